From an optimization exercise on the open Yosys and OpenROAD flow, aimed at small area, a short achievable clock period and few clock cycles; shortcuts taken in it are not production practice.
The RTL was checked by simulation tests, not by an equivalence proof against the original design.
Order is by start time. A run may have started before the one above it ended, and the first run may already hold edits.
The series may have gaps, and a smaller design here may also do less where the tests do not look.
Power figures rest on the tool's default switching activity, not on a simulated workload.

File: flow/config.mk
export PLATFORM = sky130hd
export DESIGN_NAME = stream_distinct_filter
export DESIGN_NICKNAME = stream_distinct_filter
export VERILOG_FILES = /design/flow/design.v
export SDC_FILE = /design/flow/constraint.sdc
export NUM_CORES = 4
export LEC_CHECK = 0
export CAP_MARGIN = 20
export CORE_MARGIN = 2
export CORE_UTILIZATION = 45
export SLEW_MARGIN = 20
File: flow/constraint.sdc
create_clock -name core_clock -period 10.0 [get_ports {clock}]
set_input_delay 2.0000 -clock core_clock [delete_from_list [all_inputs] [get_ports {clock}]]
set_output_delay 2.0000 -clock core_clock [all_outputs]
set_load 0.01 [all_outputs]
File: flow/design.v
`default_nettype none
package sdf_pkg;
   localparam int MAX_DISTINCT_DEF = 256;
   localparam int VALUE_W          = 32;
   localparam int COUNT_OUT_W      = 9;
   typedef struct packed {
      logic rd_en;
      logic wr_en;
   } mem_ctl_type;
endpackage
`default_nettype wire
`default_nettype none
module sdf_table #(
   parameter int DEPTH = sdf_pkg::MAX_DISTINCT_DEF
) (
   input  wire                             clock,
   input  wire                             clr,        
   input  wire                             ins,        
   input  wire [sdf_pkg::VALUE_W-1:0]      ins_data,
   input  wire [sdf_pkg::VALUE_W-1:0]      query,
   output logic                            hit,        
   output logic                            tail_free   
);
   logic [DEPTH-1:0][sdf_pkg::VALUE_W-1:0] ring;
   logic [DEPTH-1:0]                       vld;
   logic [DEPTH-1:0]                       match;
   always_ff @(posedge clock) begin
      ring <= {ring[DEPTH-2:0], (ins ? ins_data : ring[DEPTH-1])};
      vld  <= {vld[DEPTH-2:0], (ins | vld[DEPTH-1])} & {DEPTH{!clr}};
   end
   always_comb begin
      for (int p = 0; p < DEPTH; p++) begin
         match[p] = vld[p] && (ring[p] == query);
      end
   end
   assign hit       = |match;
   assign tail_free = !vld[DEPTH-1];
endmodule
`default_nettype wire
`default_nettype none
module sdf_search #(
   parameter int MAX_DISTINCT = sdf_pkg::MAX_DISTINCT_DEF,
   parameter int CW           = $clog2(MAX_DISTINCT + 1),
   parameter int QD           = 4        
) (
   input  wire                                clock,
   input  wire                                reset,
   input  wire                                start,
   input  wire signed [sdf_pkg::VALUE_W-1:0]  req_value,
   input  wire                                req_first_of_job,
   output logic                               busy,
   output logic                               tab_clr,
   output logic                               tab_ins,
   output logic [sdf_pkg::VALUE_W-1:0]        tab_ins_data,
   output logic [sdf_pkg::VALUE_W-1:0]        tab_query,
   input  wire                                tab_hit,
   input  wire                                tab_tail_free,
   output logic                               rsp_valid,
   output logic signed [sdf_pkg::VALUE_W-1:0] rsp_echo_value,
   output logic                               rsp_is_new,
   output logic [sdf_pkg::COUNT_OUT_W-1:0]    rsp_distinct_count,
   output logic                               rsp_overflow
);
   localparam int QW = $clog2(QD + 1);
   logic                          s_vld;
   logic [sdf_pkg::VALUE_W-1:0]   s_val;
   logic                          s_fj;
   logic                          busy_ff;
   logic                          take;
   logic [QD-1:0]                        pq_vld;
   logic [QD-1:0][sdf_pkg::VALUE_W-1:0]  pq_val;
   logic [QD-1:0]                        pq_match;
   logic [QD-1:0]                        pq_pop;    
   logic [QD-1:0]                        pq_push;   
   logic [sdf_pkg::VALUE_W-1:0]          pq_head;
   logic                                 pq_any;
   logic [CW-1:0]   count_ff;
   logic [CW-1:0]   base;
   logic            hit;
   logic            full;
   logic            add;
   logic [CW-1:0]   count_nx;
   logic                                 o_vld;
   logic [sdf_pkg::VALUE_W-1:0]          o_val;
   logic                                 o_new;
   logic [sdf_pkg::COUNT_OUT_W-1:0]      o_cnt;
   logic                                 o_ovf;
   assign take = start && !busy_ff && !reset;
   always_comb begin
      for (int k = 0; k < QD; k++) pq_match[k] = pq_vld[k] && (pq_val[k] == s_val);
   end
   assign hit      = !s_fj && (tab_hit || (|pq_match));
   assign base     = s_fj ? '0 : count_ff;
   assign full     = (base == CW'(MAX_DISTINCT));
   assign add      = s_vld && !hit && !full;
   assign count_nx = base + CW'(add);
   always_comb begin
      pq_pop  = '0;
      pq_head = pq_val[0];
      for (int k = QD - 1; k >= 0; k--) begin
         if (pq_vld[k]) begin
            pq_pop  = QD'(1) << k;
            pq_head = pq_val[k];
         end
      end
      pq_any = |pq_vld;
      if (!(pq_any && tab_tail_free)) pq_pop = '0;
      pq_push = '0;
      for (int k = QD - 1; k >= 0; k--) begin
         if (!pq_vld[k]) pq_push = QD'(1) << k;
      end
      if (!add) pq_push = '0;
   end
   assign tab_clr      = reset || (s_vld && s_fj);
   assign tab_ins      = pq_any && tab_tail_free;
   assign tab_ins_data = pq_head;
   assign tab_query    = s_val;
   always_ff @(posedge clock) begin
      s_val <= req_value;
      s_fj  <= req_first_of_job;
      o_val <= s_val;
      o_new <= !hit;
      o_cnt <= sdf_pkg::COUNT_OUT_W'(count_nx);
      o_ovf <= !hit && full;
      for (int k = 0; k < QD; k++) begin
         if (pq_push[k]) pq_val[k] <= s_val;
      end
   end
   logic [QW+1:0] room_need;
   always_comb begin
      room_need = (QW+2)'(s_vld) + (QW+2)'(!busy_ff) - (QW+2)'(pq_any && tab_tail_free);
      for (int k = 0; k < QD; k++) room_need = room_need + (QW+2)'(pq_vld[k]);
   end
   always_ff @(posedge clock) begin
      if (reset) begin
         s_vld    <= 1'b0;
         o_vld    <= 1'b0;
         count_ff <= '0;
         pq_vld   <= '0;
         busy_ff  <= 1'b0;
      end else begin
         s_vld    <= take;
         o_vld    <= s_vld;
         if (s_vld) count_ff <= count_nx;
         if (s_vld && s_fj) pq_vld <= pq_push;
         else               pq_vld <= (pq_vld & ~pq_pop) | pq_push;
         busy_ff  <= (room_need >= (QW+2)'(QD));
      end
   end
   assign busy               = busy_ff;
   assign rsp_valid          = o_vld;
   assign rsp_echo_value     = o_val;
   assign rsp_is_new         = o_new;
   assign rsp_distinct_count = o_cnt;
   assign rsp_overflow       = o_ovf;
endmodule
`default_nettype wire
`default_nettype none
module stream_distinct_filter #(
   parameter int MAX_DISTINCT = sdf_pkg::MAX_DISTINCT_DEF
) (
   input  wire                                clock,
   input  wire                                reset,
   input  wire                                start,
   output logic                               busy,
   input  wire signed [sdf_pkg::VALUE_W-1:0]  req_value,
   input  wire                                req_first_of_job,
   output logic                               rsp_valid,
   output logic signed [sdf_pkg::VALUE_W-1:0] rsp_echo_value,
   output logic                               rsp_is_new,
   output logic [sdf_pkg::COUNT_OUT_W-1:0]    rsp_distinct_count,
   output logic                               rsp_overflow
);
   logic                         tab_clr;
   logic                         tab_ins;
   logic [sdf_pkg::VALUE_W-1:0]  tab_ins_data;
   logic [sdf_pkg::VALUE_W-1:0]  tab_query;
   logic                         tab_hit;
   logic                         tab_tail_free;
   sdf_search #(
      .MAX_DISTINCT (MAX_DISTINCT)
   ) u_search (
      .clock              (clock),
      .reset              (reset),
      .start              (start),
      .req_value          (req_value),
      .req_first_of_job   (req_first_of_job),
      .busy               (busy),
      .tab_clr            (tab_clr),
      .tab_ins            (tab_ins),
      .tab_ins_data       (tab_ins_data),
      .tab_query          (tab_query),
      .tab_hit            (tab_hit),
      .tab_tail_free      (tab_tail_free),
      .rsp_valid          (rsp_valid),
      .rsp_echo_value     (rsp_echo_value),
      .rsp_is_new         (rsp_is_new),
      .rsp_distinct_count (rsp_distinct_count),
      .rsp_overflow       (rsp_overflow)
   );
   sdf_table #(
      .DEPTH (MAX_DISTINCT)
   ) u_table (
      .clock     (clock),
      .clr       (tab_clr),
      .ins       (tab_ins),
      .ins_data  (tab_ins_data),
      .query     (tab_query),
      .hit       (tab_hit),
      .tail_free (tab_tail_free)
   );
endmodule
`default_nettype wire
File: flow/run.sh
#!/bin/bash
# synth_recipe.tcl (not shown) runs the flow's synth.tcl, then flattens the netlist and writes it again
# the make line also repeats each setting of config.mk as NAME=value (left out here)
make -C /OpenROAD-flow-scripts/flow DESIGN_CONFIG=/design/flow/config.mk WORK_HOME=/design/flow/orfs CLKGATE_MAP_FILE= SYNTH_SCRIPT=/design/flow/synth_recipe.tcl finish
==> results of run 1 <==
[per-layer routing]
layer	part of all wire	global-route usage	vias to the layer above
met2	0.43	0.4484	6462
met5	0.00021	0	-
met3	0.075	0.05765	1317
met4	0.037	0.09793	28
li1	-	-	72170
met1	0.46	0.4187	81620
[final cells by class]
class | count | share of cell area
sequential | 8668 | 0.5537
multi-input combinational | 12000 | 0.3023
clock buffer | 1239 | 0.07869
tap | 8120 | 0.03216
timing repair buffer | 530 | 0.01851
clock inverter | 301 | 0.01347
antenna | 89 | 0.0007049
inverter | 43 | 0.0005109
[state kept, by name, summed over array words and instances, names as in the netlist, 4 cells and up]
name	count
u_table.ring	8192
u_table.vld	256
u_search.pq_val	128
u_search.o_val	32
u_search.s_val	32
u_search.count_ff	9
u_search.o_cnt	9
u_search.pq_vld	4
[worst max-delay path: stages (launching register included)]
cell and delay (ps):
dfxtp_4 1020, buf_4 630, xnor2_1 180, nand4_1 140, nor4_1 420, nand4_1 920
o22ai_1 1200, nor4_2 210, nand4_1 400, nor4_2 130, buf_4 220, a21oi_2 380
nor2_1 80, ha_1 230, ha_1 220, and3_1 220, nand3_1 110, xor2_1 160
nor2_1 70, mux2i_1 160, nor2_1 60
[cells in the final DEF, fill, tap and decap left out, drive strengths merged, types with 2 or more instances in the layout]
cell type	n
o211ai	4
nand2	41
a2bb2oi	2
xor2	5713
buf	450
o22ai	54
dfxtp	8540
clkdlybuf4s50	80
bufinv	78
diode	89
a21oi	74
nand3	394
nor2b	3
o2111ai	10
fa	3
and2	255
nand4	814
mux2i	9
clkinv	185
o21ai	47
and4	3
nor2	56
nor3	364
nor4	1438
xnor2	2571
edfxtp	128
a2111oi	9
ha	8
a41oi	4
clkbuf	1239
a222oi	5
clkinvlp	21
and3	42
inv	60
or4	28
a22oi	35
[report_power, final]
group | switching (mW) | leakage [nW] | total, mW | internal, mW
registers | 0.784 | 70.2 | 36.1 | 35.3
clock network | 13.8 | 14.3 | 33.0 | 19.3
logic | 2.41 | 41.5 | 3.83 | 1.42
[stage by stage]
stage | total power, mW | std cells | util | instance area [sq um]
after floorplan | 39.20 | 21710 | - | 277800
after global placement | 40.63 | 29350 | 0.4653 | 286200
after detailed placement | 40.61 | 29360 | 0.4658 | 286500
after CTS | 73.11 | 30900 | 0.5132 | 315700
after global routing | 74.85 | 30960 | 0.5135 | 315900
final | 72.97 | 30990 | 0.5136 | 315900
[cells in the mapped netlist (2+ instances only)]
library cell,instances,share of area
o22ai_1,53,0.0012
clkbuf_1,58,0.00078
mux2i_1,9,0.00032
o2111ai_1,10,0.00032
a41oi_1,3,0.000095
xor2_1,5713,0.18
a222oi_1,5,0.00018
buf_4,664,0.018
clkinv_1,2,0.000027
o21ai_0,44,0.00079
fa_1,3,0.00022
ha_1,8,0.00036
xnor2_1,2571,0.081
dfxtp_1,8540,0.62
nor2_1,56,0.00076
nor4_1,1436,0.032
o21ai_1,3,0.000054
edfxtp_1,128,0.014
and3_1,42,0.00095
nand4_1,814,0.018
nor2b_1,3,0.000068
buf_2,39,0.00070
a21oi_1,73,0.0013
buf_6,224,0.0091
and2_1,255,0.0057
o211ai_1,4,0.00011
nor4_2,2,0.000090
and4_1,3,0.000095
a2111oi_0,9,0.00028
buf_1,6,0.000081
inv_1,41,0.00055
nand3_1,394,0.0071
a22oi_1,35,0.00095
nor3_1,364,0.0066
a2bb2oi_1,2,0.000063
nand2_1,41,0.00055
or4_1,28,0.00076
[kinds of logic after synthesis]
family,synth area share
xor+xnor,0.2612
buf+inv,0.02920
simple gates,0.07352
mux,0.0003244
compound gates,0.005784
fa+ha+maj,0.0005766
flops,0.6294
[worst max-delay path by stage]
stage | endpoint | cells after the start
floorplan | u_search.pq_val[32] | 13
global placement | u_search.count_ff[6] | 20
detailed placement | u_search.count_ff[8] | 20
CTS | u_search.count_ff[8] | 20
global route | u_search.count_ff[8] | 20
finish | u_search.count_ff[8] | 20
==> impl_metrics.toml, run 1 <==
[status]
status = "timing/DRC/antenna clean"

[logic_synthesis]
synth-main-ff-cell = "dfxtp_1"
syn-num-nets = 21750
syn_area_per_cell_sq_um = 12.80
syn_area_sq_um = 277800
synth_cells = 21710
synth_edf_count = 128
synth-seq-area-share = 0.6294
yosysWarnings = 2
async_flop_share = 0
yosys.cell_types.count = 57
ys_seq_elements = 8668

[clock_tree]
insertion_delay_ps = 1180
root_buffer = "clkbuf_16"
htreeDepth = 6
numCtsBuffers = 831
cts_tree = "built"
ctsResizeCount = 0
cts_setup_buffers = 0
clkSinkCount = 8668
clk_path_buf_depth = 4
ctsHoldBuffers = 0
clk_pin_slew_ps = 60

[min_path]
worstHoldStart = "u_table.ring[5838]"
min_path_cells = 0
holdPathEnd = "u_table.ring[5870]"
min_path_type = "reg -> reg"

[route]
route.detailed.drc = 0
viasPerCell = 5.214
num_vias = 161600
routed_wl_um = 949300
drt_iter0_drc = 15400
first_pass_iters = 8
avgRoutedWirePerCell_um = 30.63
antenna_left = 0

[floorplanning]
std_cell_rows = 288
die_h_um = 789.6
core_area_sq_um = 615100
start_util = 0.4515
ioPinCount = 81
die-area_sq_um = 623500
die_x_um = 789.6

[final_layout]
drive_gt1_frac = 0.08590
regArea_sq_um = 174900
multi_input_area_sq_um = 95500
num-fill-cells = 52680
nets = 22120
areaGrowthSynthToFinish_pct = 13.75

[global_route]
grt_max_degree = 91
grt_pass1_wl_um = 1305000
gr-total-overflow = 0
first_global_vias = 163400
grt.total_usage = 0.2942
antenna_found_initial = 83

[timing]
hold_ws_ps = 316.7
slew_viol_final = 0
slew-limit-headroom = 0.1362
layout_min_cycle_time_ps = 7542
setup_slack_ps = 2458
hold_viol = 0
setup_viol = 0
rsz0062_at_grt = "false"
clock_skew_ps = 81.59
tightest_slew_ps = 1292
fmax_ghz = 0.1326
fin_setup_tns_ps = 0
fin_crit_sh = 0.7542

[power_and_ir_drop]
p_leak_nw = 126.1
powerDensity_nw_per_um2 = 231.0
vdd_drop_max_mv = 0.1807

[worst_setup_path]
r2r_start = "u_search.s_val[29]"
rr_worst_depth = 20
arrival_ps = 8570
critPathLaunchType = "flop"
endpoint_kind = "flop"
crit_type = "reg -> reg"
r2r_slack_ps = 2460
regToRegEndpoint = "u_search.count_ff[8]"
critical_path_required_ps = 11030
critPathMaxFanout = 25
crit_path_start = "u_search.s_val[29]"

[place]
post-place-ws_ps = 2747
gp_congestion = 0.9580
io_buffers = 80
hpwl_um = 665100

[flow_run]
maxCapViolCount = 0
Testbench counts, summed over its fixed seeds: cycles 14,430.
==> run 2, diff against run 1 <==
--- a/flow/design.v
+++ b/flow/design.v
@@ -12,5 +12,7 @@
 `default_nettype none
 module sdf_table #(
-   parameter int DEPTH = sdf_pkg::MAX_DISTINCT_DEF
+   parameter int DEPTH = sdf_pkg::MAX_DISTINCT_DEF,
+   parameter int NGRP  = 16,
+   parameter int NTAIL = 4
 ) (
    input  wire                             clock,
@@ -19,7 +21,8 @@
    input  wire [sdf_pkg::VALUE_W-1:0]      ins_data,
    input  wire [sdf_pkg::VALUE_W-1:0]      query,
-   output logic                            hit,        
-   output logic                            tail_free   
+   output logic [NGRP-1:0]                 grp_hit,    
+   output logic [NTAIL-1:0]                tail_free   
 );
+   localparam int GS = DEPTH / NGRP;
    logic [DEPTH-1:0][sdf_pkg::VALUE_W-1:0] ring;
    logic [DEPTH-1:0]                       vld;
@@ -33,7 +36,11 @@
          match[p] = vld[p] && (ring[p] == query);
       end
-   end
-   assign hit       = |match;
-   assign tail_free = !vld[DEPTH-1];
+      for (int g = 0; g < NGRP; g++) begin
+         grp_hit[g] = |match[g*GS +: GS];
+      end
+      for (int k = 0; k < NTAIL; k++) begin
+         tail_free[k] = !vld[DEPTH-1-k];
+      end
+   end
 endmodule
 `default_nettype wire
@@ -42,5 +49,6 @@
    parameter int MAX_DISTINCT = sdf_pkg::MAX_DISTINCT_DEF,
    parameter int CW           = $clog2(MAX_DISTINCT + 1),
-   parameter int QD           = 4        
+   parameter int NGRP         = 16,
+   parameter int QD           = 2        
 ) (
    input  wire                                clock,
@@ -54,6 +62,6 @@
    output logic [sdf_pkg::VALUE_W-1:0]        tab_ins_data,
    output logic [sdf_pkg::VALUE_W-1:0]        tab_query,
-   input  wire                                tab_hit,
-   input  wire                                tab_tail_free,
+   input  wire  [NGRP-1:0]                    tab_grp_hit,
+   input  wire  [3:0]                         tab_tail_free,
    output logic                               rsp_valid,
    output logic signed [sdf_pkg::VALUE_W-1:0] rsp_echo_value,
@@ -62,17 +70,30 @@
    output logic                               rsp_overflow
 );
-   localparam int QW = $clog2(QD + 1);
+   localparam int QW = $clog2(QD + 1) + 1;
+   logic                          busy_ff;
+   logic                          take;
    logic                          s_vld;
    logic [sdf_pkg::VALUE_W-1:0]   s_val;
    logic                          s_fj;
-   logic                          busy_ff;
-   logic                          take;
+   logic                          m_vld;
+   logic [sdf_pkg::VALUE_W-1:0]   m_val;
+   logic                          m_fj;
+   logic [NGRP-1:0]               m_grp;
+   logic                          m_pend;
+   logic                          o_vld;
+   logic [sdf_pkg::VALUE_W-1:0]   o_val;
+   logic                          o_fj;
+   logic                          o_ins;
+   logic                          o_new;
+   logic [sdf_pkg::COUNT_OUT_W-1:0] o_cnt;
+   logic                          o_ovf;
    logic [QD-1:0]                        pq_vld;
    logic [QD-1:0][sdf_pkg::VALUE_W-1:0]  pq_val;
-   logic [QD-1:0]                        pq_match;
    logic [QD-1:0]                        pq_pop;    
    logic [QD-1:0]                        pq_push;   
    logic [sdf_pkg::VALUE_W-1:0]          pq_head;
    logic                                 pq_any;
+   logic                                 o_pend;
+   logic                                 s_pend;
    logic [CW-1:0]   count_ff;
    logic [CW-1:0]   base;
@@ -81,19 +102,20 @@
    logic            add;
    logic [CW-1:0]   count_nx;
-   logic                                 o_vld;
-   logic [sdf_pkg::VALUE_W-1:0]          o_val;
-   logic                                 o_new;
-   logic [sdf_pkg::COUNT_OUT_W-1:0]      o_cnt;
-   logic                                 o_ovf;
+   logic            clr;
    assign take = start && !busy_ff && !reset;
-   always_comb begin
-      for (int k = 0; k < QD; k++) pq_match[k] = pq_vld[k] && (pq_val[k] == s_val);
-   end
-   assign hit      = !s_fj && (tab_hit || (|pq_match));
-   assign base     = s_fj ? '0 : count_ff;
+   assign clr  = m_vld && m_fj;
+   assign o_pend = o_vld && o_ins;
+   always_comb begin
+      s_pend = o_pend && (o_val == s_val);
+      for (int k = 0; k < QD; k++) s_pend = s_pend || (pq_vld[k] && (pq_val[k] == s_val));
+   end
+   assign hit      = !m_fj && ((!(o_vld && o_fj) && ((|m_grp) || m_pend)) ||
+                               (o_pend && (o_val == m_val)));
+   assign base     = m_fj ? '0 : count_ff;
    assign full     = (base == CW'(MAX_DISTINCT));
-   assign add      = s_vld && !hit && !full;
+   assign add      = m_vld && !hit && !full;
    assign count_nx = base + CW'(add);
    always_comb begin
+      pq_any  = |pq_vld;
       pq_pop  = '0;
       pq_head = pq_val[0];
@@ -104,35 +126,47 @@
          end
       end
-      pq_any = |pq_vld;
-      if (!(pq_any && tab_tail_free)) pq_pop = '0;
+      tab_ins = tab_tail_free[0] && (pq_any || o_pend);
+      if (!tab_tail_free[0]) pq_pop = '0;
       pq_push = '0;
       for (int k = QD - 1; k >= 0; k--) begin
-         if (!pq_vld[k]) pq_push = QD'(1) << k;
-      end
-      if (!add) pq_push = '0;
-   end
-   assign tab_clr      = reset || (s_vld && s_fj);
-   assign tab_ins      = pq_any && tab_tail_free;
-   assign tab_ins_data = pq_head;
+         if (!pq_vld[k] || pq_pop[k]) pq_push = QD'(1) << k;
+      end
+      if (!(o_pend && (pq_any || !tab_tail_free[0]))) pq_push = '0;
+   end
+   assign tab_clr      = reset || clr;
+   assign tab_ins_data = pq_any ? pq_head : o_val;
    assign tab_query    = s_val;
+   logic [QW-1:0] wq;
+   logic [3:0]    wp;
+   always_comb begin
+      wp = {take, s_vld, m_vld, o_pend};
+      wq = '0;
+      for (int k = 0; k < QD; k++) wq = wq + QW'(pq_vld[k]);
+      for (int k = 0; k < 4; k++) begin
+         wq = wq + QW'(wp[k]);
+         if (tab_tail_free[k] && (wq != '0)) wq = wq - QW'(1);
+      end
+   end
    always_ff @(posedge clock) begin
-      s_val <= req_value;
-      s_fj  <= req_first_of_job;
-      o_val <= s_val;
-      o_new <= !hit;
-      o_cnt <= sdf_pkg::COUNT_OUT_W'(count_nx);
-      o_ovf <= !hit && full;
+      s_val  <= req_value;
+      s_fj   <= req_first_of_job;
+      m_val  <= s_val;
+      m_fj   <= s_fj;
+      m_grp  <= tab_grp_hit;
+      m_pend <= s_pend;
+      o_val  <= m_val;
+      o_fj   <= m_fj;
+      o_ins  <= add;
+      o_new  <= !hit;
+      o_cnt  <= sdf_pkg::COUNT_OUT_W'(count_nx);
+      o_ovf  <= !hit && full;
       for (int k = 0; k < QD; k++) begin
-         if (pq_push[k]) pq_val[k] <= s_val;
-      end
-   end
-   logic [QW+1:0] room_need;
-   always_comb begin
-      room_need = (QW+2)'(s_vld) + (QW+2)'(!busy_ff) - (QW+2)'(pq_any && tab_tail_free);
-      for (int k = 0; k < QD; k++) room_need = room_need + (QW+2)'(pq_vld[k]);
+         if (pq_push[k]) pq_val[k] <= o_val;
+      end
    end
    always_ff @(posedge clock) begin
       if (reset) begin
          s_vld    <= 1'b0;
+         m_vld    <= 1'b0;
          o_vld    <= 1'b0;
          count_ff <= '0;
@@ -141,9 +175,10 @@
       end else begin
          s_vld    <= take;
-         o_vld    <= s_vld;
-         if (s_vld) count_ff <= count_nx;
-         if (s_vld && s_fj) pq_vld <= pq_push;
-         else               pq_vld <= (pq_vld & ~pq_pop) | pq_push;
-         busy_ff  <= (room_need >= (QW+2)'(QD));
+         m_vld    <= s_vld;
+         o_vld    <= m_vld;
+         if (m_vld) count_ff <= count_nx;
+         if (clr) pq_vld <= '0;
+         else     pq_vld <= (pq_vld & ~pq_pop) | pq_push;
+         busy_ff  <= (wq >= QW'(QD));
       end
    end
@@ -176,6 +211,6 @@
    logic [sdf_pkg::VALUE_W-1:0]  tab_ins_data;
    logic [sdf_pkg::VALUE_W-1:0]  tab_query;
-   logic                         tab_hit;
-   logic                         tab_tail_free;
+   logic [15:0]                  tab_grp_hit;
+   logic [3:0]                   tab_tail_free;
    sdf_search #(
       .MAX_DISTINCT (MAX_DISTINCT)
@@ -191,5 +226,5 @@
       .tab_ins_data       (tab_ins_data),
       .tab_query          (tab_query),
-      .tab_hit            (tab_hit),
+      .tab_grp_hit        (tab_grp_hit),
       .tab_tail_free      (tab_tail_free),
       .rsp_valid          (rsp_valid),
@@ -207,5 +242,5 @@
       .ins_data  (tab_ins_data),
       .query     (tab_query),
-      .hit       (tab_hit),
+      .grp_hit   (tab_grp_hit),
       .tail_free (tab_tail_free)
    );
--- a/flow/config.mk
+++ b/flow/config.mk
@@ -8,4 +8,5 @@
 export CAP_MARGIN = 20
 export CORE_MARGIN = 2
-export CORE_UTILIZATION = 45
+export CORE_UTILIZATION = 60
+export SETUP_SLACK_MARGIN = 5
 export SLEW_MARGIN = 20
==> impl_metrics.toml, run 2 <==
[status]
status = "timing/DRC/antenna clean"

[timing]
rsz0062_at_grt = "true"
fin_setup_tns_ps = 0
setup_viol = 0
fin_crit_sh = 0.5168
layout_min_cycle_time_ps = 5168
hold_viol = 0
slew-limit-headroom = 0.2537
tightest_slew_ps = 1119
fmax_ghz = 0.1935
clock_skew_ps = 51.02
slew_viol_final = 0

[floorplanning]
die_h_um = 679.3
ioPinCount = 81
core_area_sq_um = 455200
die-area_sq_um = 461400
std_cell_rows = 248
die_x_um = 679.3
start_util = 0.6011

[worst_setup_path]
crit_type = "reg -> reg"
endpoint_kind = "flop"
max_stage_delay_ps = 560
critPathLaunchType = "flop"
crit_slowest_cell = "fa_1"
arrival_ps = 6140
critPathMaxFanout = 4
critical_path_required_ps = 10970
cp_common_cell = "ha_4"
rr_worst_depth = 26

[route]
avgRoutedWirePerCell_um = 28.35
drt_iter0_drc = 13100
num_vias = 156300
route.detailed.drc = 0
antenna_left = 0
viasPerCell = 5.452
first_pass_iters = 5
routed_wl_um = 812800

[logic_synthesis]
synth_cells = 21730
synth-main-ff-cell = "dfxtp_1"
synth_area_leaders = "dfxtp_1 63%, xor2_1 25%, nor4_1 4.2%"
syn_area_sq_um = 273600
yosysWarnings = 2
syn-num-nets = 21790
async_flop_share = 0
synth_top_area_frac = 0.6286
synthTopCellsByCount = "8,591 x dfxtp_1, 7,766 x xor2_1, 1,854 x nor4_1"
ys_seq_elements = 8655
synth-seq-area-share = 0.6356
synth_most_common_cell = "dfxtp_1"
yosys.cell_types.count = 48
synth_edf_count = 64
synth_top_cell_by_area = "dfxtp_1"
syn_area_per_cell_sq_um = 12.59

[global_route]
gr-total-overflow = 0
grt_max_degree = 144
grt_pass1_wl_um = 1153000
antenna_found_initial = 34
first_global_vias = 160400
grt.total_usage = 0.3424

[clock_tree]
clk_pin_slew_ps = 60
clkSinkCount = 8655
root_buffer = "clkbuf_16"
clk_path_buf_depth = 4
numCtsBuffers = 807
htreeDepth = 6
cts_tree = "built"
insertion_delay_ps = 1130
ctsHoldBuffers = 0

[final_layout]
largestRegisters = "u_table.ring (8192), u_table.vld (256), u_search.pq_val (64)"
drive_gt1_frac = 0.07513
nets = 22020
layout_commonest_cell = "dfxtp_1"
num-fill-cells = 33790
regArea_sq_um = 174000
layout_common_cells = "8,555 x dfxtp_1, 7,765 x xor2_1, 1,853 x nor4_1"
largest_register_ffs = 8192
multi_input_area_sq_um = 95190
areaGrowthSynthToFinish_pct = 12.78
regMostFlops = "u_table.ring"

[flow_run]
maxCapViolCount = 0

[min_path]
min_path_type = "reg -> reg"
min_path_cells = 0

[power_and_ir_drop]
power_mw = 69.46
vdd_drop_max_mv = 0.2071
p_leak_nw = 132.5
powerDensity_nw_per_um2 = 225.1

[place]
io_buffers = 80
hpwl_um = 552000
gp_congestion = 0.8901
[run 2: path summary, 6_finish.rpt]
check / startpoint / end / slack (ps)
min reg2reg: u_search.s_fj / u_search.m_fj / 330
max: u_search.pq_vld[1] / u_search.busy_ff / 4830
min: u_search.s_fj / u_search.m_fj / 330
max reg2reg: u_search.pq_vld[1] / u_search.busy_ff / 4830
[run 2: repair_timing]
item,CTS,global route
pin swaps,15,6
cloned,0,0
endpoints found under the setup margin,1,1
setup buffers,10,1
gates resized for setup,27,2
[run 2: kinds of logic (layout without fill, tap and decap cells)]
group                    count (synthesis)  in the layout  share of synthesized area
AO/OA/AOI/OAI                          173            173                   0.003828
XOR/XNOR                              8260           8260                     0.2644
adder cells (fa/ha/maj)                 22             22                   0.001033
buffers and inverters                 1027           1924                    0.01747
flip-flops                            8655           8655                     0.6356
multiplexers                            46             46                   0.001774
other                                    0             39                          0
AND/OR/NAND/NOR                       3547           3547                    0.07590
[run 2: stage by stage]
stage                     cells  hold WS (ps)  worst slack [ps]  area (sq um)  utilization
after global routing      28660         347.6              4617        308600       0.6778
after detailed placement  27140         312.1              4330        280700       0.6166
final                     28670         326.4              4832        308600       0.6779
after floorplan           21730         309.6              5011        273700            -
after global placement    27140         313.3              4214        280700       0.6166
after CTS                 28630         327.0              4847        308400       0.6776
[run 2: layout make-up]
cell class / count / share of cell area
diodes: 39 / 0.0003163
clock buffers: 1216 / 0.07928
clock inverters: 255 / 0.009999
inverters: 50 / 0.0006244
multi-input cells: 12050 / 0.3085
flip-flops and latches: 8655 / 0.5640
well taps: 6000 / 0.02433
repair buffers: 403 / 0.01295
[run 2: power breakdown]
part	switching [mW]	leakage, nW	total [mW]	internal (mW)
clock network	13.1	13.6	31.6	18.5
registers	0.176	69.8	34.7	34.6
logic	2.07	49.2	3.11	1.04
[run 2: routing by layer]
metal,global-route usage,vias up,share of wire
met5,0,-,0.00010
met4,0.1005,10,0.030
met3,0.04996,1271,0.059
met2,0.5503,5109,0.46
met1,0.4809,78120,0.45
li1,-,71760,-
[run 2: worst max-delay path: cells and delay by family, from the launching register on]
family,cells,cell delay [ps]
AOI/OAI and AO/OA,4,830
muxes,1,490
DFF,1,340
adders and majority gates,11,2420
xor gates and xnor gates,3,320
buffers and inverters,4,310
and+or+nand+nor,3,350
Testbench counts for the RTL of run 2, summed over its fixed seeds: cycles 14,489.
==> run 3, diff against run 2 <==
--- a/flow/design.v
+++ b/flow/design.v
@@ -25,10 +25,13 @@
 );
    localparam int GS = DEPTH / NGRP;
+   localparam logic [DEPTH-1:0] INV = {(DEPTH/2){2'b10}};
    logic [DEPTH-1:0][sdf_pkg::VALUE_W-1:0] ring;
+   logic [DEPTH-1:0]                       vst;    
    logic [DEPTH-1:0]                       vld;
    logic [DEPTH-1:0]                       match;
+   assign vld = vst ^ INV;
    always_ff @(posedge clock) begin
       ring <= {ring[DEPTH-2:0], (ins ? ins_data : ring[DEPTH-1])};
-      vld  <= {vld[DEPTH-2:0], (ins | vld[DEPTH-1])} & {DEPTH{!clr}};
+      vst  <= ({vld[DEPTH-2:0], (ins | vld[DEPTH-1])} & {DEPTH{!clr}}) ^ INV;
    end
    always_comb begin
@@ -70,5 +73,4 @@
    output logic                               rsp_overflow
 );
-   localparam int QW = $clog2(QD + 1) + 1;
    logic                          busy_ff;
    logic                          take;
@@ -103,4 +105,5 @@
    logic [CW-1:0]   count_nx;
    logic            clr;
+   logic            rst_q;     
    assign take = start && !busy_ff && !reset;
    assign clr  = m_vld && m_fj;
@@ -134,19 +137,21 @@
       if (!(o_pend && (pq_any || !tab_tail_free[0]))) pq_push = '0;
    end
-   assign tab_clr      = reset || clr;
+   assign tab_clr      = rst_q || clr;
    assign tab_ins_data = pq_any ? pq_head : o_val;
    assign tab_query    = s_val;
-   logic [QW-1:0] wq;
+   localparam int WT = QD + 4;
+   logic [WT-1:0] wq;
    logic [3:0]    wp;
    always_comb begin
       wp = {take, s_vld, m_vld, o_pend};
       wq = '0;
-      for (int k = 0; k < QD; k++) wq = wq + QW'(pq_vld[k]);
+      for (int k = 0; k < QD; k++) if (pq_vld[k]) wq = {wq[WT-2:0], 1'b1};
       for (int k = 0; k < 4; k++) begin
-         wq = wq + QW'(wp[k]);
-         if (tab_tail_free[k] && (wq != '0)) wq = wq - QW'(1);
+         if (wp[k] && !tab_tail_free[k])       wq = {wq[WT-2:0], 1'b1};
+         else if (!wp[k] && tab_tail_free[k])  wq = {1'b0, wq[WT-1:1]};
       end
    end
    always_ff @(posedge clock) begin
+      rst_q  <= reset;
       s_val  <= req_value;
       s_fj   <= req_first_of_job;
@@ -180,5 +185,5 @@
          if (clr) pq_vld <= '0;
          else     pq_vld <= (pq_vld & ~pq_pop) | pq_push;
-         busy_ff  <= (wq >= QW'(QD));
+         busy_ff  <= wq[QD-1];
       end
    end
==> flow/flow/run.sh (new file) <==
#!/bin/bash
set -euo pipefail
bash standard.sh SETUP_SLACK_MARGIN=6.6 finish > standard_flow.log 2>&1
==> flow/standard.sh (new file) <==
#!/bin/bash
# synth_recipe.tcl (not shown) runs the flow's synth.tcl, then flattens the netlist and writes it again
# the make line also repeats each setting of config.mk as NAME=value (left out here)
make -C /OpenROAD-flow-scripts/flow DESIGN_CONFIG=/design/flow/config.mk WORK_HOME=/design/flow/orfs CLKGATE_MAP_FILE= SYNTH_SCRIPT=/design/flow/synth_recipe.tcl "${@:-finish}"
--- a/flow/config.mk
+++ b/flow/config.mk
@@ -9,4 +9,7 @@
 export CORE_MARGIN = 2
 export CORE_UTILIZATION = 60
-export SETUP_SLACK_MARGIN = 5
+export CTS_BUF_LIST = sky130_fd_sc_hd__clkbuf_16
+export CTS_CLUSTER_DIAMETER = 80
+export CTS_CLUSTER_SIZE = 25
 export SLEW_MARGIN = 20
+export TNS_END_PERCENT = 10
removed: flow/run.sh
==> impl_metrics.toml, run 3 <==
[global_route]
gr-total-overflow = 0
antenna_found_initial = 26
grt.total_usage = 0.3371
first_global_vias = 156100
grt_pass1_wl_um = 1147000
grt_max_degree = 79

[logic_synthesis]
async_flop_share = 0
syn_area_per_cell_sq_um = 12.75
synth_edf_count = 64
syn_area_sq_um = 277300
synth-main-ff-cell = "dfxtp_1"
synth_top_area_frac = 0.6204
synth-seq-area-share = 0.6273
synth_cells = 21740
synthTopCellsByCount = "8,592 x dfxtp_1, 5,427 x xor2_1, 2,811 x xnor2_1"
synth_top_cell_by_area = "dfxtp_1"
yosys.cell_types.count = 61
ys_seq_elements = 8656
yosysWarnings = 2
synth_area_leaders = "dfxtp_1 62%, xor2_1 17%, xnor2_1 8.9%"
synth_most_common_cell = "dfxtp_1"
syn-num-nets = 21780

[route]
num_vias = 153600
wl_met3_um = 43340
antenna_left = 0
dr_wl_met2_um = 375100
drt_iter0_drc = 14020
top_layer = "met5"
routed_wl_um = 824900
viasPerCell = 5.507
route.detailed.drc = 0
wl_met1_um = 373900
first_pass_iters = 8
avgRoutedWirePerCell_um = 29.57

[power_and_ir_drop]
powerDensity_nw_per_um2 = 191.1
vdd_drop_max_mv = 0.1820
power_mw = 55.94
p_leak_nw = 114.7

[clock_tree]
ctsHoldBuffers = 0
clk_path_buf_depth = 4
numCtsBuffers = 389
htreeDepth = 5
insertion_delay_ps = 1020
root_buffer = "clkbuf_16"
clk_pin_slew_ps = 100
clkSinkCount = 8656
cts_tree = "built"

[final_layout]
largestRegisters = "u_table.ring (8192), u_table.vst (256), u_search.pq_val (64)"
regMostFlops = "u_table.ring"
nets = 21630
final_cell_area_sq_um = 292800
layout_commonest_cell = "dfxtp_1"
largest_register_ffs = 8192
fin_cells = 27890
drive_gt1_frac = 0.04190
layout_common_cells = "8,521 x dfxtp_1, 5,427 x xor2_1, 2,809 x xnor2_1"
areaGrowthSynthToFinish_pct = 5.589

[timing]
clock_skew_ps = 39.02
fin_setup_tns_ps = 0
fmax_ghz = 0.2451
setup_viol = 0
hold_ws_ps = 336.9
tightest_slew_ps = 1192
slew_viol_final = 0
layout_min_cycle_time_ps = 4080
slew-limit-headroom = 0.2043
rsz0062_at_grt = "true"
fin_crit_sh = 0.4080
hold_viol = 0

[worst_setup_path]
crit_type = "reg -> reg"
rr_worst_depth = 14
endpoint_kind = "flop"
critical_path_required_ps = 10880
r2r_start = "u_search.m_grp[7]"
worstSetupEndpoint = "u_search.count_ff[6]"
critPathLaunchType = "flop"
regToRegEndpoint = "u_search.count_ff[6]"
critPathMaxFanout = 3
r2r_slack_ps = 5920
arrival_ps = 4960
crit_path_start = "u_search.m_grp[7]"

[floorplanning]
start_util = 0.6025
ioPinCount = 81
core_area_sq_um = 460200
die-area_sq_um = 467600
std_cell_rows = 249
die_x_um = 683.8
die_h_um = 683.8

[status]
status = "timing/DRC/antenna clean"

[place]
place_inst = 27250
gp_congestion = 0.9105
place_area_sq_um = 279800
hpwl_um = 556600
io_buffers = 80

[flow_run]
maxCapViolCount = 0

[min_path]
min_path_type = "reg -> reg"
## run 3: layer usage
layer	track usage	up-vias
met5	0	-
met4	0.1161	6
met3	0.03054	1143
met2	0.5441	4891
met1	0.4770	76990
li1	-	70570
## run 3: worst min-delay path by stage
stage | startpoint | end | slack [ps] | depth (start not counted)
floorplan | u_search.s_fj | u_search.m_fj | 310 | 0
global placement | u_search.s_fj | u_search.m_fj | 310 | 0
detailed placement | u_search.s_fj | u_search.m_fj | 320 | 0
CTS | u_search.s_fj | u_search.m_fj | 340 | 0
global route | u_table.ring[739] | u_table.ring[771] | 340 | 0
finish | u_search.s_fj | u_search.m_fj | 340 | 0
## run 3: logic make-up after synthesis
logic type,count (synthesis),share of synthesized area
flip-flops,8656,0.6273
AO/OA/AOI/OAI,234,0.005731
AND/OR/NAND/NOR,3535,0.07269
adder cells (fa/ha/maj),2,0.00009024
multiplexers,38,0.001372
XOR/XNOR,8238,0.2602
buffers and inverters,1039,0.03259
## run 3: critical path, stage by stage, from the launching register on
cell and delay (ps):
dfxtp_2 350, nor4_4 650, buf_4 220, nand4_1 450, o41ai_4 700, a21o_1 300
and3_4 240, ha_4 170, ha_4 140, and3_4 200, nand3_2 70, xor2_1 150
nor2_1 70, mux2i_1 150, nor2_1 60
## run 3: area by class of cell
class                           instances  area (sq um)
Fill cell                           36140        167400
Tap cell                             6149          7694
Sequential cell                      8656        174200
Inverter                               52         197.7
Clock buffer                          409         10230
Antenna cell                           72         180.2
Timing Repair Buffer                  447          5298
Clock inverter                         61         447.9
Multi-Input combinational cell      12050         94540
## run 3: per-stage QoR
stage / worst slack, ps / util
floorplan: 6278 / -
global placement: 4715 / 0.6080
detailed placement: 5228 / 0.6080
CTS: 5923 / 0.6319
global route: 5963 / 0.6362
finish: 5920 / 0.6362
## run 3: timing repair
| action | in CTS | in global routing |
|---|---|---|
| endpoints found under the setup margin | 82 | 80 |
| gates resized for setup | 102 | 167 |
| pin swaps | 7 | 8 |
| setup buffers | 6 | 89 |
| gates cloned | 0 | 8 |
## run 3: report_power, final
part / switching, mW / total, mW / internal [mW]
logic: 2.14 / 3.24 / 1.10
registers: 0.109 / 34.6 / 34.5
clock network: 10.6 / 18.1 / 7.46
Testbench counts for the RTL of run 3, summed over its fixed seeds: cycles 14,489.
==> run 4, diff against run 3 <==
--- a/flow/config.mk
+++ b/flow/config.mk
@@ -8,5 +8,5 @@
 export CAP_MARGIN = 20
 export CORE_MARGIN = 2
-export CORE_UTILIZATION = 60
+export CORE_UTILIZATION = 70
 export CTS_BUF_LIST = sky130_fd_sc_hd__clkbuf_16
 export CTS_CLUSTER_DIAMETER = 80
==> impl_metrics.toml, run 4 <==
[status]
status = "timing/DRC/antenna clean"

[clock_tree]
cts_tree = "built"
clk_path_buf_depth = 4
ctsHoldBuffers = 0
root_buffer = "clkbuf_16"
clkSinkCount = 8656
clk_pin_slew_ps = 100
insertion_delay_ps = 1030
htreeDepth = 5
numCtsBuffers = 384

[global_route]
grt_util_met1 = 0.5123
grt_pass1_wl_um = 1112000
first_global_vias = 158900
grt.total_usage = 0.3812
grt.busiest_layer = "met2"
met2_usage = 0.6166
gr-total-overflow = 0
grt_max_degree = 86
grt_util_met3 = 0.05405
antenna_found_initial = 15

[worst_setup_path]
crit_slowest_cell = "dfxtp_4"
endpoint_kind = "flop"
crit_path_start = "u_search.s_val[18]"
critPathMaxFanout = 67
critPathLaunchType = "flop"
crit_type = "reg -> reg"
critical_path_required_ps = 10890
max_stage_delay_ps = 670
critical_path.top_delay_family = "simple AND/OR/NAND/NOR gates"
arrival_ps = 4620
r2r_start = "u_search.s_val[18]"
critical_path_buf_inv_count = 2
path_cells = "buf_16 -> buf_6 -> xnor2_1 -> nand4_1 -> nor4_1 -> nand3_1 -> o2111ai_1 -> or4_1"

[floorplanning]
die_x_um = 633.4
std_cell_rows = 231
core_area_sq_um = 395100
ioPinCount = 81
die-area_sq_um = 401100
start_util = 0.7018
die_h_um = 633.4

[timing]
slew-limit-headroom = 0.1665
fin_setup_tns_ps = 0
slew_viol_final = 0
hold_viol = 0
fmax_ghz = 0.2678
rsz0062_at_grt = "true"
layout_min_cycle_time_ps = 3733
tightest_slew_ps = 1250
clock_skew_ps = 28.74
setup_viol = 0
fin_crit_sh = 0.3733

[route]
drt_iter0_drc = 14500
routed_wl_um = 789900
viasPerCell = 5.831
route.detailed.drc = 0
first_pass_iters = 7
num_vias = 156700
avgRoutedWirePerCell_um = 29.39
antenna_left = 0

[power_and_ir_drop]
internal_power_mw = 42.73
vdd_drop_max_mv = 0.1838
pwr-share-clk = 0.316
powerDensity_nw_per_um2 = 190.2
p_leak_nw = 114.3
p_comb_frac = 0.058
switchingPower_mw = 12.56
pwr-share-seq = 0.626
p_sw_frac = 0.2271

[logic_synthesis]
syn_area_per_cell_sq_um = 12.75
synth_area_leaders = "dfxtp_1 62%, xor2_1 17%, xnor2_1 8.9%"
synth_most_common_cell = "dfxtp_1"
synthTopCellsByCount = "8,592 x dfxtp_1, 5,427 x xor2_1, 2,811 x xnor2_1"
yosys.cell_types.count = 61
synth_edf_count = 64
synth_top_area_frac = 0.6204
async_flop_share = 0
syn_area_sq_um = 277300
synth_top_cell_by_area = "dfxtp_1"
yosysWarnings = 2
synth_cells = 21740
ys_seq_elements = 8656
syn-num-nets = 21780
synth-main-ff-cell = "dfxtp_1"
synth-seq-area-share = 0.6273

[final_layout]
layout_commonest_cell = "dfxtp_1"
nets = 21630
num-fill-cells = 27330
regMostFlops = "u_table.ring"
largest_register_ffs = 8192
drive_gt1_frac = 0.04246
largestRegisters = "u_table.ring (8192), u_table.vst (256), u_search.pq_val (64)"
layout_common_cells = "8,520 x dfxtp_1, 5,427 x xor2_1, 2,811 x xnor2_1"
fin_util = 0.7358
areaGrowthSynthToFinish_pct = 4.847

[min_path]
min_path_type = "reg -> reg"
worstHoldStart = "u_search.s_fj"

[place]
hpwl_um = 520100
gp_congestion = 0.9346
io_buffers = 80

[flow_run]
maxCapViolCount = 0
## run 4: cell counts after synthesis
No cell type changed its count.
## run 4: kinds of logic after synthesis
group,Yosys count,synth area share
flip-flops,8656,0.6273
XOR/XNOR,8238,0.2602
AND/OR/NAND/NOR,3535,0.07269
buffers and inverters,1039,0.03259
AO/OA/AOI/OAI,234,0.005731
multiplexers,38,0.001372
adder cells (fa/ha/maj),2,0.00009024
## run 4: per-stage QoR
step	cells	setup WS, ps	hold slack (ps)	area (sq um)	power, mW
floorplan	21740	6278	309.6	277300	37.67
global placement	26330	5248	310.6	278500	38.39
detailed placement	26330	5753	313.5	278500	38.42
CTS	26830	6371	336.8	290000	55.17
global route	26870	6207	353.4	290700	56.62
finish	26880	6267	338.9	290700	55.29
## run 4: cell type report
type                       count  area (sq um)  share of cell area
inverter                      52         212.7           0.0007317
timing repair buffer         446          5146             0.01770
sequential                  8656        174200              0.5992
antenna                       11         27.53          0.00009469
clock inverter                24         130.1           0.0004476
clock buffer                 397          9935             0.03417
multi-input combinational  12050         94520              0.3251
tap                         5242          6559             0.02256
## run 4: final timing paths
path | to | slack, ps | cells after the start
worst min-delay path | u_search.m_fj | 340 | 0
worst min register to register | u_search.m_fj | 340 | 0
worst max-delay path | u_search.m_grp[10] | 6270 | 8
worst max register to register | u_search.m_grp[10] | 6270 | 8
## run 4: per-layer routing
metal  up-vias  share of wire
li1      70430              -
met1     78060           0.42
met2      6425           0.46
met3      1759          0.070
met4        16          0.050
met5         -        0.00012
## run 4: power groups by stage
stage | Combinational, mW | Sequential, mW | Clock, mW
after CTS | 3.09 | 34.6 | 17.5
after global routing | 3.34 | 34.6 | 18.7
final | 3.20 | 34.6 | 17.5
after global placement | 2.91 | 35.5 | 0
after floorplan | 2.31 | 35.4 | 0
after detailed placement | 2.93 | 35.5 | 0
## run 4: repair_timing
| item | in CTS | in global routing |
|---|---|---|
| cloned | 5 | 5 |
| setup endpoints to repair | 76 | 74 |
| pin swaps | 5 | 3 |
| gates resized for setup | 358 | 76 |
| setup buffers | 71 | 30 |
==> run 5, diff against run 4 <==
--- a/flow/design.v
+++ b/flow/design.v
@@ -83,4 +83,5 @@
    logic [NGRP-1:0]               m_grp;
    logic                          m_pend;
+   logic                          m_eqp;     
    logic                          o_vld;
    logic [sdf_pkg::VALUE_W-1:0]   o_val;
@@ -99,5 +100,5 @@
    logic                                 s_pend;
    logic [CW-1:0]   count_ff;
-   logic [CW-1:0]   base;
+   logic [CW-1:0]   count_p1;   
    logic            hit;
    logic            full;
@@ -114,9 +115,11 @@
    end
    assign hit      = !m_fj && ((!(o_vld && o_fj) && ((|m_grp) || m_pend)) ||
-                               (o_pend && (o_val == m_val)));
-   assign base     = m_fj ? '0 : count_ff;
-   assign full     = (base == CW'(MAX_DISTINCT));
+                               (o_pend && m_eqp));
+   assign full     = !m_fj && (count_ff == CW'(MAX_DISTINCT));
    assign add      = m_vld && !hit && !full;
-   assign count_nx = base + CW'(add);
+   always_comb begin
+      if (m_fj) count_nx = CW'(add);
+      else      count_nx = add ? count_p1 : count_ff;
+   end
    always_comb begin
       pq_any  = |pq_vld;
@@ -160,4 +163,5 @@
       m_grp  <= tab_grp_hit;
       m_pend <= s_pend;
+      m_eqp  <= (s_val == m_val);
       o_val  <= m_val;
       o_fj   <= m_fj;
@@ -176,4 +180,5 @@
          o_vld    <= 1'b0;
          count_ff <= '0;
+         count_p1 <= CW'(1);
          pq_vld   <= '0;
          busy_ff  <= 1'b0;
@@ -182,5 +187,8 @@
          m_vld    <= s_vld;
          o_vld    <= m_vld;
-         if (m_vld) count_ff <= count_nx;
+         if (m_vld) begin
+            count_ff <= count_nx;
+            count_p1 <= count_nx + CW'(1);
+         end
          if (clr) pq_vld <= '0;
          else     pq_vld <= (pq_vld & ~pq_pop) | pq_push;
==> flow/flow/run.sh (replaced) <==
#!/bin/bash
set -euo pipefail
bash standard.sh SETUP_SLACK_MARGIN=6.8 "BUFFER_PORTS_ARGS=-buffer_cell sky130_fd_sc_hd__buf_2" finish > standard_flow.log 2>&1
==> impl_metrics.toml, run 5 <==
[logic_synthesis]
yosys.cell_types.count = 68
synth_edf_count = 64
synth_top_area_frac = 0.6244
synth-seq-area-share = 0.6314
yosysWarnings = 2
ys_seq_elements = 8666
async_flop_share = 0
syn_area_sq_um = 275800
synthTopCellsByCount = "8,602 x dfxtp_1, 4,236 x xnor2_1, 4,015 x xor2_1"
synth-main-ff-cell = "dfxtp_1"
syn_area_per_cell_sq_um = 12.76
syn-num-nets = 21650
synth_cells = 21620
synth_most_common_cell = "dfxtp_1"
synth_top_cell_by_area = "dfxtp_1"
synth_area_leaders = "dfxtp_1 62%, xnor2_1 13%, xor2_1 13%"

[final_layout]
nets = 21650
layout_common_cells = "8,527 x dfxtp_1, 4,236 x xnor2_1, 4,015 x xor2_1"
drive_gt1_frac = 0.05343
regMostFlops = "u_table.ring"
layout_commonest_cell = "dfxtp_1"
num-fill-cells = 26220
fin_cells = 26900
areaGrowthSynthToFinish_pct = 6.554
largest_register_ffs = 8192
largestRegisters = "u_table.ring (8192), u_table.vst (256), u_search.pq_val (64)"

[clock_tree]
clk_path_buf_depth = 4
numCtsBuffers = 384
htreeDepth = 5
insertion_delay_ps = 1050
ctsHoldBuffers = 0
clkSinkCount = 8666
root_buffer = "clkbuf_16"
clk_pin_slew_ps = 90
cts_tree = "built"

[power_and_ir_drop]
powerDensity_nw_per_um2 = 189.9
vdd_drop_max_mv = 0.2229
p_leak_nw = 110.2

[timing]
rsz0062_at_grt = "true"
tightest_slew_ps = 1228
slew-limit-headroom = 0.1738
fin_crit_sh = 0.3524
fin_setup_tns_ps = 0
setup_viol = 0
layout_min_cycle_time_ps = 3524
setup_slack_ps = 6476
slew_viol_final = 0
fmax_ghz = 0.2838
hold_viol = 0
clock_skew_ps = 49.84

[place]
place_inst = 26210
io_buffers = 80
post-place-ws_ps = 5587
gp_congestion = 0.9795
hpwl_um = 546800

[floorplanning]
core_area_sq_um = 392200
ioPinCount = 81
start_util = 0.7031
std_cell_rows = 230
die_h_um = 631.7
die_x_um = 631.7
die-area_sq_um = 399000

[route]
avgRoutedWirePerCell_um = 31.60
route.detailed.drc = 0
drt_iter0_drc = 18890
routed_wl_um = 850000
viasPerCell = 5.998
antenna_left = 0
num_vias = 161300
first_pass_iters = 8

[worst_setup_path]
max_stage_delay_ps = 370
path_depth = 1
critPathMaxFanout = 2
critical_path_buf_inv_count = 1
critical_path.top_delay_family = "flip-flops"
arrival_ps = 1520
critPathLaunchType = "flop"
rr_worst_depth = 10
critical_path_required_ps = 8000
crit_slowest_cell = "dfxtp_4"
path_cells = "buf_2"
crit_type = "reg -> out"
endpoint_kind = "output port"

[global_route]
first_global_vias = 161300
antenna_found_initial = 48
grt_max_degree = 76
gr-total-overflow = 0
grt.total_usage = 0.4144
grt_pass1_wl_um = 1184000

[min_path]
min_path_cells = 0
min_path_type = "reg -> reg"

[status]
status = "timing/DRC/antenna clean"

[flow_run]
maxCapViolCount = 0
==> run 5: cell types whose count changed after synthesis, moves of 234 or more <==
cell	before	now
buf_4	449	683
xnor2_1	2811	4236
xor2_1	5427	4015
nand4_1	836	1237
buf_6	435	114
nor3_1	448	169
==> run 5: layout make-up <==
cell class              instances  area, sq um  area share
flip-flops and latches       8666       174400      0.5934
multi-input cells           11910        94570      0.3218
clock buffers                 398         9960     0.03389
repair buffers                601         8018     0.02728
well taps                    5220         6531     0.02223
inverters                      44        175.2   0.0005961
clock inverters                33        171.4   0.0005833
diodes                         21        52.55   0.0001788
==> run 5: path summary, 6_finish.rpt <==
path                      startpoint                 end  slack (ps)
setup / recovery   u_search.o_val[3]   rsp_echo_value[3]        6480
hold / removal    u_table.ring[1955]  u_table.ring[1987]         340
setup reg to reg  u_search.s_val[14]   u_search.m_grp[0]        6510
hold reg to reg   u_table.ring[1955]  u_table.ring[1987]         340
==> run 5: power by group <==
part	switching (mW)	leakage, nW	internal (mW)
sequential	0.0640	69.9	34.6
clock	10.5	5.08	7.14
combinational	2.32	35.2	1.28
==> run 5: per-layer routing <==
layer / share of wire / up-vias / track usage
met5: 0.00028 / - / 0
met4: 0.061 / 28 / 0.2163
met1: 0.41 / 79880 / 0.5622
li1: - / 70640 / -
met3: 0.092 / 2091 / 0.08025
met2: 0.44 / 8697 / 0.6325
==> run 5: cell families after synthesis <==
| family | Yosys count | synth area share |
|---|---|---|
| and+or+nand+nor | 3343 | 0.07106 |
| AOI/OAI and AO/OA | 280 | 0.006619 |
| xor gates and xnor gates | 8251 | 0.2620 |
| muxes | 39 | 0.001415 |
| buffers and inverters | 1035 | 0.02745 |
| adders and majority gates | 1 | 0.00004536 |
| DFF | 8666 | 0.6314 |
==> run 5: what timing repair did <==
item,in CTS,in global routing
gates resized for setup,396,82
gates cloned,28,5
setup endpoints to repair,104,99
setup buffers,191,12
pin swaps,3,4
==> run 5: per-stage QoR <==
step           hold slack (ps)  instance area, sq um  power, mW    util
2_1_floorplan            309.6                275800      37.71       -
3_3_place_gp             313.0                278300      38.54  0.7095
3_5_place_dp             318.1                278300      38.56  0.7095
4_1_cts                  340.6                293200      55.61  0.7476
5_1_grt                  351.9                293800      57.06  0.7491
6_report                 335.6                293900      55.82  0.7492
Testbench counts for the RTL of run 5, summed over its fixed seeds: cycles 14,489.
==> run 6, diff against run 5 <==
--- a/flow/design.v
+++ b/flow/design.v
@@ -106,5 +106,5 @@
    logic [CW-1:0]   count_nx;
    logic            clr;
-   logic            rst_q;     
+   logic            tclr_ff;   
    assign take = start && !busy_ff && !reset;
    assign clr  = m_vld && m_fj;
@@ -140,5 +140,5 @@
       if (!(o_pend && (pq_any || !tab_tail_free[0]))) pq_push = '0;
    end
-   assign tab_clr      = rst_q || clr;
+   assign tab_clr      = tclr_ff;
    assign tab_ins_data = pq_any ? pq_head : o_val;
    assign tab_query    = s_val;
@@ -156,5 +156,5 @@
    end
    always_ff @(posedge clock) begin
-      rst_q  <= reset;
+      tclr_ff <= reset || (s_vld && s_fj);
       s_val  <= req_value;
       s_fj   <= req_first_of_job;
--- a/flow/config.mk
+++ b/flow/config.mk
@@ -8,5 +8,5 @@
 export CAP_MARGIN = 20
 export CORE_MARGIN = 2
-export CORE_UTILIZATION = 70
+export CORE_UTILIZATION = 75
 export CTS_BUF_LIST = sky130_fd_sc_hd__clkbuf_16
 export CTS_CLUSTER_DIAMETER = 80
==> impl_metrics.toml, run 6 <==
[status]
status = "timing/DRC/antenna clean"

[worst_setup_path]
arrival_ps = 4620
critPathMaxFanout = 27
path_cells = "buf_4 -> buf_6 -> xor2_1 -> nor4_1 -> nand4_1 -> or4_1 -> nor4_2 -> nor4_1 -> nand4_1"
crit_path_start = "u_search.s_val[10]"
r2r_slack_ps = 6330
crit_slowest_cell = "buf_4"
path_depth = 9
critPathLaunchType = "flop"
r2r_start = "u_search.s_val[10]"
crit_type = "reg -> reg"
rr_worst_depth = 9
max_stage_delay_ps = 540
worstSetupEndpoint = "u_search.m_grp[7]"
critical_path_required_ps = 10950
endpoint_kind = "flop"
regToRegEndpoint = "u_search.m_grp[7]"
critical_path.top_delay_family = "simple AND/OR/NAND/NOR gates"
critical_path_buf_inv_count = 2

[power_and_ir_drop]
power_mw = 55.71
p_leak_nw = 107.6
powerDensity_nw_per_um2 = 189.7
vdd_drop_max_mv = 0.1996

[logic_synthesis]
synth_comb_area_leader = "XOR/XNOR gates"
async_flop_share = 0
syn_area_per_cell_sq_um = 12.79
syn_area_sq_um = 276200
synth_cells = 21590
yosysWarnings = 2
synth_xor_area_frac = 0.2611
synth_top_area_frac = 0.6235
synth_most_common_cell = "dfxtp_1"
synthAdderAreaFrac = 0.00004530
ys_seq_elements = 8666
synth-main-ff-cell = "dfxtp_1"
syn-num-nets = 21630
synth-seq-area-share = 0.6305
synth_mux_area_frac = 0.001486
yosys.cell_types.count = 65
synth_compound_area_frac = 0.006411
synth_top_cell_by_area = "dfxtp_1"
synthTopCellsByCount = "8,602 x dfxtp_1, 4,871 x xnor2_1, 3,363 x xor2_1"
synth_area_leaders = "dfxtp_1 62%, xnor2_1 15%, xor2_1 11%"
synthSimpleGateAreaFrac = 0.07236
synth_edf_count = 64

[timing]
rsz0062_at_grt = "true"
tightest_slew_ps = 1206
clock_skew_ps = 42.97
slew_viol_final = 0
slew-limit-headroom = 0.1954
layout_min_cycle_time_ps = 3670
fmax_ghz = 0.2725
fin_setup_tns_ps = 0
setup_viol = 0
fin_crit_sh = 0.3670
hold_viol = 0

[floorplanning]
ioPinCount = 81
die_h_um = 610.8
start_util = 0.7544
std_cell_rows = 222
die-area_sq_um = 373100
die_x_um = 610.8
core_area_sq_um = 366100

[global_route]
grt.total_usage = 0.4280
antenna_found_initial = 42
gr-total-overflow = 0
grt_max_degree = 78
grt_pass1_wl_um = 1153000
first_global_vias = 163000

[final_layout]
num-fill-cells = 22140
nets = 21620
largest_register_ffs = 8192
layout_common_cells = "8,527 x dfxtp_1, 4,870 x xnor2_1, 3,363 x xor2_1"
fin_cells = 26470
layout_commonest_cell = "dfxtp_1"
largestRegisters = "u_table.ring (8192), u_table.vst (256), u_search.pq_val (64)"
regMostFlops = "u_table.ring"
drive_gt1_frac = 0.05466
areaGrowthSynthToFinish_pct = 6.318

[route]
routed_wl_um = 826400
route.detailed.drc = 0
num_vias = 162400
avgRoutedWirePerCell_um = 31.22
drt_iter0_drc = 19220
first_pass_iters = 6
viasPerCell = 6.133
antenna_left = 0

[clock_tree]
ctsHoldBuffers = 0
htreeDepth = 5
numCtsBuffers = 384
clk_pin_slew_ps = 100
clkSinkCount = 8666
cts_tree = "built"
root_buffer = "clkbuf_16"
insertion_delay_ps = 1030
clk_path_buf_depth = 4

[flow_run]
maxCapViolCount = 0

[place]
place_inst = 25820
io_buffers = 80
gp_congestion = 0.9692
hpwl_um = 539900

[min_path]
min_path_type = "reg -> reg"
[run 6: cells by family after synthesis]
kind of cell / Yosys count
compound gates: 267
xor+xnor: 8234
fa+ha+maj: 1
buf+inv: 1044
flops: 8666
mux: 41
simple gates: 3338
[run 6: timing repair]
item / in CTS / in global routing
setup buffers: 139 / 16
setup endpoints to repair: 87 / 78
pin swaps: 4 / 4
gates resized for setup: 371 / 147
gates cloned: 29 / 10
[run 6: layout make-up]
class	count	area, sq um	share of cell area
clock buffers	396	9910	0.03375
repair buffers	600	7779	0.02649
diodes	33	82.58	0.0002812
well taps	4816	6026	0.02052
flip-flops and latches	8666	174400	0.5939
inverters	52	210.2	0.0007159
multi-input cells	11880	95090	0.3239
clock inverters	29	143.9	0.0004900
[run 6: report_power, final]
| group | internal (mW) | switching [mW] |
|---|---|---|
| Sequential | 34.6 | 0.0713 |
| Combinational | 1.31 | 2.31 |
| Clock | 7.10 | 10.4 |
[run 6: worst min-delay path by stage]
| stage | from | to | slack, ps | cells after the start |
|---|---|---|---|---|
| after floorplan | u_search.s_val[0] | u_search.m_val[0] | 330 | 0 |
| after global placement | u_table.ring[7941] | u_table.ring[7973] | 340 | 0 |
| after detailed placement | u_table.ring[220] | u_table.ring[252] | 340 | 0 |
| after CTS | u_search.m_val[30] | u_search.o_val[30] | 350 | 0 |
| after global routing | u_table.ring[175] | u_table.ring[207] | 360 | 0 |
| final | u_table.ring[2289] | u_table.ring[2321] | 340 | 0 |
[run 6: metal layers]
metal  wire length, um  GRT usage  vias to the layer above
met5               140          0                        -
met4             50340     0.2218                       22
met3             84240    0.09110                     2198
met2            360400     0.6532                     9099
met1            331300     0.5767                    80370
li1                  -          -                    70670
[run 6: through the flow]
stage          area (sq um)  worst slack [ps]  hold WS, ps    util
2_1_floorplan        276200              6449        325.8       -
3_3_place_gp         278400              5241        339.2  0.7604
3_5_place_dp         278400              5510        341.0  0.7605
4_1_cts              292500              6406        351.2  0.7990
5_1_grt              293600              6400        357.3  0.8019
6_report             293600              6330        344.6  0.8020
Testbench counts for the RTL of run 6, summed over its fixed seeds: cycles 14,489.
==> run 7, diff against run 6 <==
--- a/flow/design.v
+++ b/flow/design.v
@@ -13,5 +13,5 @@
 module sdf_table #(
    parameter int DEPTH = sdf_pkg::MAX_DISTINCT_DEF,
-   parameter int NGRP  = 16,
+   parameter int NGRP  = 32,
    parameter int NTAIL = 4
 ) (
@@ -21,4 +21,5 @@
    input  wire [sdf_pkg::VALUE_W-1:0]      ins_data,
    input  wire [sdf_pkg::VALUE_W-1:0]      query,
+   input  wire [sdf_pkg::VALUE_W-1:0]      query_n,    
    output logic [NGRP-1:0]                 grp_hit,    
    output logic [NTAIL-1:0]                tail_free   
@@ -37,5 +38,6 @@
    always_comb begin
       for (int p = 0; p < DEPTH; p++) begin
-         match[p] = vld[p] && (ring[p] == query);
+         if (p < DEPTH / 2) match[p] = vld[p] && (ring[p] == query);
+         else               match[p] = vld[p] && ((ring[p] ^ query_n) == '1);
       end
       for (int g = 0; g < NGRP; g++) begin
@@ -52,5 +54,5 @@
    parameter int MAX_DISTINCT = sdf_pkg::MAX_DISTINCT_DEF,
    parameter int CW           = $clog2(MAX_DISTINCT + 1),
-   parameter int NGRP         = 16,
+   parameter int NGRP         = 32,
    parameter int QD           = 2        
 ) (
@@ -65,4 +67,5 @@
    output logic [sdf_pkg::VALUE_W-1:0]        tab_ins_data,
    output logic [sdf_pkg::VALUE_W-1:0]        tab_query,
+   output logic [sdf_pkg::VALUE_W-1:0]        tab_query_n,
    input  wire  [NGRP-1:0]                    tab_grp_hit,
    input  wire  [3:0]                         tab_tail_free,
@@ -77,4 +80,5 @@
    logic                          s_vld;
    logic [sdf_pkg::VALUE_W-1:0]   s_val;
+   logic [sdf_pkg::VALUE_W-1:0]   s_val_n;   
    logic                          s_fj;
    logic                          m_vld;
@@ -101,4 +105,5 @@
    logic [CW-1:0]   count_ff;
    logic [CW-1:0]   count_p1;   
+   logic [CW-1:0]   count_p2;   
    logic            hit;
    logic            full;
@@ -143,4 +148,5 @@
    assign tab_ins_data = pq_any ? pq_head : o_val;
    assign tab_query    = s_val;
+   assign tab_query_n  = s_val_n;
    localparam int WT = QD + 4;
    logic [WT-1:0] wq;
@@ -158,4 +164,5 @@
       tclr_ff <= reset || (s_vld && s_fj);
       s_val  <= req_value;
+      s_val_n <= ~req_value;
       s_fj   <= req_first_of_job;
       m_val  <= s_val;
@@ -181,4 +188,5 @@
          count_ff <= '0;
          count_p1 <= CW'(1);
+         count_p2 <= CW'(2);
          pq_vld   <= '0;
          busy_ff  <= 1'b0;
@@ -189,5 +197,11 @@
          if (m_vld) begin
             count_ff <= count_nx;
-            count_p1 <= count_nx + CW'(1);
+            if (m_fj) begin
+               count_p1 <= add ? CW'(2) : CW'(1);
+               count_p2 <= add ? CW'(3) : CW'(2);
+            end else if (add) begin
+               count_p1 <= count_p2;
+               count_p2 <= count_p2 + CW'(1);
+            end
          end
          if (clr) pq_vld <= '0;
@@ -224,5 +238,6 @@
    logic [sdf_pkg::VALUE_W-1:0]  tab_ins_data;
    logic [sdf_pkg::VALUE_W-1:0]  tab_query;
-   logic [15:0]                  tab_grp_hit;
+   logic [sdf_pkg::VALUE_W-1:0]  tab_query_n;
+   logic [31:0]                  tab_grp_hit;
    logic [3:0]                   tab_tail_free;
    sdf_search #(
@@ -239,4 +254,5 @@
       .tab_ins_data       (tab_ins_data),
       .tab_query          (tab_query),
+      .tab_query_n        (tab_query_n),
       .tab_grp_hit        (tab_grp_hit),
       .tab_tail_free      (tab_tail_free),
@@ -255,4 +271,5 @@
       .ins_data  (tab_ins_data),
       .query     (tab_query),
+      .query_n   (tab_query_n),
       .grp_hit   (tab_grp_hit),
       .tail_free (tab_tail_free)
==> flow/flow/run.sh (replaced) <==
#!/bin/bash
set -euo pipefail
bash standard.sh SETUP_SLACK_MARGIN=6.6 "BUFFER_PORTS_ARGS=-buffer_cell sky130_fd_sc_hd__buf_2" finish > standard_flow.log 2>&1
--- a/flow/config.mk
+++ b/flow/config.mk
@@ -8,5 +8,5 @@
 export CAP_MARGIN = 20
 export CORE_MARGIN = 2
-export CORE_UTILIZATION = 75
+export CORE_UTILIZATION = 70
 export CTS_BUF_LIST = sky130_fd_sc_hd__clkbuf_16
 export CTS_CLUSTER_DIAMETER = 80
==> impl_metrics.toml, run 7 <==
[status]
status = "timing/DRC/antenna clean"

[timing]
hold_viol = 0
slew_viol_final = 0
fin_setup_tns_ps = 0
setup_viol = 0
fmax_ghz = 0.2745
fin_crit_sh = 0.3643
layout_min_cycle_time_ps = 3643
slew-limit-headroom = 0.09496
rsz0062_at_grt = "true"
clock_skew_ps = 36.08
tightest_slew_ps = 1358

[power_and_ir_drop]
powerDensity_nw_per_um2 = 191.1
vdd_drop_max_mv = 0.1793
p_leak_nw = 111.2

[logic_synthesis]
synth_top_area_frac = 0.6262
synth-main-ff-cell = "dfxtp_1"
ys_seq_elements = 8723
syn-num-nets = 21720
synth_cells = 21680
synthTopCellsByCount = "8,659 x dfxtp_1, 4,298 x xor2_1, 3,945 x xnor2_1"
synth_edf_count = 64
synth_area_leaders = "dfxtp_1 63%, xor2_1 14%, xnor2_1 12%"
yosys.cell_types.count = 64
syn_area_per_cell_sq_um = 12.77
synth_top_cell_by_area = "dfxtp_1"
syn_area_sq_um = 276800
synth_most_common_cell = "dfxtp_1"
async_flop_share = 0
synth-seq-area-share = 0.6332
yosysWarnings = 2

[place]
gp_congestion = 0.9133
hpwl_um = 518100
io_buffers = 80

[worst_setup_path]
endpoint_kind = "flop"
critical_path_buf_inv_count = 2
critPathMaxFanout = 55
path_cells = "buf_12 -> buf_8 -> xor2_1 -> nor4_1 -> nand4_1 -> or4_1 -> nor4_2 -> or4_1"
crit_slowest_cell = "nor4_2"
crit_type = "reg -> reg"
critical_path.top_delay_family = "simple AND/OR/NAND/NOR gates"
critPathLaunchType = "flop"
arrival_ps = 4600
critical_path_required_ps = 10960
r2r_slack_ps = 6360
max_stage_delay_ps = 560
cp_common_cell = "or4_1"

[route]
viasPerCell = 5.889
routed_wl_um = 799300
antenna_left = 0
first_pass_iters = 8
wl_met3_um = 61820
top_layer = "met5"
route.detailed.drc = 0
wl_met1_um = 338700
drt_iter0_drc = 16390
dr_wl_met2_um = 362200
avgRoutedWirePerCell_um = 29.74
num_vias = 158300

[final_layout]
layout_common_cells = "8,558 x dfxtp_1, 4,298 x xor2_1, 3,945 x xnor2_1"
fin_util = 0.7459
nets = 21630
drive_gt1_frac = 0.04937
largestRegisters = "u_table.ring (8192), u_table.vst (256), u_search.pq_val (64)"
layout_commonest_cell = "dfxtp_1"
regMostFlops = "u_table.ring"
areaGrowthSynthToFinish_pct = 5.931
largest_register_ffs = 8192

[floorplanning]
die-area_sq_um = 400500
ioPinCount = 81
std_cell_rows = 230
core_area_sq_um = 393100
die_x_um = 632.8
start_util = 0.7042
die_h_um = 632.8

[global_route]
grt.total_usage = 0.3799
grt_pass1_wl_um = 1111000
grt_max_degree = 117
first_global_vias = 158800
gr-total-overflow = 0
antenna_found_initial = 31

[flow_run]
maxCapViolCount = 0

[clock_tree]
numCtsBuffers = 387
htreeDepth = 5
root_buffer = "clkbuf_16"
clkSinkCount = 8723
insertion_delay_ps = 1030
clk_path_buf_depth = 4
clk_pin_slew_ps = 100
cts_tree = "built"

[min_path]
min_path_type = "reg -> reg"
-- run 7: cell types whose count changed in the layout (fill, tap and decap cells not counted), sizes merged, moves of 41 or more --
cell and change:
or4 -41, xnor2 -926, nor4 +110, buf -43
nand4 -83, nor3 +49, nand3 -80, xor2 +935
dfxtp +57
-- run 7: area by class of cell --
class                           instances  area [sq um]
Sequential cell                      8723        175600
Antenna cell                            6         15.01
Timing Repair Buffer                  530          6111
Clock buffer                          404         10110
Fill cell                           26620         99870
Inverter                               66         247.7
Tap cell                             5220          6531
Clock inverter                         44         230.2
Multi-Input combinational cell      11890         94350
-- run 7: cell families (layout without fill, tap and decap cells) --
| logic type | after synthesis | count (layout) | synth area share |
|---|---|---|---|
| xor+xnor | 8243 | 8243 | 0.2608 |
| mux | 32 | 32 | 0.001157 |
| simple gates | 3321 | 3321 | 0.07137 |
| fa+ha+maj | 2 | 2 | 0.00008135 |
| buf+inv | 1071 | 1044 | 0.02656 |
| other cells | 0 | 6 | 0 |
| flops | 8723 | 8723 | 0.6332 |
| compound gates | 289 | 289 | 0.006857 |
-- run 7: routing by layer --
metal	up-vias	global-route usage
met2	7223	0.6084
met4	18	0.1502
met3	1666	0.05330
li1	70650	-
met5	-	0
met1	78730	0.5228
-- run 7: worst paths after layout --
| check | startpoint | to | depth (start not counted) |
|---|---|---|---|
| max | u_search.s_val[14] | u_search.m_grp[9] | 8 |
| min | u_table.ring[4263] | u_table.ring[4295] | 0 |
| max reg2reg | u_search.s_val[14] | u_search.m_grp[9] | 8 |
| min reg2reg | u_table.ring[4263] | u_table.ring[4295] | 0 |
-- run 7: per-stage QoR --
stage	power [mW]	area (sq um)	setup WS [ps]	hold slack (ps)	instances
6_report	56.03	293200	6357	351.2	26880
5_1_grt	57.36	293200	6425	348.4	26880
4_1_cts	55.81	291100	6400	346.2	26740
3_5_place_dp	38.79	279500	5520	342.1	26230
3_3_place_gp	38.77	279500	5571	334.8	26230
2_1_floorplan	37.95	276800	6905	325.8	21680
-- run 7: where the power goes --
group / internal, mW / switching, mW / leakage [nW]
sequential: 34.8 / 0.194 / 70.4
clock: 7.25 / 10.5 / 5.21
combinational: 1.20 / 2.09 / 35.6
-- run 7: timing repair --
| item | in CTS | in global routing |
|---|---|---|
| gates cloned | 2 | 14 |
| hold buffers | 0 | 0 |
| pin swaps | 3 | 2 |
| endpoints found under the setup margin | 116 | 89 |
| setup buffers | 57 | 122 |
| resized for setup | 152 | 140 |
Testbench counts for the RTL of run 7, summed over its fixed seeds: cycles 14,489.
==> run 8, diff against run 7 <==
==> flow/flow/run.sh (replaced) <==
#!/bin/bash
set -euo pipefail
bash standard.sh SETUP_SLACK_MARGIN=6.55 "BUFFER_PORTS_ARGS=-buffer_cell sky130_fd_sc_hd__buf_2" finish > standard_flow.log 2>&1
--- a/flow/config.mk
+++ b/flow/config.mk
@@ -10,6 +10,6 @@
 export CORE_UTILIZATION = 70
 export CTS_BUF_LIST = sky130_fd_sc_hd__clkbuf_16
-export CTS_CLUSTER_DIAMETER = 80
-export CTS_CLUSTER_SIZE = 25
+export CTS_CLUSTER_DIAMETER = 90
+export CTS_CLUSTER_SIZE = 28
 export SLEW_MARGIN = 20
 export TNS_END_PERCENT = 10
==> impl_metrics.toml, run 8 <==
[logic_synthesis]
syn_area_per_cell_sq_um = 12.77
yosysWarnings = 2
async_flop_share = 0
synth_cells = 21680
synth_edf_count = 64
synth-main-ff-cell = "dfxtp_1"
synth_top_area_frac = 0.6262
synth_mux_area_frac = 0.001157
yosys.cell_types.count = 64
synth-seq-area-share = 0.6332
synth_compound_area_frac = 0.006857
synthSimpleGateAreaFrac = 0.07137
synth_xor_area_frac = 0.2608
syn-num-nets = 21720
ys_seq_elements = 8723
synthAdderAreaFrac = 0.00008136
synthTopCellsByCount = "8,659 x dfxtp_1, 4,298 x xor2_1, 3,945 x xnor2_1"
synth_top_cell_by_area = "dfxtp_1"
synth_comb_area_leader = "XOR/XNOR gates"
syn_area_sq_um = 276800
synth_area_leaders = "dfxtp_1 63%, xor2_1 14%, xnor2_1 12%"
synth_most_common_cell = "dfxtp_1"

[timing]
slew-limit-headroom = 0.2557
fin_crit_sh = 0.3681
fin_setup_tns_ps = 0
setup_viol = 0
hold_viol = 0
clock_skew_ps = 38.96
tightest_slew_ps = 1116
layout_min_cycle_time_ps = 3681
hold_ws_ps = 343.4
fmax_ghz = 0.2716
rsz0062_at_grt = "true"
setup_slack_ps = 6319
slew_viol_final = 0

[worst_setup_path]
endpoint_kind = "flop"
cp_common_cell = "or4_1"
arrival_ps = 4620
critical_path.top_delay_family = "simple AND/OR/NAND/NOR gates"
critical_path_required_ps = 10940
critical_path_buf_inv_count = 2
max_stage_delay_ps = 530
crit_type = "reg -> reg"
crit_path_start = "u_search.s_val[14]"
critPathLaunchType = "flop"
r2r_start = "u_search.s_val[14]"
path_cells = "buf_12 -> buf_6 -> xor2_1 -> nor4_1 -> nand4_1 -> or4_1 -> nor4_2 -> or4_1"
crit_slowest_cell = "or4_1"
critPathMaxFanout = 55

[clock_tree]
numCtsBuffers = 350
clk_pin_slew_ps = 110
clkSinkCount = 8723
root_buffer = "clkbuf_16"
htreeDepth = 5
clk_path_buf_depth = 4
cts_tree = "built"
insertion_delay_ps = 1020

[route]
drt_iter0_drc = 16530
routed_wl_um = 798600
first_pass_iters = 7
viasPerCell = 5.899
num_vias = 158300
antenna_left = 0
route.detailed.drc = 0
avgRoutedWirePerCell_um = 29.77

[final_layout]
nets = 21580
fin_cells = 26830
largest_register_ffs = 8192
largestRegisters = "u_table.ring (8192), u_table.vst (256), u_search.pq_val (64)"
areaGrowthSynthToFinish_pct = 5.538
regMostFlops = "u_table.ring"
layout_common_cells = "8,559 x dfxtp_1, 4,298 x xor2_1, 3,945 x xnor2_1"
layout_commonest_cell = "dfxtp_1"
drive_gt1_frac = 0.04717
final_cell_area_sq_um = 292100
fin_util = 0.7432
num-fill-cells = 26720

[place]
gp_congestion = 0.9133
place_inst = 26230
place_area_sq_um = 279500
post-place-ws_ps = 5520
hpwl_um = 518100
io_buffers = 80

[global_route]
grt.total_usage = 0.3795
first_global_vias = 158400
antenna_found_initial = 27
grt_pass1_wl_um = 1108000
grt_max_degree = 117
gr-total-overflow = 0

[floorplanning]
die_h_um = 632.8
std_cell_rows = 230
start_util = 0.7042
core_area_sq_um = 393100
ioPinCount = 81
die-area_sq_um = 400500
die_x_um = 632.8

[min_path]
min_path_type = "reg -> reg"
worstHoldStart = "u_table.ring[4955]"

[power_and_ir_drop]
power_mw = 55.32
vdd_drop_max_mv = 0.1927
p_leak_nw = 110.7
powerDensity_nw_per_um2 = 189.4

[flow_run]
maxCapViolCount = 0

[status]
status = "timing/DRC/antenna clean"
run 8: per-layer routing:
layer,up-vias,part of all wire,GRT usage
li1,70490,-,-
met3,1716,0.078,0.05255
met2,7184,0.45,0.6064
met4,12,0.048,0.1550
met5,-,0.00010,0
met1,78870,0.42,0.5218
run 8: worst register-to-register path, delay by kind of cell (launching register included):
kind	cells	cell delay (ps)
simple gates	5	1840
buf+inv	2	1160
flops	1	360
xor+xnor	1	240
run 8: logic make-up after synthesis:
| family | Yosys count |
|---|---|
| AOI/OAI and AO/OA | 289 |
| adders and majority gates | 2 |
| xor gates and xnor gates | 8243 |
| buffers and inverters | 1071 |
| muxes | 32 |
| and+or+nand+nor | 3321 |
| DFF | 8723 |
run 8: final timing paths:
kind                                           end  slack [ps]  depth (start not counted)
worst max-delay path             u_search.m_grp[9]        6320                          8
worst min-delay path            u_table.ring[4987]         340                          0
worst max register to register   u_search.m_grp[9]        6320                          8
worst min register to register  u_table.ring[4987]         340                          0
run 8: area by class of cell:
class	instances	area [sq um]	area share
antenna	5	12.51	0.00004283
clock buffer	368	9209	0.03152
clock inverter	42	261.5	0.0008951
inverter	66	247.7	0.0008480
multi-input combinational	11890	94340	0.3229
sequential	8723	175600	0.6012
tap	5220	6531	0.02236
timing repair buffer	519	5909	0.02023
run 8: timing repair:
item / CTS / global route
hold buffers: 0 / 0
gates cloned: 2 / 15
endpoints found under the setup margin: 115 / 85
pin swaps: 2 / 2
resized for setup: 153 / 103
setup buffers: 55 / 112
run 8: report_power, final:
group / leakage, nW / internal [mW] / switching (mW) / total (mW)
Combinational: 35.5 / 1.19 / 2.09 / 3.28
Sequential: 70.4 / 34.8 / 0.201 / 35.0
Clock: 4.76 / 6.66 / 10.4 / 17.0
Total: 111 / 42.7 / 12.7 / 55.3
==> run 9, diff against run 8 <==
--- a/flow/design.v
+++ b/flow/design.v
@@ -13,5 +13,5 @@
 module sdf_table #(
    parameter int DEPTH = sdf_pkg::MAX_DISTINCT_DEF,
-   parameter int NGRP  = 32,
+   parameter int NGRP  = 64,
    parameter int NTAIL = 4
 ) (
@@ -54,5 +54,5 @@
    parameter int MAX_DISTINCT = sdf_pkg::MAX_DISTINCT_DEF,
    parameter int CW           = $clog2(MAX_DISTINCT + 1),
-   parameter int NGRP         = 32,
+   parameter int NGRP         = 64,
    parameter int QD           = 2        
 ) (
@@ -239,5 +239,5 @@
    logic [sdf_pkg::VALUE_W-1:0]  tab_query;
    logic [sdf_pkg::VALUE_W-1:0]  tab_query_n;
-   logic [31:0]                  tab_grp_hit;
+   logic [63:0]                  tab_grp_hit;
    logic [3:0]                   tab_tail_free;
    sdf_search #(
==> flow/flow/run.sh (replaced) <==
#!/bin/bash
set -euo pipefail
bash standard.sh SETUP_SLACK_MARGIN=6.6 "BUFFER_PORTS_ARGS=-buffer_cell sky130_fd_sc_hd__buf_2" finish > standard_flow.log 2>&1
--- a/flow/config.mk
+++ b/flow/config.mk
@@ -10,6 +10,6 @@
 export CORE_UTILIZATION = 70
 export CTS_BUF_LIST = sky130_fd_sc_hd__clkbuf_16
-export CTS_CLUSTER_DIAMETER = 90
-export CTS_CLUSTER_SIZE = 28
+export CTS_CLUSTER_DIAMETER = 80
+export CTS_CLUSTER_SIZE = 25
 export SLEW_MARGIN = 20
 export TNS_END_PERCENT = 10
==> impl_metrics.toml, run 9 <==
[timing]
fin_setup_tns_ps = 0
hold_viol = 0
setup_viol = 0
clock_skew_ps = 45.82
slew-limit-headroom = 0.2306
layout_min_cycle_time_ps = 3684
hold_ws_ps = 340.1
tightest_slew_ps = 1154
slew_viol_final = 0
setup_slack_ps = 6316
fin_crit_sh = 0.3684
fmax_ghz = 0.2714
rsz0062_at_grt = "true"

[final_layout]
areaGrowthSynthToFinish_pct = 5.849
layout_commonest_cell = "dfxtp_1"
largest_register_ffs = 8192
largestRegisters = "u_table.ring (8192), u_table.vst (256)"
drive_gt1_frac = 0.04159
layout_common_cells = "8,591 x dfxtp_1, 4,627 x xnor2_1, 3,636 x xor2_1"
regMostFlops = "u_table.ring"
nets = 21510
fin_cells = 26790

[status]
status = "timing/DRC/antenna clean"

[logic_synthesis]
synth_area_leaders = "dfxtp_1 63%, xnor2_1 15%, xor2_1 12%"
yosysWarnings = 2
ys_seq_elements = 8755
syn_area_sq_um = 275600
syn-num-nets = 21760
syn_area_per_cell_sq_um = 12.69
synthTopCellsByCount = "8,691 x dfxtp_1, 4,627 x xnor2_1, 3,636 x xor2_1"
yosys.cell_types.count = 66
synth_top_cell_by_area = "dfxtp_1"
synth-seq-area-share = 0.6382
synth-main-ff-cell = "dfxtp_1"
synth_edf_count = 64
async_flop_share = 0
synth_top_area_frac = 0.6312
synth_cells = 21720
synth_most_common_cell = "dfxtp_1"

[place]
post-place-ws_ps = 5397
hpwl_um = 526000
io_buffers = 80
gp_congestion = 0.9568
place_inst = 26240

[global_route]
grt_pass1_wl_um = 1105000
first_global_vias = 158800
grt.total_usage = 0.3783
gr-total-overflow = 0
grt_max_degree = 89
antenna_found_initial = 34

[worst_setup_path]
max_stage_delay_ps = 890
arrival_ps = 4360
regToRegEndpoint = "u_search.m_grp[14]"
r2r_start = "u_search.s_val[21]"
crit_type = "reg -> reg"
endpoint_kind = "flop"
critPathMaxFanout = 31
rr_worst_depth = 6
crit_slowest_cell = "dfxtp_4"
path_cells = "buf_6 -> inv_1 -> o2111ai_1 -> a2111oi_0 -> nand4_1 -> nand4_1"
cp_common_cell = "nand4_1"
critical_path_required_ps = 10680
r2r_slack_ps = 6320
critPathLaunchType = "flop"

[power_and_ir_drop]
p_comb_frac = 0.056
power_mw = 55.95
powerDensity_nw_per_um2 = 191.8
switchingPower_mw = 12.71
pwr-share-clk = 0.315
p_sw_frac = 0.2271
vdd_drop_max_mv = 0.1870
pwr-share-seq = 0.629
internal_power_mw = 43.24
p_leak_nw = 107.7

[flow_run]
maxCapViolCount = 0

[clock_tree]
insertion_delay_ps = 1030
clkSinkCount = 8755
ctsHoldBuffers = 0
clk_path_buf_depth = 4
htreeDepth = 5
cts_tree = "built"
clk_pin_slew_ps = 100
numCtsBuffers = 388
root_buffer = "clkbuf_16"

[floorplanning]
start_util = 0.7027
die-area_sq_um = 398800
die_h_um = 631.5
core_area_sq_um = 392200
std_cell_rows = 230
ioPinCount = 81
die_x_um = 631.5

[min_path]
worstHoldStart = "u_table.ring[3809]"
min_path_cells = 0
holdPathEnd = "u_table.ring[3841]"
min_path_type = "reg -> reg"

[route]
num_vias = 156800
antenna_left = 0
first_pass_iters = 6
routed_wl_um = 787600
route.detailed.drc = 0
avgRoutedWirePerCell_um = 29.40
viasPerCell = 5.855
drt_iter0_drc = 15720
==> run 9: power by group through the flow <==
stage / clock (mW) / combinational [mW] / sequential [mW]
after floorplan: 0 / 2.22 / 35.8
after global placement: 0 / 2.91 / 36.0
after detailed placement: 0 / 2.93 / 36.0
after CTS: 17.7 / 2.97 / 35.2
after global routing: 18.9 / 3.28 / 35.2
final: 17.6 / 3.14 / 35.2
==> run 9: worst max-delay path by stage <==
stage / endpoint / cells past startpoint / startpoint / slack [ps]
after floorplan: u_search.pq_val[32] / 5 / u_search.pq_vld[0] / 6170
after global routing: rsp_echo_value[15] / 1 / u_search.o_val[15] / 6320
after CTS: rsp_echo_value[2] / 1 / u_search.o_val[2] / 6260
after global placement: u_search.count_ff[0] / 8 / u_search.m_grp[1] / 5350
final: u_search.m_grp[14] / 6 / u_search.s_val[21] / 6320
after detailed placement: u_search.count_ff[0] / 8 / u_search.m_grp[1] / 5400
==> run 9: critical path, delay by kind of cell, from the launching register on <==
kind	cells	cell delay (ps)
DFF	1	890
and+or+nand+nor	2	700
AOI/OAI and AO/OA	2	450
buffers and inverters	2	1080
==> run 9: cell type report <==
type / instances / area [sq um]
Sequential cell: 8755 / 176300
Clock buffer: 399 / 9985
Clock inverter: 58 / 269.0
Inverter: 56 / 212.7
Multi-Input combinational cell: 11910 / 94350
Antenna cell: 24 / 60.06
Timing Repair Buffer: 370 / 4083
Fill cell: 26660 / 100500
Tap cell: 5220 / 6531
==> run 9: stage by stage <==
step / cell area (sq um) / util
4_1_cts: 290500 / 0.7405
3_3_place_gp: 279800 / 0.7134
6_report: 291800 / 0.7438
5_1_grt: 291700 / 0.7438
2_1_floorplan: 275600 / -
3_5_place_dp: 279800 / 0.7134
==> run 9: per-layer routing <==
| metal | vias up | part of all wire | global-route usage |
|---|---|---|---|
| met5 | - | 0.000044 | 0 |
| met4 | 6 | 0.050 | 0.1615 |
| met3 | 1495 | 0.073 | 0.05060 |
| met2 | 6737 | 0.45 | 0.5980 |
| met1 | 78190 | 0.43 | 0.5248 |
| li1 | 70420 | - | - |
==> run 9: cell families (layout without fill, tap and decap cells) <==
logic type                 after synthesis  after routing  share of synthesized area
AOI/OAI and AO/OA                      260            260                   0.006110
xor gates and xnor gates              8263           8263                     0.2626
adders and majority gates                2              2                 0.00008170
buffers and inverters                 1061            883                    0.01983
DFF                                   8755           8755                     0.6382
muxes                                   32             32                   0.001162
other                                    0             24                          0
and+or+nand+nor                       3349           3349                    0.07207
==> run 9: repair_timing <==
item	CTS	global route
endpoints found under the setup margin	135	138
cloned	0	5
pin swaps	4	0
setup buffers	3	59
gates resized for setup	118	121
Testbench counts for the RTL of run 9, summed over its fixed seeds: cycles 14,489.
==> run 10, diff against run 9 <==
--- a/flow/design.v
+++ b/flow/design.v
@@ -13,5 +13,5 @@
 module sdf_table #(
    parameter int DEPTH = sdf_pkg::MAX_DISTINCT_DEF,
-   parameter int NGRP  = 64,
+   parameter int NGRP  = 256,
    parameter int NTAIL = 4
 ) (
@@ -54,5 +54,5 @@
    parameter int MAX_DISTINCT = sdf_pkg::MAX_DISTINCT_DEF,
    parameter int CW           = $clog2(MAX_DISTINCT + 1),
-   parameter int NGRP         = 64,
+   parameter int NGRP         = 256,
    parameter int QD           = 2        
 ) (
@@ -239,5 +239,5 @@
    logic [sdf_pkg::VALUE_W-1:0]  tab_query;
    logic [sdf_pkg::VALUE_W-1:0]  tab_query_n;
-   logic [63:0]                  tab_grp_hit;
+   logic [255:0]                 tab_grp_hit;
    logic [3:0]                   tab_tail_free;
    sdf_search #(
==> impl_metrics.toml, run 10 <==
[power_and_ir_drop]
vdd_drop_max_mv = 0.1780
powerDensity_nw_per_um2 = 192.1
p_leak_nw = 112.1
power_mw = 57.14

[timing]
rsz0062_at_grt = "true"
hold_viol = 0
tightest_slew_ps = 1170
clock_skew_ps = 32.38
fin_crit_sh = 0.3662
slew_viol_final = 0
setup_viol = 0
slew-limit-headroom = 0.2134
fin_setup_tns_ps = 0
fmax_ghz = 0.2731
hold_ws_ps = 348.9
layout_min_cycle_time_ps = 3662

[worst_setup_path]
endpoint_kind = "flop"
critPathMaxFanout = 20
path_cells = "nor4_1 -> nand4_1 -> nor4_4 -> nand3_1 -> o21a_4 -> inv_4 -> bufbuf_16 -> nand3b_1 -> a21oi_1"
crit_type = "reg -> reg"
max_stage_delay_ps = 760
critical_path_required_ps = 10940
arrival_ps = 4600
critPathLaunchType = "flop"
crit_slowest_cell = "nor4_1"

[clock_tree]
clk_pin_slew_ps = 100
cts_tree = "built"
htreeDepth = 5
clk_path_buf_depth = 4
root_buffer = "clkbuf_16"
numCtsBuffers = 395
clkSinkCount = 8947
insertion_delay_ps = 1020

[logic_synthesis]
yosys.cell_types.count = 57
synth_most_common_cell = "dfxtp_1"
synth-main-ff-cell = "dfxtp_1"
synth-seq-area-share = 0.6418
synth_area_leaders = "dfxtp_1 63%, xor2_1 13%, xnor2_1 13%"
synth_top_area_frac = 0.6349
syn-num-nets = 21960
synthTopCellsByCount = "8,883 x dfxtp_1, 4,148 x xor2_1, 4,103 x xnor2_1"
synth_cells = 21920
yosysWarnings = 2
synth_top_cell_by_area = "dfxtp_1"
syn_area_per_cell_sq_um = 12.78
syn_area_sq_um = 280100
ys_seq_elements = 8947
synth_edf_count = 64
async_flop_share = 0

[route]
avgRoutedWirePerCell_um = 29.04
antenna_left = 0
first_pass_iters = 6
drt_iter0_drc = 14440
viasPerCell = 5.794
route.detailed.drc = 0
routed_wl_um = 788900
num_vias = 157400

[final_layout]
layout_common_cells = "8,780 x dfxtp_1, 4,148 x xor2_1, 4,103 x xnor2_1"
layout_commonest_cell = "dfxtp_1"
final_cell_area_sq_um = 297400
largest_register_ffs = 8192
areaGrowthSynthToFinish_pct = 6.169
nets = 21870
regMostFlops = "u_table.ring"
drive_gt1_frac = 0.05034
largestRegisters = "u_table.ring (8192), u_search.m_grp (256), u_table.vst (256)"

[floorplanning]
die-area_sq_um = 405200
die_x_um = 636.5
core_area_sq_um = 398800
die_h_um = 636.5
ioPinCount = 81
std_cell_rows = 232
start_util = 0.7022

[place]
hpwl_um = 539500
gp_congestion = 0.9109
io_buffers = 80
place_area_sq_um = 284700

[flow_run]
maxCapViolCount = 0

[global_route]
grt_util_met1 = 0.4869
grt_util_met3 = 0.04239
grt.busiest_layer = "met2"
antenna_found_initial = 26
grt_pass1_wl_um = 1118000
gr-total-overflow = 0
grt_max_degree = 75
grt.total_usage = 0.3754
first_global_vias = 161300
met2_usage = 0.6389

[status]
status = "timing/DRC/antenna clean"

[min_path]
min_path_type = "reg -> reg"
run 10: cells by family after synthesis:
kind of cell	count (synthesis)	share of synthesized area
DFF	8947	0.6418
xor gates and xnor gates	8251	0.2580
and+or+nand+nor	3388	0.07250
buffers and inverters	1075	0.02151
AOI/OAI and AO/OA	221	0.004780
muxes	38	0.001358
adders and majority gates	1	0.00004467
run 10: cell type report:
class,count,area [sq um]
multi-input cells,11900,94690
flip-flops and latches,8947,180100
clock buffers,413,10330
inverters,62,235.2
diodes,8,20.02
fillers,26990,101500
well taps,5265,6588
clock inverters,39,176.4
repair buffers,529,5186
run 10: path summary, 6_finish.rpt:
kind / end / cells after the start / slack [ps] / startpoint
max reg2reg: u_search.count_p1[3] / 9 / 6340 / u_search.m_grp[40]
min: u_table.ring[7281] / 0 / 350 / u_table.ring[7249]
max: u_search.count_p1[3] / 9 / 6340 / u_search.m_grp[40]
min reg2reg: u_table.ring[7281] / 0 / 350 / u_table.ring[7249]
run 10: critical path: cells and delay by family (launching register included):
kind / cells / cell delay, ps
AOI/OAI and AO/OA: 2 / 460
and+or+nand+nor: 5 / 2370
DFF: 1 / 350
buffers and inverters: 2 / 420
run 10: layer usage:
layer / wire length (um) / up-vias / share of wire
li1: - / 71220 / -
met1: 326400 / 78650 / 0.41
met2: 377400 / 5863 / 0.48
met3: 46310 / 1647 / 0.059
met4: 38710 / 14 / 0.049
met5: 101 / - / 0.00013
run 10: power breakdown:
part           total [mW]  internal [mW]  switching (mW)
clock network        18.1           7.39            10.7
registers            35.9           35.7           0.213
logic                3.17           1.17            2.00
run 10: timing repair:
| item | in CTS | in global routing |
|---|---|---|
| gates cloned | 3 | 3 |
| resized for setup | 135 | 89 |
| hold buffers | 0 | 0 |
| setup buffers | 44 | 80 |
| setup endpoints to repair | 201 | 189 |
| pin swaps | 9 | 0 |
run 10: metrics by stage:
step / setup slack [ps] / util / instances
5_1_grt: 6421 / 0.7455 / 27160
4_1_cts: 6416 / 0.7426 / 27070
2_1_floorplan: 6643 / - / 21920
3_5_place_dp: 4883 / 0.7139 / 26570
3_3_place_gp: 4667 / 0.7138 / 26570
6_report: 6338 / 0.7455 / 27160
Testbench counts for the RTL of run 10, summed over its fixed seeds: cycles 14,489.
==> run 11, diff against run 10 <==
--- a/flow/design.v
+++ b/flow/design.v
@@ -13,5 +13,5 @@
 module sdf_table #(
    parameter int DEPTH = sdf_pkg::MAX_DISTINCT_DEF,
-   parameter int NGRP  = 256,
+   parameter int NGRP  = 64,
    parameter int NTAIL = 4
 ) (
@@ -54,5 +54,5 @@
    parameter int MAX_DISTINCT = sdf_pkg::MAX_DISTINCT_DEF,
    parameter int CW           = $clog2(MAX_DISTINCT + 1),
-   parameter int NGRP         = 256,
+   parameter int NGRP         = 64,
    parameter int QD           = 2        
 ) (
@@ -239,5 +239,5 @@
    logic [sdf_pkg::VALUE_W-1:0]  tab_query;
    logic [sdf_pkg::VALUE_W-1:0]  tab_query_n;
-   logic [255:0]                 tab_grp_hit;
+   logic [63:0]                  tab_grp_hit;
    logic [3:0]                   tab_tail_free;
    sdf_search #(
==> flow/flow/run.sh (replaced) <==
#!/bin/bash
set -euo pipefail
bash standard.sh SETUP_SLACK_MARGIN=6.55 "BUFFER_PORTS_ARGS=-buffer_cell sky130_fd_sc_hd__buf_2" finish > standard_flow.log 2>&1
--- a/flow/config.mk
+++ b/flow/config.mk
@@ -10,6 +10,6 @@
 export CORE_UTILIZATION = 70
 export CTS_BUF_LIST = sky130_fd_sc_hd__clkbuf_16
-export CTS_CLUSTER_DIAMETER = 80
-export CTS_CLUSTER_SIZE = 25
+export CTS_CLUSTER_DIAMETER = 90
+export CTS_CLUSTER_SIZE = 28
 export SLEW_MARGIN = 20
 export TNS_END_PERCENT = 10
==> impl_metrics.toml, run 11 <==
[status]
status = "timing/DRC/antenna clean"

[timing]
layout_min_cycle_time_ps = 3673
setup_viol = 0
tightest_slew_ps = 1189
fmax_ghz = 0.2723
setup_slack_ps = 6327
slew_viol_final = 0
slew-limit-headroom = 0.2075
fin_crit_sh = 0.3673
clock_skew_ps = 34.31
fin_setup_tns_ps = 0
rsz0062_at_grt = "true"
hold_viol = 0

[logic_synthesis]
synth_comb_area_leader = "XOR/XNOR gates"
synthTopCellsByCount = "8,691 x dfxtp_1, 4,627 x xnor2_1, 3,636 x xor2_1"
syn_area_sq_um = 275600
syn-num-nets = 21760
synth-seq-area-share = 0.6382
synthAdderAreaFrac = 0.00008171
synth_cells = 21720
synth_most_common_cell = "dfxtp_1"
synth_xor_area_frac = 0.2626
yosys.cell_types.count = 66
syn_area_per_cell_sq_um = 12.69
synthSimpleGateAreaFrac = 0.07207
synth_edf_count = 64
synth_top_cell_by_area = "dfxtp_1"
synth_compound_area_frac = 0.006110
yosysWarnings = 2
ys_seq_elements = 8755
synth_mux_area_frac = 0.001162
synth_top_area_frac = 0.6312
synth-main-ff-cell = "dfxtp_1"
synth_area_leaders = "dfxtp_1 63%, xnor2_1 15%, xor2_1 12%"
async_flop_share = 0

[floorplanning]
core_area_sq_um = 392200
die_h_um = 631.5
die_x_um = 631.5
die-area_sq_um = 398800
start_util = 0.7027
std_cell_rows = 230
ioPinCount = 81

[worst_setup_path]
critPathMaxFanout = 5
critPathLaunchType = "flop"
crit_type = "reg -> out"
arrival_ps = 1670
critical_path.top_delay_family = "flip-flops"
endpoint_kind = "output port"
max_stage_delay_ps = 470
critical_path_buf_inv_count = 1
critical_path_required_ps = 8000
crit_slowest_cell = "dfxtp_4"
path_cells = "buf_12"

[clock_tree]
ctsHoldBuffers = 0
clk_path_buf_depth = 4
clkSinkCount = 8755
htreeDepth = 5
insertion_delay_ps = 1010
root_buffer = "clkbuf_16"
clk_pin_slew_ps = 110
cts_tree = "built"
numCtsBuffers = 350

[global_route]
grt_max_degree = 89
gr-total-overflow = 0
first_global_vias = 158500
grt_pass1_wl_um = 1103000
antenna_found_initial = 33
grt.total_usage = 0.3775

[min_path]
min_path_type = "reg -> reg"

[route]
route.detailed.drc = 0
routed_wl_um = 789700
viasPerCell = 5.868
avgRoutedWirePerCell_um = 29.52
first_pass_iters = 6
antenna_left = 0
drt_iter0_drc = 16000
num_vias = 157000

[place]
hpwl_um = 526000
place_area_sq_um = 279800
io_buffers = 80
gp_congestion = 0.9568
post-place-ws_ps = 5397

[final_layout]
largest_register_ffs = 8192
regMostFlops = "u_table.ring"
final_cell_area_sq_um = 290900
drive_gt1_frac = 0.04057
areaGrowthSynthToFinish_pct = 5.551
layout_commonest_cell = "dfxtp_1"
largestRegisters = "u_table.ring (8192), u_table.vst (256)"
layout_common_cells = "8,590 x dfxtp_1, 4,627 x xnor2_1, 3,636 x xor2_1"
nets = 21490

[power_and_ir_drop]
p_leak_nw = 107.3
vdd_drop_max_mv = 0.1520
powerDensity_nw_per_um2 = 189.7
power_mw = 55.20

[flow_run]
maxCapViolCount = 0
[run 11: changes by cell type after synthesis, sizes merged, moves of 18 or more]
cell   delta
nand4   -233
nor4    +221
or4      -78
xor2    -512
dfxtp   -192
nor3    +127
a41oi    +18
nor2     +31
nand3    -81
xnor2   +524
[run 11: worst paths after layout]
path,endpoint,slack [ps],depth (start not counted),from
hold / removal,u_table.ring[6073],340,0,u_table.ring[6041]
setup / recovery,rsp_echo_value[14],6330,1,u_search.o_val[14]
hold reg to reg,u_table.ring[6073],340,0,u_table.ring[6041]
setup reg to reg,u_search.m_grp[30],6430,9,u_search.s_val[31]
[run 11: stage by stage]
| step | std cells | util | hold WS [ps] |
|---|---|---|---|
| 2_1_floorplan | 21720 | - | 325.8 |
| 3_3_place_gp | 26240 | 0.7134 | 342.0 |
| 3_5_place_dp | 26240 | 0.7134 | 337.7 |
| 4_1_cts | 26660 | 0.7381 | 338.2 |
| 5_1_grt | 26750 | 0.7417 | 353.5 |
| 6_report | 26760 | 0.7417 | 340.3 |
[run 11: final cells by class]
type                    instances  area (sq um)
flip-flops and latches       8755        176300
fillers                     26710        101300
clock buffers                 359          8984
inverters                      56         212.7
multi-input cells           11910         94350
diodes                         17         42.54
well taps                    5220          6531
clock inverters                61         291.5
repair buffers                382          4254
[run 11: cell families after synthesis]
family,count (synthesis)
flops,8755
simple gates,3349
compound gates,260
fa+ha+maj,2
buf+inv,1061
xor+xnor,8263
mux,32
[run 11: power breakdown]
part           switching, mW  total, mW  internal (mW)
clock                   10.4       16.9           6.52
combinational           2.01       3.17           1.16
sequential             0.241       35.2           34.9
total                   12.6       55.2           42.6
[run 11: timing repair]
item / 4_1_cts / 5_1_grt
resized for setup: 126 / 104
setup buffers: 4 / 69
pin swaps: 3 / 1
setup endpoints to repair: 130 / 125
cloned: 0 / 6
[run 11: layer usage]
layer | global-route usage | vias to the layer above | routed length, um | part of all wire
met2 | 0.5938 | 6680 | 352300 | 0.45
met1 | 0.5229 | 78470 | 338400 | 0.43
li1 | - | 70330 | - | -
met4 | 0.1734 | 16 | 41590 | 0.053
met5 | 0 | - | 107 | 0.00014
met3 | 0.04794 | 1511 | 57310 | 0.073
Testbench counts for the RTL of run 11, summed over its fixed seeds: cycles 14,489.

## re-timing with driven ports
How much do the figures lean on ideal ports? The routed layouts below were timed once more, with nothing changed but the port constraints. Step 1 sets driving cells, clkbuf_16 on the clock port and buf_2 on the other inputs (assumed; they add their load-dependent delay and slew). Step 2, shift: input delay + t, output delay - t, t = (earliest + latest rising clock arrival at the registers) / 2. This alone moves slack from input paths to output paths. Slacks: ideal / step 1 / step 2; pairs: ideal / step 1.
run	t (ns)	slack for setup (ns)	worst slew at a driven data input, ns	pins driven straight from the clock port
run 1	1.272	2.458 / 2.458 / 2.458	0.17	1
run 2	1.245	4.832 / 4.832 / 4.832	0.05	1
run 3	1.135	5.920 / 5.872 / 5.625	0.07	1
run 4	1.127	6.267 / 6.267 / 5.687	0.06	1
run 5	1.133	6.476 / 6.359 / 6.280	0.13	1
run 6	1.139	6.330 / 6.254 / 6.330	0.16	1
run 7	1.127	6.357 / 6.343 / 6.228	0.06	1
run 8	1.119	6.319 / 6.319 / 6.225	0.06	1
run 9	1.136	6.316 / 6.195 / 6.316	0.28	1
run 10	1.124	6.338 / 6.338 / 6.289	0.16	1
run 11	1.115	6.327 / 6.214 / 6.320	0.28	1
After both steps every run listed still meets setup and hold. The setup slack of run 4, which loses most, moves by 0.000 ns with the drivers and by -0.580 ns with both steps.
